From an optimization exercise on the open Yosys and OpenROAD flow, aimed at small area, a short achievable clock period and few clock cycles per item; shortcuts taken in it are not production practice.
In this exercise RTL edits were held to simulation tests only and were not proved equivalent to the original.
The runs stand in the order in which they began. Some may have run side by side, so a run need not build on the results above it, and the first need not be the original design.
Not every run is shown, and edits may drop behaviour that the tests do not exercise.

==> flow/design.v <==
`default_nettype none
package rpn_pkg;
  localparam int STACK_DEPTH = 8;
  localparam int PTR_W       = $clog2(STACK_DEPTH);
  localparam int CNT_W       = $clog2(STACK_DEPTH + 1);
  localparam int VAL_W  = 64;    
  localparam int FRAC_W = 32;
  localparam int TGT_W  = 11;
  localparam logic KIND_DIGIT = 1'b0;
  localparam logic KIND_OP    = 1'b1;
  localparam logic [1:0] OP_ADD = 2'd0;
  localparam logic [1:0] OP_SUB = 2'd1;
  localparam logic [1:0] OP_MUL = 2'd2;
  localparam logic [1:0] OP_DIV = 2'd3;
  localparam logic [1:0] ST_OK        = 2'd0;
  localparam logic [1:0] ST_DIV_ZERO  = 2'd1;
  localparam logic [1:0] ST_MALFORMED = 2'd2;
  localparam logic [1:0] ST_OVERFLOW  = 2'd3;
  localparam logic [TGT_W-1:0] TARGET_RESET = 11'sd10;
  localparam int DIV_STEPS = VAL_W + FRAC_W;
  localparam int STEP_W    = $clog2(DIV_STEPS + 1);
endpackage
`default_nettype wire
`default_nettype none
module rpn_ram #(
  parameter int WIDTH = 64,
  parameter int DEPTH = 8
) (
  input  wire logic                     clk_i,
  input  wire logic                     we_i,
  input  wire logic [$clog2(DEPTH)-1:0] waddr_i,
  input  wire logic [WIDTH-1:0]         wdata_i,
  input  wire logic                     re_i,
  input  wire logic [$clog2(DEPTH)-1:0] raddr_i,
  output logic      [WIDTH-1:0]         rdata_o
);
  logic [WIDTH-1:0] mem_q [DEPTH];
  always_ff @(posedge clk_i) begin
    if (we_i) begin
      mem_q[waddr_i] <= wdata_i;
    end
    if (re_i) begin
      rdata_o <= mem_q[raddr_i];
    end
  end
endmodule
`default_nettype wire
`default_nettype none
import rpn_pkg::*;
module rpn_expression_evaluator
(
  input  wire logic                    clk_i,
  input  wire logic                    rst_ni,
  input  wire logic                    cfg_valid_i,
  output logic                         cfg_ready_o,
  input  wire logic signed [rpn_pkg::TGT_W-1:0] cfg_data_i,
  input  wire logic                    in_valid_i,
  output logic                         in_ready_o,
  input  wire logic                    kind_i,
  input  wire logic        [3:0]       digit_i,
  input  wire logic        [1:0]       operation_i,
  input  wire logic                    last_i,
  output logic                         out_valid_o,
  input  wire logic                    out_ready_i,
  output logic signed      [rpn_pkg::VAL_W-1:0] value_o,
  output logic             [1:0]       status_o,
  output logic                         hits_target_o
);
  localparam logic [3:0] S_IDLE = 4'd0;
  localparam logic [3:0] S_RD_R = 4'd1;
  localparam logic [3:0] S_EXEC = 4'd2;
  localparam logic [3:0] S_MUL  = 4'd3;
  localparam logic [3:0] S_DIV  = 4'd4;
  localparam logic [3:0] S_WB   = 4'd5;
  localparam logic [3:0] S_FIN  = 4'd6;
  localparam logic [3:0] S_OUT  = 4'd7;
  localparam logic [VAL_W-1:0] POS_MAX = {1'b0, {(VAL_W-1){1'b1}}};
  localparam logic [VAL_W-1:0] NEG_MAG = {1'b1, {(VAL_W-1){1'b0}}};
  function automatic logic [VAL_W-1:0] mag_of(input logic [VAL_W-1:0] x);
    mag_of = x[VAL_W-1] ? (~x + 1'b1) : x;
  endfunction
  function automatic logic [VAL_W-1:0] clamp_mag(input logic neg, input logic hi_nz,
                                                 input logic [VAL_W-1:0] lo);
    if (neg) begin
      clamp_mag = (hi_nz || lo > NEG_MAG) ? NEG_MAG : (~lo + 1'b1);
    end else begin
      clamp_mag = (hi_nz || lo > POS_MAX) ? POS_MAX : lo;
    end
  endfunction
  logic [3:0]             state_q, state_d;
  logic [CNT_W-1:0]       cnt_q, cnt_d;
  logic [1:0]             err_q, err_d;
  logic [1:0]             op_q, op_d;
  logic                   last_q, last_d;
  logic                   neg_q, neg_d;
  logic [VAL_W-1:0]       opl_q, opl_d;
  logic [VAL_W-1:0]       opr_q, opr_d;
  logic [VAL_W-1:0]       prod_q, prod_d;
  logic [2*VAL_W-FRAC_W-1:0] acc_q, acc_d;   
  logic [DIV_STEPS-1:0]   quo_q, quo_d;
  logic [VAL_W-1:0]       rem_q, rem_d;
  logic [STEP_W-1:0]      step_q, step_d;
  logic [VAL_W-1:0]       res_q, res_d;
  logic [TGT_W-1:0]       target_q;
  logic                   out_valid_q, out_valid_d;
  logic [VAL_W-1:0]       out_value_q, out_value_d;
  logic [1:0]             out_status_q, out_status_d;
  logic                   out_hit_q, out_hit_d;
  logic                   mem_we, mem_re;
  logic [PTR_W-1:0]       mem_waddr, mem_raddr;
  logic [VAL_W-1:0]       mem_wdata, mem_rdata;
  logic [CNT_W-1:0]       cnt_m1, cnt_m2;
  logic                   in_acc;
  logic [VAL_W-1:0]       sum, diff;
  logic [VAL_W-1:0]       add_res, sub_res;
  logic [FRAC_W-1:0]      a_half, b_half;
  logic [1:0]             pstep;
  logic [2*VAL_W-FRAC_W-1:0] prod_sh;
  logic [VAL_W-1:0]       rem_sh;
  logic                   rem_ge;
  logic [VAL_W-1:0]       tgt_fix;
  logic                   out_free;
  rpn_ram #(
    .WIDTH (VAL_W),
    .DEPTH (STACK_DEPTH)
  ) u_stack (
    .clk_i   (clk_i),
    .we_i    (mem_we),
    .waddr_i (mem_waddr),
    .wdata_i (mem_wdata),
    .re_i    (mem_re),
    .raddr_i (mem_raddr),
    .rdata_o (mem_rdata)
  );
  assign cnt_m1 = cnt_q - CNT_W'(1);
  assign cnt_m2 = cnt_q - CNT_W'(2);
  assign in_ready_o  = (state_q == S_IDLE);
  assign in_acc      = in_valid_i && in_ready_o;
  assign cfg_ready_o = 1'b1;
  assign out_free    = !out_valid_q || out_ready_i;
  assign sum  = mem_rdata + opr_q;
  assign diff = mem_rdata - opr_q;
  assign add_res = (mem_rdata[VAL_W-1] == opr_q[VAL_W-1] && sum[VAL_W-1] != mem_rdata[VAL_W-1])
                   ? (mem_rdata[VAL_W-1] ? NEG_MAG : POS_MAX) : sum;
  assign sub_res = (mem_rdata[VAL_W-1] != opr_q[VAL_W-1] && diff[VAL_W-1] != mem_rdata[VAL_W-1])
                   ? (mem_rdata[VAL_W-1] ? NEG_MAG : POS_MAX) : diff;
  assign a_half = step_q[1] ? opl_q[VAL_W-1:FRAC_W] : opl_q[FRAC_W-1:0];
  assign b_half = step_q[0] ? opr_q[VAL_W-1:FRAC_W] : opr_q[FRAC_W-1:0];
  assign pstep  = step_q[1:0] - 2'd1;
  always_comb begin
    case (pstep)
      2'd0:    prod_sh = {{VAL_W{1'b0}}, prod_q[VAL_W-1:FRAC_W]};
      2'd3:    prod_sh = {prod_q, {FRAC_W{1'b0}}};
      default: prod_sh = {{FRAC_W{1'b0}}, prod_q};
    endcase
  end
  assign rem_sh = {rem_q[VAL_W-2:0], quo_q[DIV_STEPS-1]};
  assign rem_ge = (rem_sh >= opr_q);
  assign tgt_fix = {{(VAL_W-FRAC_W-TGT_W){target_q[TGT_W-1]}}, target_q, {FRAC_W{1'b0}}};
  always_comb begin
    state_d      = state_q;
    cnt_d        = cnt_q;
    err_d        = err_q;
    op_d         = op_q;
    last_d       = last_q;
    neg_d        = neg_q;
    opl_d        = opl_q;
    opr_d        = opr_q;
    prod_d       = prod_q;
    acc_d        = acc_q;
    quo_d        = quo_q;
    rem_d        = rem_q;
    step_d       = step_q;
    res_d        = res_q;
    out_valid_d  = out_valid_q && !out_ready_i;
    out_value_d  = out_value_q;
    out_status_d = out_status_q;
    out_hit_d    = out_hit_q;
    mem_we       = 1'b0;
    mem_waddr    = cnt_q[PTR_W-1:0];
    mem_wdata    = {{(VAL_W-FRAC_W-4){1'b0}}, digit_i, {FRAC_W{1'b0}}};
    mem_re       = 1'b0;
    mem_raddr    = cnt_m1[PTR_W-1:0];
    case (state_q)
      S_IDLE: begin
        if (in_acc) begin
          op_d   = operation_i;
          last_d = last_i;
          state_d = last_i ? S_FIN : S_IDLE;
          if (err_q == ST_OK) begin
            if (kind_i == KIND_DIGIT) begin
              if (cnt_q >= CNT_W'(STACK_DEPTH)) begin
                err_d = ST_OVERFLOW;
              end else begin
                mem_we = 1'b1;
                cnt_d  = cnt_q + CNT_W'(1);
              end
            end else if (cnt_q < CNT_W'(2)) begin
              err_d = ST_MALFORMED;
            end else begin
              mem_re  = 1'b1;
              state_d = S_RD_R;
            end
          end
        end
      end
      S_RD_R: begin
        opr_d     = mem_rdata;
        mem_re    = 1'b1;
        mem_raddr = cnt_m2[PTR_W-1:0];
        state_d   = S_EXEC;
      end
      S_EXEC: begin
        neg_d  = mem_rdata[VAL_W-1] ^ opr_q[VAL_W-1];
        opl_d  = mag_of(mem_rdata);
        opr_d  = mag_of(opr_q);
        step_d = '0;
        case (op_q)
          OP_ADD, OP_SUB: begin
            mem_we    = 1'b1;
            mem_waddr = cnt_m2[PTR_W-1:0];
            mem_wdata = (op_q == OP_ADD) ? add_res : sub_res;
            cnt_d     = cnt_m1;
            state_d   = last_q ? S_FIN : S_IDLE;
          end
          OP_MUL: begin
            acc_d   = '0;
            state_d = S_MUL;
          end
          default: begin
            if (opr_q == '0) begin
              err_d   = ST_DIV_ZERO;
              state_d = last_q ? S_FIN : S_IDLE;
            end else begin
              quo_d   = {mag_of(mem_rdata), {FRAC_W{1'b0}}};
              rem_d   = '0;
              state_d = S_DIV;
            end
          end
        endcase
      end
      S_MUL: begin
        step_d = step_q + STEP_W'(1);
        if (step_q < STEP_W'(4)) begin
          prod_d = a_half * b_half;
        end
        if (step_q != '0 && step_q < STEP_W'(5)) begin
          acc_d = acc_q + prod_sh;
        end
        if (step_q == STEP_W'(5)) begin
          res_d   = clamp_mag(neg_q, |acc_q[2*VAL_W-FRAC_W-1:VAL_W],
                              acc_q[VAL_W-1:0]);
          state_d = S_WB;
        end
      end
      S_DIV: begin
        if (step_q == STEP_W'(DIV_STEPS)) begin
          res_d   = clamp_mag(neg_q, |quo_q[DIV_STEPS-1:VAL_W], quo_q[VAL_W-1:0]);
          state_d = S_WB;
        end else begin
          rem_d  = rem_ge ? (rem_sh - opr_q) : rem_sh;
          quo_d  = {quo_q[DIV_STEPS-2:0], rem_ge};
          step_d = step_q + STEP_W'(1);
        end
      end
      S_WB: begin
        mem_we    = 1'b1;
        mem_waddr = cnt_m2[PTR_W-1:0];
        mem_wdata = res_q;
        cnt_d     = cnt_m1;
        state_d   = last_q ? S_FIN : S_IDLE;
      end
      S_FIN: begin
        if (err_q == ST_OK && cnt_q != CNT_W'(1)) begin
          err_d = ST_MALFORMED;
        end
        mem_re    = 1'b1;
        mem_raddr = '0;
        state_d   = S_OUT;
      end
      S_OUT: begin
        if (out_free) begin
          out_valid_d  = 1'b1;
          out_status_d = err_q;
          out_value_d  = (err_q == ST_OK) ? mem_rdata : '0;
          out_hit_d    = (err_q == ST_OK) && (mem_rdata == tgt_fix);
          cnt_d        = '0;
          err_d        = ST_OK;
          state_d      = S_IDLE;
        end
      end
      default: begin
        state_d = S_IDLE;
      end
    endcase
  end
  always_ff @(posedge clk_i or negedge rst_ni) begin
    if (!rst_ni) begin
      state_q     <= S_IDLE;
      cnt_q       <= '0;
      err_q       <= ST_OK;
      step_q      <= '0;
      target_q    <= TARGET_RESET;
      out_valid_q <= 1'b0;
    end else begin
      state_q     <= state_d;
      cnt_q       <= cnt_d;
      err_q       <= err_d;
      step_q      <= step_d;
      out_valid_q <= out_valid_d;
      if (cfg_valid_i && cfg_ready_o) begin
        target_q <= cfg_data_i;
      end
    end
  end
  always_ff @(posedge clk_i) begin
    op_q         <= op_d;
    last_q       <= last_d;
    neg_q        <= neg_d;
    opl_q        <= opl_d;
    opr_q        <= opr_d;
    prod_q       <= prod_d;
    acc_q        <= acc_d;
    quo_q        <= quo_d;
    rem_q        <= rem_d;
    res_q        <= res_d;
    out_value_q  <= out_value_d;
    out_status_q <= out_status_d;
    out_hit_q    <= out_hit_d;
  end
  assign out_valid_o   = out_valid_q;
  assign value_o       = out_value_q;
  assign status_o      = out_status_q;
  assign hits_target_o = out_hit_q;
endmodule
`default_nettype wire
==> flow/run.sh <==
#!/bin/bash
# synth_recipe.tcl (not shown) runs the flow's synth.tcl, then flattens the netlist and writes it again
# the make line also repeats each setting of config.mk as NAME=value (left out here)
make -C /OpenROAD-flow-scripts/flow DESIGN_CONFIG=/design/flow/config.mk WORK_HOME=/design/flow/orfs CLKGATE_MAP_FILE= SYNTH_SCRIPT=/design/flow/synth_recipe.tcl finish
==> flow/config.mk <==
export PLATFORM = sky130hd
export DESIGN_NAME = rpn_expression_evaluator
export DESIGN_NICKNAME = rpn_expression_evaluator
export VERILOG_FILES = /design/flow/design.v
export SDC_FILE = /design/flow/constraint.sdc
export NUM_CORES = 4
export LEC_CHECK = 0
export CAP_MARGIN = 20
export CORE_MARGIN = 2
export CORE_UTILIZATION = 40
export SLEW_MARGIN = 20
==> flow/constraint.sdc <==
create_clock -name core_clock -period 10.0 [get_ports {clk_i}]
set_input_delay 2.0000 -clock core_clock [delete_from_list [all_inputs] [get_ports {clk_i}]]
set_output_delay 2.0000 -clock core_clock [all_outputs]
set_load 0.01 [all_outputs]
==> results of run 1 <==
-- worst max-delay path: cells and delay by family (launching register included) --
kind | cells | cell delay [ns]
xor gates and xnor gates | 1 | 0.16
AOI/OAI and AO/OA | 10 | 2.41
and+or+nand+nor | 4 | 0.71
buffers and inverters | 6 | 1.02
DFF | 1 | 0.48
adders and majority gates | 9 | 4.58
-- final timing paths --
| kind | from | to | slack [ns] | depth (start not counted) |
|---|---|---|---|---|
| max in group asynchronous | rst_ni | step_q[1]$_DFFE_PN0P_ | 7.98 | 1 |
| min reg2reg | step_q[6]$_DFFE_PN0P_ | step_q[6]$_DFFE_PN0P_ | 0.52 | 1 |
| min | step_q[6]$_DFFE_PN0P_ | step_q[6]$_DFFE_PN0P_ | 0.52 | 1 |
| max reg2reg | step_q[0]$_DFFE_PN0P_ | prod_q[59]$_DFFE_PP_ | 0.27 | 30 |
| max | step_q[0]$_DFFE_PN0P_ | prod_q[59]$_DFFE_PP_ | 0.27 | 30 |
| min in group asynchronous | rst_ni | target_q[4]$_DFFE_PN0P_ | 1.27 | 1 |
-- timing repair --
action,in CTS,in global routing
hold endpoints to repair,0,0
hold buffers,0,0
setup buffers,0,1
endpoints found under the setup margin,0,6
gates resized for setup,0,3
-- flip-flops by register name (all words and copies together) (netlist names) --
signal           flops
u_stack.mem_q      512
acc_q               96
quo_q               96
opl_q               64
opr_q               64
out_value_q         64
prod_q              64
res_q               64
u_stack.rdata_o     64
rem_q               63
target_q            11
step_q               7
cnt_q                4
state_q              3
err_q                2
op_q                 2
out_status_q         2
last_q               1
neg_q                1
out_hit_q            1
out_valid_q          1
-- kinds of logic after synthesis --
family / after synthesis
compound gates: 2150
other cells: 1
fa+ha+maj: 1464
mux: 92
buf+inv: 1674
xor+xnor: 447
flops: 1186
simple gates: 4174
-- layout by cell type, fill, tap and decap left out, drive strengths merged, types with 111 or more instances in the layout --
cell	n
o21ai	584
fa	902
nand3	472
inv	1073
buf	342
nor2	1236
a21oi	641
ha	562
nand4	111
and2	128
nor3	144
xnor2	348
a21o	190
edfxtp	1158
clkbuf	168
nand2	1647
-- area by class of cell --
| type | count | share of cell area |
|---|---|---|
| well taps | 3384 | 0.03700 |
| diodes | 11 | 0.0002405 |
| inverters | 1067 | 0.03500 |
| repair buffers | 433 | 0.03182 |
| clock buffers | 168 | 0.03172 |
| multi-input cells | 8328 | 0.5445 |
| flip-flops and latches | 1186 | 0.3101 |
| clock inverters | 90 | 0.009687 |
-- layer usage --
metal  share of wire  up-vias
met3           0.093      990
met2            0.46     4451
li1                -    38110
met5         0.00021        -
met4           0.068       12
met1            0.38    43900
-- stage by stage --
| step | cell area, um2 | cells | util | setup WS, ns | hold WS, ns |
|---|---|---|---|---|---|
| 2_1_floorplan | 103600 | 11190 | - | 0.8761 | 0.4681 |
| 3_3_place_gp | 109600 | 14400 | 0.4263 | 0.4398 | 0.5004 |
| 3_5_place_dp | 109600 | 14400 | 0.4263 | 0.3175 | 0.5023 |
| 4_1_cts | 114400 | 14650 | 0.4447 | 0.2688 | 0.5197 |
| 5_1_grt | 114400 | 14660 | 0.4449 | 0.03153 | 0.5395 |
| 6_report | 114400 | 14670 | 0.4450 | 0.2661 | 0.5163 |
==> notes.md, run 1 <==
- The delay of the slowest cell on the worst path is 0.61 ns.
- Sorting the synthesized cells by area gives the leading types as sky130_fd_sc_hd__edfxtp_1 34%, sky130_fd_sc_hd__fa_1 17%, sky130_fd_sc_hd__ha_1 6.8%.
- For this run, global-route usage on met1 was measured as 0.3976.
- After the first detailed-routing iteration, the DRC count stood at 10530.
- The via count of the first global-routing pass is 86660.
- The vias after detailed routing is 87460.
- Summing all multi-input logic gate instances after layout gives 0.06231 mm2.
- The kind of end point of the critical path is a flip-flop.
- Clock-pin slew was measured on the worst setup and hold paths at 0.06 ns.
- The synthesized design contains 1158 enable-type register cells.
- The Yosys step of the flow raised 2 warnings.
- Entering global routing, the biggest net connects 169 pins.
- The post-synthesis share of cell area spent on full adders, half adders and majority gates is 0.2422.
- The dominant cell type by count on the critical path is sky130_fd_sc_hd__fa_1.
- The largest family of logic cells by synthesized area is adder cells.
- The first detailed-routing pass took 13 iterations.
- Counting along the longest clock path gives a buffer depth of 3.
- In the routed design, unresolved DRC markers number 0.
- The slowest stage of the critical path is the sky130_fd_sc_hd__fa_1 cell.
- STA puts the critical path data arrival time at 10.26 ns.
- The initial utilization of the core area, before any placement, comes to 0.4029.
- The proportion of synthesized flip-flops having asynchronous set or reset is 0.02361.
- The number of antenna violations at the first check in global routing is 21.
- The routed length per placed instance is 28.65 um.
- For met3 alone, demand over resource in global routing was 0.06678.
- The number of max-slew violations in the final report is 0.
- Synthesis instantiated 99 different standard cells from the library.
- The routed design has 420200 um of wire.
- Summed over all layers, the global routing overflow is 0.
- The share of the Yosys chip area taken by registers is 0.3424.
- The tree built by TritonCTS fans out to 1186 sinks.
- Across the routed clock network, the largest skew measured is 0.06779 ns.
- The synthesized netlist net count is 12680.
- The flow ran to the end and the layout has no timing, DRC or antenna violations.
- Pin placement for this block handled 94 I/O pins.
- The share of the synthesized area in compound gates (AO/OA/AOI/OAI) came to 0.1294.
- The worst max-slew margin expressed relative to the limit is 0.1646.
- The number of storage elements in the synthesis netlist is 1186.
- The horizontal die dimension is 512.9 um.
- The global-route wire length before repair is 604100 um.
- The simple-gate area share of the yosys netlist is 0.1776.
- The count of fill cells added during filler insertion is 24670.
- The area growth from synthesis to layout is 10.47%.
- A synthesized cell averages 9.260 um2.
- Of the total synthesized cell area, the portion taken by XOR and XNOR cells is 0.03779.
- For met2 alone, demand over resource in global routing was 0.4990.
- The post-synthesis mux area share is 0.009541.
- The half-perimeter wire length after detailed placement is 323000 um.
- The number of buffers created by CTS is 141.
- The count of input and output buffers is 92.
- TritonCTS built the clock tree.
- The count of final hold-check violations is 0.
- For this run, the post-layout net count is 12650.
- In this run the worst path has a maximum fanout of 29.
- Setup repair after global routing left no endpoint under its margin.
- Of the post-synthesis cell area, the dominant cell type holds 0.3357.
- The post-detailed-route count of antenna-violating nets is 0.
- The biggest area contributor in the post-synthesis netlist is sky130_fd_sc_hd__edfxtp_1.
- The fmax is 0.1027 GHz.
- In the finished design, the share of the clock period the worst path needs comes to 0.9734.
- The startpoint-to-endpoint class of the critical path is reg -> reg.
- The footprint of the flip-flops and latches is 0.03548 mm2.
- The clock reaches the later pin of the worst-skew pair after 0.85 ns.
- After floorplanning, the core was sized to cover 0.2572 mm2.
- The share of post-route cells with drive strength above 1 is 0.06875.
- The clock root buffer is sky130_fd_sc_hd__clkbuf_16.
- Among all flip-flop cells after synthesis, the most frequent one is sky130_fd_sc_hd__edfxtp_1.
- CTS built an H-tree with a depth of 4.
- The floorplan die area is 0.2631 mm2.
- The total setup violations reported at the end of the flow is 0.
- In the routed layout, each cell is associated on average with a via count of 5.963.
- The cell area after synthesis is 0.1036 mm2.
- In this run the worst hold path is classified as reg -> reg.
- The worst path in the final design needs a cycle of 9.734 ns, including I/O delays and setup.
- The type of origin of the critical path is a flip-flop.
- The total negative setup slack is 0 ns.
- The busiest layer in global routing is met2.
- The commonest cells after synthesis are 1647 x sky130_fd_sc_hd__nand2_1, 1234 x sky130_fd_sc_hd__nor2_1, 1158 x sky130_fd_sc_hd__edfxtp_1, 1060 x sky130_fd_sc_hd__inv_1, 902 x sky130_fd_sc_hd__fa_1.
- STA puts the critical path data required time at 10.53 ns.
- The gate count after technology mapping is 11190.
- At the end of routability-driven placement, the weighted congestion stood at 1.039.
- For the pin with the worst max-slew slack, the measured transition is 1.245 ns.
- The overall routing resource usage is 0.3147.
- The die boundary height is 512.9 um.
- The number of max-capacitance violations reported is 0.
- In the post-synthesis netlist, the cell with the most instances is sky130_fd_sc_hd__nand2_1.
- In this run the core area contains 186 standard-cell rows.
Testbench counts, summed over its fixed seeds: cycles 338,779, exprs 3,200.
Power of run 1 is not shown: default switching activity piles up to over one toggle a cycle in this logic, so the estimate is an artifact.
==> run 2: changes to the inputs <==
==> flow/design.v (replaced) <==
`default_nettype none
package rpn_pkg;
  localparam int STACK_DEPTH = 8;
  localparam int PTR_W       = $clog2(STACK_DEPTH);
  localparam int CNT_W       = $clog2(STACK_DEPTH + 1);
  localparam int VAL_W  = 64;    
  localparam int FRAC_W = 32;
  localparam int TGT_W  = 11;
  localparam logic KIND_DIGIT = 1'b0;
  localparam logic KIND_OP    = 1'b1;
  localparam logic [1:0] OP_ADD = 2'd0;
  localparam logic [1:0] OP_SUB = 2'd1;
  localparam logic [1:0] OP_MUL = 2'd2;
  localparam logic [1:0] OP_DIV = 2'd3;
  localparam logic [1:0] ST_OK        = 2'd0;
  localparam logic [1:0] ST_DIV_ZERO  = 2'd1;
  localparam logic [1:0] ST_MALFORMED = 2'd2;
  localparam logic [1:0] ST_OVERFLOW  = 2'd3;
  localparam logic [TGT_W-1:0] TARGET_RESET = 11'sd10;
  localparam int DIV_STEPS = VAL_W + FRAC_W;
  localparam int STEP_W    = $clog2(DIV_STEPS + 1);
endpackage
`default_nettype wire
`default_nettype none
module rpn_ram #(
  parameter int WIDTH = 64,
  parameter int DEPTH = 6,
  parameter int AW    = 3
) (
  input  wire logic             clk_i,
  input  wire logic             we_i,
  input  wire logic [AW-1:0]    waddr_i,
  input  wire logic [WIDTH-1:0] wdata_i,
  input  wire logic [AW-1:0]    raddr_i,
  output logic      [WIDTH-1:0] rdata_o
);
  logic [WIDTH-1:0] mem_q [DEPTH];
  always_ff @(posedge clk_i) begin
    if (we_i) begin
      mem_q[waddr_i] <= wdata_i;
    end
  end
  assign rdata_o = (raddr_i < AW'(DEPTH)) ? mem_q[raddr_i] : '0;
endmodule
`default_nettype wire
`default_nettype none
import rpn_pkg::*;
module rpn_expression_evaluator
(
  input  wire logic                    clk_i,
  input  wire logic                    rst_ni,
  input  wire logic                    cfg_valid_i,
  output logic                         cfg_ready_o,
  input  wire logic signed [rpn_pkg::TGT_W-1:0] cfg_data_i,
  input  wire logic                    in_valid_i,
  output logic                         in_ready_o,
  input  wire logic                    kind_i,
  input  wire logic        [3:0]       digit_i,
  input  wire logic        [1:0]       operation_i,
  input  wire logic                    last_i,
  output logic                         out_valid_o,
  input  wire logic                    out_ready_i,
  output logic signed      [rpn_pkg::VAL_W-1:0] value_o,
  output logic             [1:0]       status_o,
  output logic                         hits_target_o
);
  localparam int XW = VAL_W + 6;   
  localparam logic [3:0] E_IDLE = 4'd0;   
  localparam logic [3:0] E_MUL2 = 4'd1;   
  localparam logic [3:0] E_FDIV = 4'd2;   
  localparam logic [3:0] E_FTAB = 4'd3;   
  localparam logic [3:0] E_S1   = 4'd4;   
  localparam logic [3:0] E_S2   = 4'd5;   
  localparam logic [3:0] E_SMUL = 4'd6;   
  localparam logic [3:0] E_SDIV = 4'd7;   
  localparam logic [3:0] E_F1   = 4'd8;   
  localparam logic [3:0] E_F2   = 4'd9;   
  localparam logic [3:0] E_FD0  = 4'd10;  
  localparam logic [VAL_W-1:0] POS_MAX = {1'b0, {(VAL_W-1){1'b1}}};
  localparam logic [VAL_W-1:0] NEG_MAG = {1'b1, {(VAL_W-1){1'b0}}};
  function automatic logic small_int(input logic [VAL_W-1:0] x);
    small_int = (x[FRAC_W-1:0] == '0) &&
                (x[VAL_W-1:FRAC_W+4] == {(VAL_W-FRAC_W-4){x[FRAC_W+4]}});
  endfunction
  function automatic logic ge6(input logic [5:0] a, input logic [5:0] b);
    logic g;
    g = 1'b1;
    for (int i = 0; i < 6; i++) begin
      g = (a[i] & ~b[i]) | (~(a[i] ^ b[i]) & g);
    end
    ge6 = g;
  endfunction
  function automatic logic [5:0] div4(input logic [3:0] r, input logic [1:0] b,
                                      input logic [5:0] d1, input logic [5:0] d2,
                                      input logic [5:0] d3);
    logic [5:0] t;
    logic       g1, g2, g3;
    t  = {r, b};
    g1 = ge6(t, d1);
    g2 = ge6(t, d2);
    g3 = ge6(t, d3);
    if (g3)      div4 = {4'(t - d3), 2'd3};
    else if (g2) div4 = {4'(t - d2), 2'd2};
    else if (g1) div4 = {4'(t - d1), 2'd1};
    else         div4 = {t[3:0], 2'd0};
  endfunction
  function automatic logic [FRAC_W-1:0] frac_tab(input logic [3:0] r, input logic [3:0] d);
    frac_tab = '0;
    case (d)
      4'h2: begin
        case (r)
          4'h0: frac_tab = 32'h00000000;
          4'h1: frac_tab = 32'h80000000;
          4'h2: frac_tab = 32'h00000000;
          default: frac_tab = '0;
        endcase
      end
      4'h3: begin
        case (r)
          4'h0: frac_tab = 32'h00000000;
          4'h1: frac_tab = 32'h55555555;
          4'h2: frac_tab = 32'haaaaaaaa;
          4'h3: frac_tab = 32'h00000000;
          default: frac_tab = '0;
        endcase
      end
      4'h4: begin
        case (r)
          4'h0: frac_tab = 32'h00000000;
          4'h1: frac_tab = 32'h40000000;
          4'h2: frac_tab = 32'h80000000;
          4'h3: frac_tab = 32'hc0000000;
          4'h4: frac_tab = 32'h00000000;
          default: frac_tab = '0;
        endcase
      end
      4'h5: begin
        case (r)
          4'h0: frac_tab = 32'h00000000;
          4'h1: frac_tab = 32'h33333333;
          4'h2: frac_tab = 32'h66666666;
          4'h3: frac_tab = 32'h99999999;
          4'h4: frac_tab = 32'hcccccccc;
          4'h5: frac_tab = 32'h00000000;
          default: frac_tab = '0;
        endcase
      end
      4'h6: begin
        case (r)
          4'h0: frac_tab = 32'h00000000;
          4'h1: frac_tab = 32'h2aaaaaaa;
          4'h2: frac_tab = 32'h55555555;
          4'h3: frac_tab = 32'h80000000;
          4'h4: frac_tab = 32'haaaaaaaa;
          4'h5: frac_tab = 32'hd5555555;
          4'h6: frac_tab = 32'h00000000;
          default: frac_tab = '0;
        endcase
      end
      4'h7: begin
        case (r)
          4'h0: frac_tab = 32'h00000000;
          4'h1: frac_tab = 32'h24924924;
          4'h2: frac_tab = 32'h49249249;
          4'h3: frac_tab = 32'h6db6db6d;
          4'h4: frac_tab = 32'h92492492;
          4'h5: frac_tab = 32'hb6db6db6;
          4'h6: frac_tab = 32'hdb6db6db;
          4'h7: frac_tab = 32'h00000000;
          default: frac_tab = '0;
        endcase
      end
      4'h8: begin
        case (r)
          4'h0: frac_tab = 32'h00000000;
          4'h1: frac_tab = 32'h20000000;
          4'h2: frac_tab = 32'h40000000;
          4'h3: frac_tab = 32'h60000000;
          4'h4: frac_tab = 32'h80000000;
          4'h5: frac_tab = 32'ha0000000;
          4'h6: frac_tab = 32'hc0000000;
          4'h7: frac_tab = 32'he0000000;
          4'h8: frac_tab = 32'h00000000;
          default: frac_tab = '0;
        endcase
      end
      4'h9: begin
        case (r)
          4'h0: frac_tab = 32'h00000000;
          4'h1: frac_tab = 32'h1c71c71c;
          4'h2: frac_tab = 32'h38e38e38;
          4'h3: frac_tab = 32'h55555555;
          4'h4: frac_tab = 32'h71c71c71;
          4'h5: frac_tab = 32'h8e38e38e;
          4'h6: frac_tab = 32'haaaaaaaa;
          4'h7: frac_tab = 32'hc71c71c7;
          4'h8: frac_tab = 32'he38e38e3;
          4'h9: frac_tab = 32'h00000000;
          default: frac_tab = '0;
        endcase
      end
      4'ha: begin
        case (r)
          4'h0: frac_tab = 32'h00000000;
          4'h1: frac_tab = 32'h19999999;
          4'h2: frac_tab = 32'h33333333;
          4'h3: frac_tab = 32'h4ccccccc;
          4'h4: frac_tab = 32'h66666666;
          4'h5: frac_tab = 32'h80000000;
          4'h6: frac_tab = 32'h99999999;
          4'h7: frac_tab = 32'hb3333333;
          4'h8: frac_tab = 32'hcccccccc;
          4'h9: frac_tab = 32'he6666666;
          4'ha: frac_tab = 32'h00000000;
          default: frac_tab = '0;
        endcase
      end
      4'hb: begin
        case (r)
          4'h0: frac_tab = 32'h00000000;
          4'h1: frac_tab = 32'h1745d174;
          4'h2: frac_tab = 32'h2e8ba2e8;
          4'h3: frac_tab = 32'h45d1745d;
          4'h4: frac_tab = 32'h5d1745d1;
          4'h5: frac_tab = 32'h745d1745;
          4'h6: frac_tab = 32'h8ba2e8ba;
          4'h7: frac_tab = 32'ha2e8ba2e;
          4'h8: frac_tab = 32'hba2e8ba2;
          4'h9: frac_tab = 32'hd1745d17;
          4'ha: frac_tab = 32'he8ba2e8b;
          4'hb: frac_tab = 32'h00000000;
          default: frac_tab = '0;
        endcase
      end
      4'hc: begin
        case (r)
          4'h0: frac_tab = 32'h00000000;
          4'h1: frac_tab = 32'h15555555;
          4'h2: frac_tab = 32'h2aaaaaaa;
          4'h3: frac_tab = 32'h40000000;
          4'h4: frac_tab = 32'h55555555;
          4'h5: frac_tab = 32'h6aaaaaaa;
          4'h6: frac_tab = 32'h80000000;
          4'h7: frac_tab = 32'h95555555;
          4'h8: frac_tab = 32'haaaaaaaa;
          4'h9: frac_tab = 32'hc0000000;
          4'ha: frac_tab = 32'hd5555555;
          4'hb: frac_tab = 32'heaaaaaaa;
          4'hc: frac_tab = 32'h00000000;
          default: frac_tab = '0;
        endcase
      end
      4'hd: begin
        case (r)
          4'h0: frac_tab = 32'h00000000;
          4'h1: frac_tab = 32'h13b13b13;
          4'h2: frac_tab = 32'h27627627;
          4'h3: frac_tab = 32'h3b13b13b;
          4'h4: frac_tab = 32'h4ec4ec4e;
          4'h5: frac_tab = 32'h62762762;
          4'h6: frac_tab = 32'h76276276;
          4'h7: frac_tab = 32'h89d89d89;
          4'h8: frac_tab = 32'h9d89d89d;
          4'h9: frac_tab = 32'hb13b13b1;
          4'ha: frac_tab = 32'hc4ec4ec4;
          4'hb: frac_tab = 32'hd89d89d8;
          4'hc: frac_tab = 32'hec4ec4ec;
          4'hd: frac_tab = 32'h00000000;
          default: frac_tab = '0;
        endcase
      end
      4'he: begin
        case (r)
          4'h0: frac_tab = 32'h00000000;
          4'h1: frac_tab = 32'h12492492;
          4'h2: frac_tab = 32'h24924924;
          4'h3: frac_tab = 32'h36db6db6;
          4'h4: frac_tab = 32'h49249249;
          4'h5: frac_tab = 32'h5b6db6db;
          4'h6: frac_tab = 32'h6db6db6d;
          4'h7: frac_tab = 32'h80000000;
          4'h8: frac_tab = 32'h92492492;
          4'h9: frac_tab = 32'ha4924924;
          4'ha: frac_tab = 32'hb6db6db6;
          4'hb: frac_tab = 32'hc9249249;
          4'hc: frac_tab = 32'hdb6db6db;
          4'hd: frac_tab = 32'hedb6db6d;
          4'he: frac_tab = 32'h00000000;
          default: frac_tab = '0;
        endcase
      end
      4'hf: begin
        case (r)
          4'h0: frac_tab = 32'h00000000;
          4'h1: frac_tab = 32'h11111111;
          4'h2: frac_tab = 32'h22222222;
          4'h3: frac_tab = 32'h33333333;
          4'h4: frac_tab = 32'h44444444;
          4'h5: frac_tab = 32'h55555555;
          4'h6: frac_tab = 32'h66666666;
          4'h7: frac_tab = 32'h77777777;
          4'h8: frac_tab = 32'h88888888;
          4'h9: frac_tab = 32'h99999999;
          4'ha: frac_tab = 32'haaaaaaaa;
          4'hb: frac_tab = 32'hbbbbbbbb;
          4'hc: frac_tab = 32'hcccccccc;
          4'hd: frac_tab = 32'hdddddddd;
          4'he: frac_tab = 32'heeeeeeee;
          4'hf: frac_tab = 32'h00000000;
          default: frac_tab = '0;
        endcase
      end
      default: frac_tab = '0;
    endcase
  endfunction
  logic [7:0]             fh_q, fs_q;       
  logic                   fvh_q, fvs_q;
  logic [VAL_W-1:0]       tos_q, tos_d;
  logic [XW-VAL_W-1:0]    tx_q, tx_d;       
  logic [VAL_W-1:0]       nos_q, nos_d;
  logic [3:0]             dc_q, dc_d;       
  logic                   dcv_q, dcv_d;     
  logic                   tsm_q, tsm_d;     
  logic                   nsm_q, nsm_d;
  logic [STACK_DEPTH-3:0] msm_q;            
  logic                   nneg_q, nneg_d;   
  logic [VAL_W-1:0]       w_q, w_d;
  logic [XW-VAL_W-1:0]    wx_q, wx_d;       
  logic [3:0]             depth_q, depth_d;
  logic [1:0]             err_q, err_d;
  logic [3:0]             st_q, st_d;
  logic [6:0]             cnt_q, cnt_d;
  logic [6:0]             lr_q, lr_d;       
  logic [6:0]             md_q, md_d;       
  logic [3:0]             rem_q, rem_d;
  logic [3:0]             dv_q, dv_d;
  logic [5:0]             dv3_q, dv3_d;
  logic                   neg_q, neg_d;
  logic                   last_q, last_d;
  logic                   mul_q, mul_d;
  logic                   fint_q, fint_d;
  logic                   fz_q, fz_d;       
  logic                   run_q, run_d;     
  logic [15:0]            oh_q, oh_d;       
  logic [3:0]             nib_q, nib_d;     
  logic                   sticky_q, sticky_d;
  logic                   fin_q, fin_d;     
  logic [TGT_W-1:0]       target_q;
  logic                   mem_we;
  logic [2:0]             mem_waddr, mem_raddr;
  logic [VAL_W-1:0]       mem_rdata;
  rpn_ram #(
    .WIDTH (VAL_W),
    .DEPTH (STACK_DEPTH - 2),
    .AW    (3)
  ) u_stack (
    .clk_i   (clk_i),
    .we_i    (mem_we),
    .waddr_i (mem_waddr),
    .wdata_i (nos_q),
    .raddr_i (mem_raddr),
    .rdata_o (mem_rdata)
  );
  assign mem_waddr = 3'(depth_q - 4'd2);
  assign mem_raddr = 3'(depth_q - 4'd3);
  logic       tk_kind, tk_last;
  logic [3:0] tk_digit;
  logic [1:0] tk_op;
  logic       consume, accept, taken;
  assign tk_kind  = fh_q[0];
  assign tk_digit = fh_q[4:1];
  assign tk_op    = fh_q[6:5];
  assign tk_last  = fh_q[7];
  assign in_ready_o  = !fvs_q;
  assign accept      = in_valid_i && !fvs_q;
  assign cfg_ready_o = 1'b1;
  assign taken   = fin_q && out_ready_i;
  logic dstall;
  assign dstall  = tk_kind == KIND_OP && tk_op == OP_DIV && !dcv_q && tsm_q &&
                   !tos_q[VAL_W-1] && nos_q[VAL_W-1];
  assign consume = fvh_q && (((st_q == E_IDLE) && (!fin_q || out_ready_i) && !dstall) ||
                             ((st_q == E_MUL2) && !last_q && tk_kind == KIND_DIGIT));
  always_ff @(posedge clk_i or negedge rst_ni) begin
    if (!rst_ni) begin
      fvh_q <= 1'b0;
      fvs_q <= 1'b0;
    end else begin
      if (!fvh_q) begin
        fvh_q <= accept;
      end else if (!fvs_q) begin
        if (consume) fvh_q <= accept;
        else         fvs_q <= accept;
      end else if (consume) begin
        fvs_q <= 1'b0;
      end
    end
  end
  always_ff @(posedge clk_i) begin
    if (!fvh_q || (consume && !fvs_q)) begin
      fh_q <= {last_i, operation_i, digit_i, kind_i};
    end else if (consume) begin
      fh_q <= fs_q;
    end
    if (!fvs_q) begin
      fs_q <= {last_i, operation_i, digit_i, kind_i};
    end
  end
  logic             t_small, n_small, tos_zero;
  logic [4:0]       t_int, n_int;
  logic [3:0]       t_abs;
  logic             div_neg;
  logic [XW-1:0]    divc;
  logic [3:0]       top_nib;
  assign t_small  = tsm_q;
  assign n_small  = nsm_q;
  assign t_int    = tos_q[FRAC_W+4:FRAC_W];
  assign n_int    = nos_q[FRAC_W+4:FRAC_W];
  assign tos_zero = (tos_q == '0);
  assign t_abs    = tos_q[VAL_W-1] ? 4'(-t_int) : t_int[3:0];
  assign div_neg  = tos_q[VAL_W-1] ^ nos_q[VAL_W-1];
  assign divc     = {{(XW-4){1'b0}}, {4{div_neg}} & (tos_q[VAL_W-1] ? ~t_int[3:0] : dc_q)};
  always_comb begin
    logic [VAL_W-1:0] m;
    m       = nos_q ^ {VAL_W{nos_q[VAL_W-1]}};
    top_nib = '0;
    for (int i = 1; i < 16; i++) begin
      if (m[4*i +: 4] != '0) top_nib = 4'(i);
    end
  end
  logic [VAL_W-1:0] mul_x;
  logic [4:0]       mul_s;
  logic [XW-1:0]    cs_s, cs_c;
  assign mul_x = t_small ? nos_q : tos_q;
  assign mul_s = t_small ? t_int : n_int;
  always_comb begin
    logic [XW-1:0] xe, pp0, pp1, pp2, corr, s1, c1;
    logic [5:0]    sb;
    logic [2:0]    one, two, neg;
    xe = {{(XW-VAL_W){mul_x[VAL_W-1]}}, mul_x};
    sb = {mul_s[4], mul_s};
    for (int i = 0; i < 3; i++) begin
      logic lo, mid, hi;
      lo     = (i == 0) ? 1'b0 : sb[2*i-1];
      mid    = sb[2*i];
      hi     = sb[2*i+1];
      one[i] = mid ^ lo;
      two[i] = (hi & ~mid & ~lo) | (~hi & mid & lo);
      neg[i] = hi & ~(mid & lo);
    end
    pp0  = (({XW{one[0]}} & xe) | ({XW{two[0]}} & (xe << 1))) ^ {XW{neg[0]}};
    pp1  = ((({XW{one[1]}} & xe) | ({XW{two[1]}} & (xe << 1))) ^ {XW{neg[1]}}) << 2;
    pp2  = ((({XW{one[2]}} & xe) | ({XW{two[2]}} & (xe << 1))) ^ {XW{neg[2]}}) << 4;
    corr = {{(XW-5){1'b0}}, neg[2], 1'b0, neg[1], 1'b0, neg[0]};
    s1   = pp0 ^ pp1 ^ pp2;
    c1   = ((pp0 & pp1) | (pp0 & pp2) | (pp1 & pp2)) << 1;
    cs_s = s1 ^ c1 ^ corr;
    cs_c = ((s1 & c1) | (s1 & corr) | (c1 & corr)) << 1;
  end
  logic             ainv, binv, cin, aext, bext;
  logic [XW-1:0]    ca, cb, raw;
  logic             dbit;
  logic             ovf, sat_en, force_sat, sat_neg;
  logic [VAL_W-1:0] res_sat;
  assign dbit = !cnt_q[6] && w_q[VAL_W-1];
  logic [XW:0] sum1;
  assign sum1 = {ca ^ {XW{ainv}}, 1'b1} + {cb ^ {XW{binv}}, cin};
  assign raw  = sum1[XW:1];
  assign ovf     = (raw[XW-1:VAL_W-1] != {(XW-VAL_W+1){raw[VAL_W-1]}});
  assign sat_neg = force_sat ? neg_q : raw[XW-1];
  assign res_sat = ((ovf && sat_en) || force_sat) ? (sat_neg ? NEG_MAG : POS_MAX) : raw[VAL_W-1:0];
  logic cpa_small;
  assign cpa_small = small_int(raw[VAL_W-1:0]) && !(ovf && sat_en) && !force_sat;
  logic [3:0]       fd_in, fd_q, fd_r;
  logic [3:0]       nib_at, nib_next;
  always_comb begin
    nib_at   = '0;
    nib_next = '0;
    for (int i = 0; i < 16; i++) begin
      nib_at = nib_at | ({4{oh_q[i]}} & tos_q[4*i +: 4]);
    end
    for (int i = 0; i < 15; i++) begin
      nib_next = nib_next | ({4{oh_q[i+1]}} & tos_q[4*i +: 4]);
    end
    nib_at   = nib_at ^ {4{neg_q}};
    nib_next = nib_next ^ {4{neg_q}};
  end
  always_comb begin
    logic [5:0] o1, o2;
    fd_in = nib_q;
    o1    = div4(rem_q, fd_in[3:2], {2'b00, dv_q}, {1'b0, dv_q, 1'b0}, dv3_q);
    o2    = div4(o1[5:2], fd_in[1:0], {2'b00, dv_q}, {1'b0, dv_q, 1'b0}, dv3_q);
    fd_q  = {o1[1:0], o2[1:0]};
    fd_r  = o2[5:2];
  end
  logic [10:0] sh_q;
  logic       op_div;
  assign op_div = (tk_op == OP_DIV);
  always_comb begin
    logic a_nos, a_s, a_sh, a_w;
    logic b_tos, b_c, b_divc;
    a_nos     = sh_q[E_IDLE] | sh_q[E_S1] | sh_q[E_SMUL];
    a_s       = sh_q[E_MUL2];
    a_sh      = sh_q[E_SDIV];
    a_w       = sh_q[E_F2];
    b_tos     = (sh_q[E_IDLE] & !op_div) | sh_q[E_S2] | (sh_q[E_SMUL] & w_q[0]) | sh_q[E_SDIV];
    b_c       = sh_q[E_MUL2];
    b_divc    = sh_q[E_IDLE] & op_div;
    aext      = nos_q[VAL_W-1] & !sh_q[E_SMUL];
    bext      = tos_q[VAL_W-1] & !(sh_q[E_SMUL] | sh_q[E_SDIV]);
    ainv      = (b_divc & tos_q[VAL_W-1]) | (sh_q[E_S1] & nos_q[VAL_W-1]) | (sh_q[E_F2] & neg_q);
    binv      = (sh_q[E_IDLE] & (tk_op == OP_SUB)) | (sh_q[E_S2] & tos_q[VAL_W-1]) |
                (sh_q[E_SDIV] & !nneg_q);
    cin       = ainv | binv;
    sat_en    = !b_divc & !sh_q[E_S2];
    force_sat = sh_q[E_F2] & sticky_q;
    ca = ({XW{a_nos}} & {{(XW-VAL_W){aext}}, nos_q}) |
         ({XW{a_s}}   & {tx_q, tos_q}) |
         ({XW{a_sh}}  & {{(XW-VAL_W-1){nneg_q}}, nos_q, dbit}) |
         ({XW{a_w}}   & {{(XW-VAL_W){1'b0}}, w_q});
    cb = ({XW{b_tos}}  & {{(XW-VAL_W){bext}}, tos_q}) |
         ({XW{b_c}}    & {wx_q, w_q}) |
         ({XW{b_divc}} & divc);
  end
  logic [VAL_W-1:0] tos_fd, tos_ft;
  always_comb begin
    tos_fd = tos_q;
    for (int i = 0; i < 16; i++) begin
      if (oh_q[i]) tos_fd[4*i +: 4] = fd_q ^ {4{neg_q}};
    end
    tos_ft = {tos_q[VAL_W-1:FRAC_W],
              (frac_tab(rem_q + 4'(neg_q), dv_q) ^ {FRAC_W{neg_q}}) + FRAC_W'(neg_q)};
  end
  logic [1:0] err_base;
  assign err_base = fin_q ? ST_OK : err_q;
  always_comb begin
    logic       fin;        
    logic [1:0] err_n;
    logic [3:0] depth_n;
    logic       pop;
    logic       skip;
    logic       pushed;
    st_d      = st_q;
    tos_d     = tos_q;
    tx_d      = tx_q;
    nos_d     = nos_q;
    w_d       = w_q;
    wx_d      = wx_q;
    cnt_d     = cnt_q;
    lr_d      = lr_q;
    md_d      = md_q;
    rem_d     = rem_q;
    dv_d      = dv_q;
    dv3_d     = dv3_q;
    neg_d     = neg_q;
    last_d    = last_q;
    mul_d     = mul_q;
    fint_d    = fint_q;
    fz_d      = fz_q;
    run_d     = run_q;
    oh_d      = oh_q;
    nib_d     = nib_q;
    nneg_d    = nneg_q;
    tsm_d     = tsm_q;
    nsm_d     = nsm_q;
    sticky_d  = sticky_q;
    err_n     = err_q;
    depth_n   = depth_q;
    fin       = 1'b0;
    pop       = 1'b0;
    skip      = 1'b0;
    pushed    = 1'b0;
    mem_we    = 1'b0;
    case (st_q)
      E_IDLE: begin
        if (consume) begin
          last_d = tk_last;
          err_n  = err_base;
          fin    = tk_last;
          if (err_base == ST_OK) begin
            if (tk_kind == KIND_DIGIT) begin
              if (depth_q == 4'(STACK_DEPTH)) begin
                err_n = ST_OVERFLOW;
              end else begin
                mem_we  = (depth_q >= 4'd2);
                pushed  = 1'b1;
                nos_d   = tos_q;
                nsm_d   = tsm_q;
                tos_d   = {{(VAL_W-FRAC_W-4){1'b0}}, tk_digit, {FRAC_W{1'b0}}};
                tsm_d   = 1'b1;
                depth_n = depth_q + 4'd1;
              end
            end else if (depth_q < 4'd2) begin
              err_n = ST_MALFORMED;
            end else begin
              case (tk_op)
                OP_ADD, OP_SUB: begin
                  tos_d = res_sat;
                  tsm_d = cpa_small;
                  pop   = 1'b1;
                end
                OP_MUL: begin
                  if (t_small || n_small) begin
                    {tx_d, tos_d} = cs_s;
                    {wx_d, w_d}   = cs_c;
                    tsm_d         = 1'b0;
                    pop           = 1'b1;
                    st_d          = E_MUL2;
                    fin           = 1'b0;
                  end else begin
                    mul_d = 1'b1;
                    st_d  = E_S1;
                    fin   = 1'b0;
                  end
                end
                default: begin
                  if (tos_zero) begin
                    err_n = ST_DIV_ZERO;
                  end else if (t_small && (t_int == 5'h01 || t_int == 5'h1f)) begin
                    {tx_d, tos_d} = cs_s;
                    {wx_d, w_d}   = cs_c;
                    tsm_d         = 1'b0;
                    pop           = 1'b1;
                    st_d          = E_MUL2;
                    fin           = 1'b0;
                  end else if (t_small && t_int != 5'h10) begin
                    neg_d = div_neg;
                    dv_d  = t_abs;
                    dv3_d = 6'(t_abs) + 6'({t_abs, 1'b0});
                    pop   = 1'b1;
                    rem_d = '0;
                    if (nos_q[VAL_W-1] && tos_q[VAL_W-1] && top_nib != 4'hf) begin
                      cnt_d = {3'd0, top_nib + 4'd1};
                    end else begin
                      cnt_d = {3'd0, top_nib};
                    end
                    oh_d   = 16'd1 << cnt_d[3:0];
                    fint_d = (nos_q[FRAC_W-1:0] == '0) && (cnt_d[3:0] >= 4'd8);
                    fz_d   = div_neg && !raw[XW-1];
                    tos_d  = raw[VAL_W-1:0];
                    tsm_d  = 1'b0;
                    fin    = 1'b0;
                    if (nos_q[VAL_W-1] || tos_q[VAL_W-1]) begin
                      st_d  = E_FD0;
                    end else begin
                      nib_d = '0;
                      for (int i = 0; i < 16; i++) begin
                        nib_d = nib_d | ({4{oh_d[i]}} & nos_q[4*i +: 4]);
                      end
                      st_d  = E_FDIV;
                    end
                  end else begin
                    mul_d = 1'b0;
                    st_d  = E_S1;
                    fin   = 1'b0;
                  end
                end
              endcase
            end
          end
        end
      end
      E_MUL2: begin
        st_d = E_IDLE;
        if (consume) begin
          last_d  = tk_last;
          fin     = tk_last;
          mem_we  = (depth_q >= 4'd2);
          pushed  = 1'b1;
          nos_d   = res_sat;
          nsm_d   = cpa_small;
          tos_d   = {{(VAL_W-FRAC_W-4){1'b0}}, tk_digit, {FRAC_W{1'b0}}};
          tsm_d   = 1'b1;
          depth_n = depth_q + 4'd1;
        end else begin
          tos_d = res_sat;
          tsm_d = cpa_small;
          fin   = last_q;
        end
      end
      E_FD0: begin
        nib_d = nib_at;
        if (fz_q) begin
          tos_d = '0;
          tsm_d = 1'b1;
          st_d  = E_IDLE;
          fin   = last_q;
        end else begin
          st_d  = E_FDIV;
        end
      end
      E_FDIV: begin
        tos_d = tos_fd;
        tsm_d = 1'b0;   
        rem_d = fd_r;
        nib_d = nib_next;
        oh_d  = oh_q >> 1;
        if (oh_q[0]) begin
          st_d = E_IDLE;
          fin  = last_q;
        end else if (fint_q && oh_q[8]) begin
          st_d = E_FTAB;
        end
      end
      E_FTAB: begin
        tos_d = tos_ft;
        tsm_d = 1'b0;
        st_d = E_IDLE;
        fin  = last_q;
      end
      E_S1: begin
        w_d   = raw[VAL_W-1:0];
        neg_d = div_neg;
        st_d  = E_S2;
      end
      E_S2: begin
        tos_d    = raw[VAL_W-1:0];
        tsm_d    = 1'b0;
        nos_d    = '0;
        nneg_d   = 1'b0;
        cnt_d    = '0;
        lr_d     = '0;
        md_d     = '0;
        run_d    = 1'b0;
        sticky_d = 1'b0;
        st_d     = mul_q ? E_SMUL : E_SDIV;
      end
      E_SMUL: begin
        nos_d = raw[VAL_W:1];
        w_d   = {raw[0], w_q[VAL_W-1:1]};
        cnt_d = cnt_q + 7'd1;
        if (cnt_q == 7'd63) st_d = E_F1;
      end
      E_F1: begin
        w_d      = {nos_q[FRAC_W-1:0], w_q[VAL_W-1:FRAC_W]};
        sticky_d = |nos_q[VAL_W-1:FRAC_W];
        st_d     = E_F2;
      end
      E_SDIV: begin
        md_d = '0;
        for (int i = 0; i < VAL_W; i++) begin
          if (tos_q[i]) md_d = 7'(i + 1);
        end
        skip = !run_q && (cnt_q <= 7'd56 || (cnt_q >= 7'd64 && cnt_q <= 7'd88)) &&
               (lr_q + 7'd9 <= md_q || (lr_q == '0 && w_q[VAL_W-1:VAL_W-8] == '0));
        if (skip) begin
          nos_d    = {nos_q[VAL_W-9:0], cnt_q[6] ? 8'd0 : w_q[VAL_W-1:VAL_W-8]};
          w_d      = {w_q[VAL_W-9:0], 8'd0};
          sticky_d = sticky_q || (cnt_q[6] && w_q[VAL_W-1:VAL_W-8] != '0);
          lr_d     = (lr_q == '0 && w_q[VAL_W-1:VAL_W-8] == '0) ? lr_q : lr_q + 7'd8;
          cnt_d    = cnt_q + 7'd8;
        end else begin
          nos_d    = raw[VAL_W-1:0];
          nneg_d   = raw[XW-1];
          run_d    = 1'b1;
          w_d      = {w_q[VAL_W-2:0], !raw[XW-1]};
          sticky_d = sticky_q || (cnt_q[6] && w_q[VAL_W-1]);
          lr_d     = (lr_q == 7'd64) ? lr_q : lr_q + 7'd1;
          cnt_d    = cnt_q + 7'd1;
        end
        if (cnt_d == 7'(DIV_STEPS)) st_d = E_F2;
      end
      default: begin   
        tos_d     = res_sat;
        tsm_d     = cpa_small;
        pop       = 1'b1;
        st_d      = E_IDLE;
        fin       = last_q;
      end
    endcase
    if (pushed) begin
      dc_d  = tk_digit - 4'd1;
      dcv_d = 1'b1;
    end else begin
      dc_d  = t_int[3:0] - 4'd1;
      dcv_d = (st_q == E_IDLE) && !consume;
    end
    if (pop) begin
      nos_d   = mem_rdata;
      nsm_d   = (mem_raddr < 3'(STACK_DEPTH - 2)) && msm_q[mem_raddr];
      depth_n = depth_q - 4'd1;
    end
    err_d   = taken ? ST_OK : err_q;
    depth_d = depth_q;
    fin_d   = fin_q && !taken;
    if (consume || st_q != E_IDLE) begin
      err_d   = err_n;
      depth_d = depth_n;
    end
    if (fin) begin
      err_d   = (err_n == ST_OK && depth_n != 4'd1) ? ST_MALFORMED : err_n;
      depth_d = '0;
      fin_d   = 1'b1;
    end
  end
  logic [VAL_W-1:0] tgt_fix;
  assign tgt_fix = {{(VAL_W-FRAC_W-TGT_W){target_q[TGT_W-1]}}, target_q, {FRAC_W{1'b0}}};
  always_ff @(posedge clk_i or negedge rst_ni) begin
    if (!rst_ni) begin
      st_q        <= E_IDLE;
      sh_q        <= 11'd1;
      depth_q     <= '0;
      err_q       <= ST_OK;
      fin_q       <= 1'b0;
      target_q    <= TARGET_RESET;
    end else begin
      st_q        <= st_d;
      sh_q        <= 11'd1 << st_d;
      depth_q     <= depth_d;
      err_q       <= err_d;
      fin_q       <= fin_d;
      if (cfg_valid_i) begin
        target_q <= cfg_data_i;
      end
    end
  end
  always_ff @(posedge clk_i) begin
    tos_q    <= tos_d;
    tx_q     <= tx_d;
    nos_q    <= nos_d;
    w_q      <= w_d;
    wx_q     <= wx_d;
    cnt_q    <= cnt_d;
    lr_q     <= lr_d;
    md_q     <= md_d;
    rem_q    <= rem_d;
    dv_q     <= dv_d;
    dv3_q    <= dv3_d;
    neg_q    <= neg_d;
    last_q   <= last_d;
    mul_q    <= mul_d;
    fint_q   <= fint_d;
    fz_q     <= fz_d;
    run_q    <= run_d;
    oh_q     <= oh_d;
    nib_q    <= nib_d;
    nneg_q   <= nneg_d;
    sticky_q <= sticky_d;
    tsm_q    <= tsm_d;
    dc_q     <= dc_d;
    dcv_q    <= dcv_d;
    nsm_q    <= nsm_d;
    if (mem_we) begin
      msm_q[mem_waddr] <= nsm_q;
    end
  end
  assign out_valid_o   = fin_q;
  assign value_o       = (err_q == ST_OK) ? tos_q : '0;
  assign status_o      = err_q;
  assign hits_target_o = (err_q == ST_OK) && (tos_q == tgt_fix);
endmodule
`default_nettype wire
--- a/flow/config.mk
+++ b/flow/config.mk
@@ -8,4 +8,5 @@
 export CAP_MARGIN = 20
 export CORE_MARGIN = 2
 export CORE_UTILIZATION = 40
+export SETUP_SLACK_MARGIN = 4.8
 export SLEW_MARGIN = 20
==> run 2 against run 1 <==
  * Worst setup slack improved by 3.3 ns
  * Die area decreased by 44%
  * Highest routed layer unchanged
  * Sequential cell count decreased by 477
  * Non-clock buffer count increased by 241
  * Critical endpoint is now nsm_q$_DFFE_PP_
==> notes.md, run 2 <==
- Result of the run: no timing/DRC/antenna violations (unchanged).
- The end of the worst register-to-register path was nsm_q$_DFFE_PP_ (was prod_q[59]$_DFFE_PP_).
- The final critical path time including I/O delays and setup came to 6.439 ns (was 9.734 ns).
- The synthesis warning total was 2 (unchanged).
- The number of storage elements in the synthesis netlist is 709 (was 1186).
- The leading cell type in the layout, fill and taps excluded is sky130_fd_sc_hd__nand2_1 (unchanged).
- The maximum level of the CTS H-tree came to 3 (was 4).
- The leading cell type by number of instances after synthesis is sky130_fd_sc_hd__nand2_1 (unchanged).
- The share of post-route cells with drive strength above 1 was 0.2137 (was 0.06875).
- The count of final hold-check violations is 0 (unchanged).
- The worst min-delay path category is reg -> reg (unchanged).
- The startpoint-to-endpoint class of the critical path is reg -> reg (unchanged).
- The total negative setup slack is 0 ns (unchanged).
- The non-filler instance count after layout is 8476 (was 14670).
- The fmax is 0.1553 GHz (was 0.1027 GHz).
- The total number of nets in the final design is 6783 (was 12650).
- The reg-to-reg setup timing slack came to 3.56 ns (was 0.27 ns).
- The DRC violation total after the first TritonRoute iteration was 12080 (was 10530).
- The required time at the worst-slack endpoint is 10.56 ns (was 10.53 ns).
- The number of max-capacitance violations reported is 0 (unchanged).
- The part of the Yosys area used for sequential elements was 0.3656 (was 0.3424).
- The type of origin of the critical path was a flip-flop (unchanged).
- The proportion of synthesized flip-flops having asynchronous set or reset is 0.04372 (was 0.02361).
- The capture endpoint of the worst hold path is target_q[6]$_DFFE_PN0P_ (was step_q[6]$_DFFE_PN0P_).
- The number of cells in the design after placement is 7961 (was 14400).
- Cells taking the most area after synthesis: sky130_fd_sc_hd__edfxtp_1 35%, sky130_fd_sc_hd__nand2_1 5.0%, sky130_fd_sc_hd__ha_1 4.7% (was sky130_fd_sc_hd__edfxtp_1 34%, sky130_fd_sc_hd__fa_1 17%, sky130_fd_sc_hd__ha_1 6.8%).
- The final cycle utilization of the critical path is 0.6439 (was 0.9734).
- The area share of the largest cell type after synthesis was 0.3504 (was 0.3357).
- The clock-pin slew on the worst setup and hold paths is 0.06 ns (about the same).
- The floorplan die area came to 0.1472 mm2 (was 0.2631 mm2).
- The row count was 139 (was 186).
- The number of instances on the worst hold path came to 1 (unchanged).
- The number of DRC violations after detailed routing came to 0 (unchanged).
- The cell area after synthesis is 0.05768 mm2 (was 0.1036 mm2).
- The actual transition at the worst max-transition pin is 1.196 ns (was 1.245 ns).
- The arrival time at the worst endpoint is 7.00 ns (was 10.26 ns).
- The start of the worst register-to-register path is tos_q[63]$_DFFE_PP_ (was step_q[0]$_DFFE_PN0P_).
- The register with the most flip-flops is u_stack.mem_q (unchanged).
- The distinct cell type count after synthesis is 112 (was 99).
- The count of input and output buffers is 92 (unchanged).
- The average vias per placed instance was 7.190 (was 5.963).
- The horizontal die dimension is 383.7 um (was 512.9 um).
- The clock root buffer is sky130_fd_sc_hd__clkbuf_16 (unchanged).
- The total setup violations reported at the end of the flow was 0 (unchanged).
- The number of buffers inserted for hold repair after clock tree synthesis is 0 (unchanged).
- The number of max-slew violations in the final report is 0 (unchanged).
- The overall routing resource usage is 0.4122 (was 0.3147).
- The weighted congestion reported at the end of routability-driven placement came to 1.083 (was 1.039).
- The core area is 0.1433 mm2 (was 0.2572 mm2).
- The vias after detailed routing is 60940 (was 87460).
- The TritonCTS clock tree is built (unchanged).
- The depth of the most critical reg-to-reg path came to 21 (was 30).
- The number of antenna violations at the first check in global routing is 44 (was 21).
- The top cell type by total area after synthesis was sky130_fd_sc_hd__edfxtp_1 (unchanged).
- The maximum fanout count along the critical path is 14 (was 29).
- The global-route wire length before repair is 432000 um (was 604100 um).
- The flip-flop count of the largest register after layout is 384 (was 512).
- The number of buffers created by CTS is 83 (was 141).
- The total wire length is 313500 um (was 420200 um).
- Unrepaired setup endpoints after global routing: yes (was no).
- The clock sink count is 709 (was 1186).
- The number of synthesized flops with an enable pin was 673 (was 1158).
- Top cell types by occurrence after synthesis: 775 x sky130_fd_sc_hd__nand2_1, 673 x sky130_fd_sc_hd__edfxtp_1, 508 x sky130_fd_sc_hd__a21oi_1, 503 x sky130_fd_sc_hd__nor2_1, 442 x sky130_fd_sc_hd__clkbuf_1 (was 1647 x sky130_fd_sc_hd__nand2_1, 1234 x sky130_fd_sc_hd__nor2_1, 1158 x sky130_fd_sc_hd__edfxtp_1, 1060 x sky130_fd_sc_hd__inv_1, 902 x sky130_fd_sc_hd__fa_1).
- The aggregate global routing overflow came to 0 (unchanged).
- The via count of the first global-routing pass is 55630 (was 86660).
- The starting density of the core was 0.4025 (was 0.4029).
- The die boundary height is 383.7 um (was 512.9 um).
- The kind of end point of the critical path is a flip-flop (unchanged).
- The synthesized area divided by synthesized cell count is 9.209 um2 (was 9.260 um2).
- The synthesized netlist net count is 6575 (was 12680).
- The count of TritonRoute iterations in the first routing pass is 15 (was 13).
- The area growth from synthesis to layout is 22.09% (was 10.47%).
- The top-level I/O count is 94 (unchanged).
- Highest-count cells in the layout ignoring fill and taps: 759 x sky130_fd_sc_hd__nand2_1, 673 x sky130_fd_sc_hd__edfxtp_1, 466 x sky130_fd_sc_hd__nor2_1 (was 1642 x sky130_fd_sc_hd__nand2_1, 1216 x sky130_fd_sc_hd__nor2_1, 1158 x sky130_fd_sc_hd__edfxtp_1).
- The later-pin clock latency in the skew report came to 0.73 ns (was 0.85 ns).
- The worst max-slew margin expressed relative to the limit is 0.1943 (was 0.1646).
- The maximum number of pins on one net before global-route repair is 98 (was 169).
- The routed length per placed instance is 36.99 um (was 28.65 um).
- The gate count after technology mapping is 6263 (was 11190).
- The worst-case clock skew came to 0.02611 ns (was 0.06779 ns).
- The worst hold path startpoint is target_q[6]$_DFFE_PN0P_ (was step_q[6]$_DFFE_PN0P_).
- The number of buffers between clock root and the deepest sink came to 3 (unchanged).
- The count of fill cells added during filler insertion was 13200 (was 24670).
- The most frequently used flop master after synthesis is sky130_fd_sc_hd__edfxtp_1 (unchanged).
- The post-detailed-route count of antenna-violating nets is 0 (unchanged).
- The half-perimeter wire length after detailed placement is 208600 um (was 323000 um).
[run 2: cell count changes after synthesis, sizes merged, moves of 306 or more]
cell / change
fa: -829
ha: -347
o21ai: -306
nand2: -871
inv: -946
edfxtp: -485
nor2: -730
nand3: -357
[run 2: per-stage QoR]
stage,setup WS (ns),hold slack [ns],instance area [um2],utilization
3_5_place_dp,2.101,0.5322,61340,0.4280
4_1_cts,3.908,0.5452,68490,0.4779
3_3_place_gp,1.433,0.4999,61300,0.4278
2_1_floorplan,4.680,0.4787,57880,-
6_report,3.561,0.5396,70420,0.4914
5_1_grt,3.656,0.5536,70330,0.4907
[run 2: kinds of logic (layout without fill, tap and decap cells)]
group	Yosys count	after routing	share of synthesized area
other	1	42	0.00006502
buffers and inverters	688	942	0.04651
XOR/XNOR	434	434	0.06664
AND/OR/NAND/NOR	1999	2009	0.1578
adder cells (fa/ha/maj)	288	288	0.07198
AO/OA/AOI/OAI	1836	1841	0.2209
flip-flops	709	709	0.3656
multiplexers	308	308	0.07046
[run 2: per-layer routing]
metal | vias up | wire length, um | global-route usage
met3 | 1821 | 51630 | 0.2183
met1 | 29240 | 107800 | 0.4847
li1 | 24220 | - | -
met2 | 5634 | 120300 | 0.5543
met5 | - | 1037 | 0.04548
met4 | 29 | 32690 | 0.3181
[run 2: worst max path at each step]
| stage | start | endpoint | depth (start not counted) |
|---|---|---|---|
| detailed placement | tos_q[63]$_DFFE_PP_ | nos_q[45]$_DFFE_PP_ | 21 |
| global route | fh_q[5]$_DFFE_PP_ | nsm_q$_DFFE_PP_ | 23 |
| global placement | tos_q[63]$_DFFE_PP_ | nos_q[25]$_DFFE_PP_ | 21 |
| floorplan | fh_q[6]$_DFFE_PP_ | nos_q[52]$_DFFE_PP_ | 24 |
| finish | tos_q[63]$_DFFE_PP_ | nsm_q$_DFFE_PP_ | 21 |
| CTS | fh_q[5]$_DFFE_PP_ | nsm_q$_DFFE_PP_ | 24 |
[run 2: final cells by class]
class                           count  area (um2)  share of cell area
Antenna cell                       41       102.6            0.001457
Clock buffer                      101        2218             0.03150
Clock inverter                     45       523.0            0.007427
Inverter                          122       484.2            0.006877
Multi-Input combinational cell   4881       36970              0.5251
Sequential cell                   709       21100              0.2997
Tap cell                         1903        2381             0.03381
Timing Repair Buffer              674        6630             0.09416
[run 2: critical path, stage by stage (launching register included)]
cell	delay [ns]
sky130_fd_sc_hd__edfxtp_1	0.37
sky130_fd_sc_hd__buf_12	0.23
sky130_fd_sc_hd__inv_12	0.11
sky130_fd_sc_hd__o21ai_0	0.91
sky130_fd_sc_hd__a222oi_1	0.25
sky130_fd_sc_hd__xnor2_1	0.19
sky130_fd_sc_hd__ha_1	0.25
sky130_fd_sc_hd__or3_4	0.40
sky130_fd_sc_hd__a21o_4	0.23
sky130_fd_sc_hd__a41o_1	0.19
sky130_fd_sc_hd__xor2_1	0.14
sky130_fd_sc_hd__buf_4	0.15
sky130_fd_sc_hd__or4_1	0.52
sky130_fd_sc_hd__or4_4	0.44
sky130_fd_sc_hd__nor3_4	0.14
sky130_fd_sc_hd__nand4_1	0.12
sky130_fd_sc_hd__nor2_1	0.14
sky130_fd_sc_hd__nor3b_4	0.37
sky130_fd_sc_hd__o211ai_1	0.15
sky130_fd_sc_hd__buf_4	0.21
sky130_fd_sc_hd__or4_4	0.57
sky130_fd_sc_hd__a21oi_2	0.16
[run 2: timing repair]
item                                    CTS  global route
pin swaps                               148           143
resized for setup                       425           210
cloned                                   32             5
endpoints found under the setup margin  544           390
setup buffers                           214            74
Testbench counts for the RTL of run 2, summed over its fixed seeds: cycles 52,245, exprs 3,200.
Power of run 2 is left out for the same reason.
==> run 3: changes to the inputs <==
--- a/flow/design.v
+++ b/flow/design.v
@@ -76,33 +76,38 @@
   localparam logic [3:0] E_F1   = 4'd8;   
   localparam logic [3:0] E_F2   = 4'd9;   
   localparam logic [3:0] E_FD0  = 4'd10;  
+  localparam logic [3:0] E_CHK  = 4'd11;  
   localparam logic [VAL_W-1:0] POS_MAX = {1'b0, {(VAL_W-1){1'b1}}};
   localparam logic [VAL_W-1:0] NEG_MAG = {1'b1, {(VAL_W-1){1'b0}}};
   function automatic logic small_int(input logic [VAL_W-1:0] x);
     small_int = (x[FRAC_W-1:0] == '0) &&
                 (x[VAL_W-1:FRAC_W+4] == {(VAL_W-FRAC_W-4){x[FRAC_W+4]}});
   endfunction
-  function automatic logic ge6(input logic [5:0] a, input logic [5:0] b);
+  function automatic logic byte_int(input logic [VAL_W-1:0] x);
+    byte_int = (x[FRAC_W-1:0] == '0) &&
+               (x[VAL_W-1:FRAC_W+8] == {(VAL_W-FRAC_W-8){x[FRAC_W+8]}});
+  endfunction
+  function automatic logic ge10(input logic [9:0] a, input logic [9:0] b);
     logic g;
     g = 1'b1;
-    for (int i = 0; i < 6; i++) begin
+    for (int i = 0; i < 10; i++) begin
       g = (a[i] & ~b[i]) | (~(a[i] ^ b[i]) & g);
     end
-    ge6 = g;
+    ge10 = g;
   endfunction
-  function automatic logic [5:0] div4(input logic [3:0] r, input logic [1:0] b,
-                                      input logic [5:0] d1, input logic [5:0] d2,
-                                      input logic [5:0] d3);
-    logic [5:0] t;
+  function automatic logic [9:0] div4(input logic [7:0] r, input logic [1:0] b,
+                                      input logic [9:0] d1, input logic [9:0] d2,
+                                      input logic [9:0] d3);
+    logic [9:0] t;
     logic       g1, g2, g3;
     t  = {r, b};
-    g1 = ge6(t, d1);
-    g2 = ge6(t, d2);
-    g3 = ge6(t, d3);
-    if (g3)      div4 = {4'(t - d3), 2'd3};
-    else if (g2) div4 = {4'(t - d2), 2'd2};
-    else if (g1) div4 = {4'(t - d1), 2'd1};
-    else         div4 = {t[3:0], 2'd0};
+    g1 = ge10(t, d1);
+    g2 = ge10(t, d2);
+    g3 = ge10(t, d3);
+    if (g3)      div4 = {8'(t - d3), 2'd3};
+    else if (g2) div4 = {8'(t - d2), 2'd2};
+    else if (g1) div4 = {8'(t - d1), 2'd1};
+    else         div4 = {t[7:0], 2'd0};
   endfunction
   function automatic logic [FRAC_W-1:0] frac_tab(input logic [3:0] r, input logic [3:0] d);
     frac_tab = '0;
@@ -318,8 +323,10 @@
   logic [VAL_W-1:0]       tos_q, tos_d;
   logic [XW-VAL_W-1:0]    tx_q, tx_d;       
   logic [VAL_W-1:0]       nos_q, nos_d;
-  logic [3:0]             dc_q, dc_d;       
+  logic [7:0]             dc_q, dc_d;       
   logic                   dcv_q, dcv_d;     
+  logic                   psg_q, psg_d;     
+  logic                   tbi_q, tbi_d;     
   logic                   tsm_q, tsm_d;     
   logic                   nsm_q, nsm_d;
   logic [STACK_DEPTH-3:0] msm_q;            
@@ -332,9 +339,9 @@
   logic [6:0]             cnt_q, cnt_d;
   logic [6:0]             lr_q, lr_d;       
   logic [6:0]             md_q, md_d;       
-  logic [3:0]             rem_q, rem_d;
-  logic [3:0]             dv_q, dv_d;
-  logic [5:0]             dv3_q, dv3_d;
+  logic [7:0]             rem_q, rem_d;
+  logic [7:0]             dv_q, dv_d;
+  logic [9:0]             dv3_q, dv3_d;
   logic                   neg_q, neg_d;
   logic                   last_q, last_d;
   logic                   mul_q, mul_d;
@@ -375,10 +382,13 @@
   assign accept      = in_valid_i && !fvs_q;
   assign cfg_ready_o = 1'b1;
   assign taken   = fin_q && out_ready_i;
-  logic dstall;
-  assign dstall  = tk_kind == KIND_OP && tk_op == OP_DIV && !dcv_q && tsm_q &&
-                   !tos_q[VAL_W-1] && nos_q[VAL_W-1];
-  assign consume = fvh_q && (((st_q == E_IDLE) && (!fin_q || out_ready_i) && !dstall) ||
+  logic dstall, need_chk, chkd_q, chkd_d;
+  assign need_chk = tk_kind == KIND_OP && !chkd_q && !fin_q && depth_q >= 4'd2 &&
+                    err_q == ST_OK &&
+                    ((tk_op == OP_MUL && !tsm_q && !nsm_q) || (tk_op == OP_DIV && !tbi_q));
+  assign dstall  = tk_kind == KIND_OP && tk_op == OP_DIV && !dcv_q && tbi_q;
+  assign consume = fvh_q && (((st_q == E_IDLE) && (!fin_q || out_ready_i) && !dstall &&
+                              !need_chk) ||
                              ((st_q == E_MUL2) && !last_q && tk_kind == KIND_DIGIT));
   always_ff @(posedge clk_i or negedge rst_ni) begin
     if (!rst_ni) begin
@@ -407,7 +417,8 @@
   end
   logic             t_small, n_small, tos_zero;
   logic [4:0]       t_int, n_int;
-  logic [3:0]       t_abs;
+  logic [8:0]       t_int8;
+  logic [7:0]       t_abs;
   logic             div_neg;
   logic [XW-1:0]    divc;
   logic [3:0]       top_nib;
@@ -416,9 +427,10 @@
   assign t_int    = tos_q[FRAC_W+4:FRAC_W];
   assign n_int    = nos_q[FRAC_W+4:FRAC_W];
   assign tos_zero = (tos_q == '0);
-  assign t_abs    = tos_q[VAL_W-1] ? 4'(-t_int) : t_int[3:0];
+  assign t_int8   = tos_q[FRAC_W+8:FRAC_W];
+  assign t_abs    = tos_q[VAL_W-1] ? 8'(-t_int8) : t_int8[7:0];
   assign div_neg  = tos_q[VAL_W-1] ^ nos_q[VAL_W-1];
-  assign divc     = {{(XW-4){1'b0}}, {4{div_neg}} & (tos_q[VAL_W-1] ? ~t_int[3:0] : dc_q)};
+  assign divc     = {{(XW-8){1'b0}}, dc_q};
   always_comb begin
     logic [VAL_W-1:0] m;
     m       = nos_q ^ {VAL_W{nos_q[VAL_W-1]}};
@@ -431,6 +443,9 @@
   logic [4:0]       mul_s;
   logic [XW-1:0]    cs_s, cs_c;
   assign mul_x = t_small ? nos_q : tos_q;
+  logic mul_neg;
+  assign mul_neg = (mul_x[VAL_W-1] ^ mul_s[4]) && (mul_s != '0) &&
+                   (t_small ? (nos_q != '0) : !tos_zero);
   assign mul_s = t_small ? t_int : n_int;
   always_comb begin
     logic [XW-1:0] xe, pp0, pp1, pp2, corr, s1, c1;
@@ -468,9 +483,8 @@
   assign ovf     = (raw[XW-1:VAL_W-1] != {(XW-VAL_W+1){raw[VAL_W-1]}});
   assign sat_neg = force_sat ? neg_q : raw[XW-1];
   assign res_sat = ((ovf && sat_en) || force_sat) ? (sat_neg ? NEG_MAG : POS_MAX) : raw[VAL_W-1:0];
-  logic cpa_small;
-  assign cpa_small = small_int(raw[VAL_W-1:0]) && !(ovf && sat_en) && !force_sat;
-  logic [3:0]       fd_in, fd_q, fd_r;
+  logic [3:0]       fd_in, fd_q;
+  logic [7:0]       fd_r;
   logic [3:0]       nib_at, nib_next;
   always_comb begin
     nib_at   = '0;
@@ -484,15 +498,25 @@
     nib_at   = nib_at ^ {4{neg_q}};
     nib_next = nib_next ^ {4{neg_q}};
   end
+  logic tail_zero;
+  always_comb begin
+    logic below;
+    below     = 1'b0;
+    tail_zero = 1'b1;
+    for (int i = 14; i >= 0; i--) begin
+      below = below | oh_q[i+1];
+      if (below && tos_q[4*i +: 4] != {4{neg_q}}) tail_zero = 1'b0;
+    end
+  end
   always_comb begin
-    logic [5:0] o1, o2;
+    logic [9:0] o1, o2;
     fd_in = nib_q;
     o1    = div4(rem_q, fd_in[3:2], {2'b00, dv_q}, {1'b0, dv_q, 1'b0}, dv3_q);
-    o2    = div4(o1[5:2], fd_in[1:0], {2'b00, dv_q}, {1'b0, dv_q, 1'b0}, dv3_q);
+    o2    = div4(o1[9:2], fd_in[1:0], {2'b00, dv_q}, {1'b0, dv_q, 1'b0}, dv3_q);
     fd_q  = {o1[1:0], o2[1:0]};
-    fd_r  = o2[5:2];
+    fd_r  = o2[9:2];
   end
-  logic [10:0] sh_q;
+  logic [11:0] sh_q;
   logic       op_div;
   assign op_div = (tk_op == OP_DIV);
   always_comb begin
@@ -528,7 +552,7 @@
       if (oh_q[i]) tos_fd[4*i +: 4] = fd_q ^ {4{neg_q}};
     end
     tos_ft = {tos_q[VAL_W-1:FRAC_W],
-              (frac_tab(rem_q + 4'(neg_q), dv_q) ^ {FRAC_W{neg_q}}) + FRAC_W'(neg_q)};
+              (frac_tab(rem_q[3:0] + 4'(neg_q), dv_q[3:0]) ^ {FRAC_W{neg_q}}) + FRAC_W'(neg_q)};
   end
   logic [1:0] err_base;
   assign err_base = fin_q ? ST_OK : err_q;
@@ -538,7 +562,7 @@
     logic [3:0] depth_n;
     logic       pop;
     logic       skip;
-    logic       pushed;
+    logic       pushed, mpushed;
     st_d      = st_q;
     tos_d     = tos_q;
     tx_d      = tx_q;
@@ -561,6 +585,7 @@
     nib_d     = nib_q;
     nneg_d    = nneg_q;
     tsm_d     = tsm_q;
+    tbi_d     = tbi_q;
     nsm_d     = nsm_q;
     sticky_d  = sticky_q;
     err_n     = err_q;
@@ -569,9 +594,21 @@
     pop       = 1'b0;
     skip      = 1'b0;
     pushed    = 1'b0;
+    mpushed   = 1'b0;
+    psg_d     = mul_neg;
+    chkd_d    = (st_q == E_CHK) || (chkd_q && !consume);
     mem_we    = 1'b0;
     case (st_q)
+      E_CHK: begin
+        tsm_d  = small_int(tos_q);
+        nsm_d  = small_int(nos_q);
+        tbi_d  = byte_int(tos_q);
+        st_d   = E_IDLE;
+      end
       E_IDLE: begin
+        if (fvh_q && need_chk) begin
+          st_d = E_CHK;
+        end
         if (consume) begin
           last_d = tk_last;
           err_n  = err_base;
@@ -587,6 +624,7 @@
                 nsm_d   = tsm_q;
                 tos_d   = {{(VAL_W-FRAC_W-4){1'b0}}, tk_digit, {FRAC_W{1'b0}}};
                 tsm_d   = 1'b1;
+                tbi_d   = 1'b1;
                 depth_n = depth_q + 4'd1;
               end
             end else if (depth_q < 4'd2) begin
@@ -595,7 +633,8 @@
               case (tk_op)
                 OP_ADD, OP_SUB: begin
                   tos_d = res_sat;
-                  tsm_d = cpa_small;
+                  tsm_d = 1'b0;
+                  tbi_d = 1'b0;
                   pop   = 1'b1;
                 end
                 OP_MUL: begin
@@ -603,6 +642,7 @@
                     {tx_d, tos_d} = cs_s;
                     {wx_d, w_d}   = cs_c;
                     tsm_d         = 1'b0;
+                    tbi_d         = 1'b0;
                     pop           = 1'b1;
                     st_d          = E_MUL2;
                     fin           = 1'b0;
@@ -619,13 +659,14 @@
                     {tx_d, tos_d} = cs_s;
                     {wx_d, w_d}   = cs_c;
                     tsm_d         = 1'b0;
+                    tbi_d         = 1'b0;
                     pop           = 1'b1;
                     st_d          = E_MUL2;
                     fin           = 1'b0;
-                  end else if (t_small && t_int != 5'h10) begin
+                  end else if (tbi_q && t_int8 != 9'h100) begin
                     neg_d = div_neg;
                     dv_d  = t_abs;
-                    dv3_d = 6'(t_abs) + 6'({t_abs, 1'b0});
+                    dv3_d = 10'(t_abs) + 10'({t_abs, 1'b0});
                     pop   = 1'b1;
                     rem_d = '0;
                     if (nos_q[VAL_W-1] && tos_q[VAL_W-1] && top_nib != 4'hf) begin
@@ -634,10 +675,12 @@
                       cnt_d = {3'd0, top_nib};
                     end
                     oh_d   = 16'd1 << cnt_d[3:0];
-                    fint_d = (nos_q[FRAC_W-1:0] == '0) && (cnt_d[3:0] >= 4'd8);
+                    fint_d = (nos_q[FRAC_W-1:0] == '0) && (cnt_d[3:0] >= 4'd8) &&
+                             (t_abs[7:4] == '0);
                     fz_d   = div_neg && !raw[XW-1];
                     tos_d  = raw[VAL_W-1:0];
                     tsm_d  = 1'b0;
+                    tbi_d  = 1'b0;
                     fin    = 1'b0;
                     if (nos_q[VAL_W-1] || tos_q[VAL_W-1]) begin
                       st_d  = E_FD0;
@@ -665,15 +708,17 @@
           last_d  = tk_last;
           fin     = tk_last;
           mem_we  = (depth_q >= 4'd2);
-          pushed  = 1'b1;
+          mpushed = 1'b1;
           nos_d   = res_sat;
-          nsm_d   = cpa_small;
+          nsm_d   = 1'b0;
           tos_d   = {{(VAL_W-FRAC_W-4){1'b0}}, tk_digit, {FRAC_W{1'b0}}};
           tsm_d   = 1'b1;
+          tbi_d   = 1'b1;
           depth_n = depth_q + 4'd1;
         end else begin
           tos_d = res_sat;
-          tsm_d = cpa_small;
+          tsm_d = 1'b0;
+          tbi_d = 1'b0;
           fin   = last_q;
         end
       end
@@ -682,6 +727,7 @@
         if (fz_q) begin
           tos_d = '0;
           tsm_d = 1'b1;
+          tbi_d = 1'b1;
           st_d  = E_IDLE;
           fin   = last_q;
         end else begin
@@ -691,10 +737,11 @@
       E_FDIV: begin
         tos_d = tos_fd;
         tsm_d = 1'b0;   
+        tbi_d = 1'b0;
         rem_d = fd_r;
         nib_d = nib_next;
         oh_d  = oh_q >> 1;
-        if (oh_q[0]) begin
+        if (oh_q[0] || (fd_r == '0 && tail_zero)) begin
           st_d = E_IDLE;
           fin  = last_q;
         end else if (fint_q && oh_q[8]) begin
@@ -704,6 +751,7 @@
       E_FTAB: begin
         tos_d = tos_ft;
         tsm_d = 1'b0;
+        tbi_d = 1'b0;
         st_d = E_IDLE;
         fin  = last_q;
       end
@@ -715,6 +763,7 @@
       E_S2: begin
         tos_d    = raw[VAL_W-1:0];
         tsm_d    = 1'b0;
+        tbi_d    = 1'b0;
         nos_d    = '0;
         nneg_d   = 1'b0;
         cnt_d    = '0;
@@ -761,18 +810,19 @@
       end
       default: begin   
         tos_d     = res_sat;
-        tsm_d     = cpa_small;
+        tsm_d     = 1'b0;
+        tbi_d     = 1'b0;
         pop       = 1'b1;
         st_d      = E_IDLE;
         fin       = last_q;
       end
     endcase
-    if (pushed) begin
-      dc_d  = tk_digit - 4'd1;
+    if (pushed || mpushed) begin
+      dc_d  = {8{mpushed ? psg_q : tos_q[VAL_W-1]}} & (8'(tk_digit) - 8'd1);
       dcv_d = 1'b1;
     end else begin
-      dc_d  = t_int[3:0] - 4'd1;
-      dcv_d = (st_q == E_IDLE) && !consume;
+      dc_d  = {8{div_neg}} & (tos_q[VAL_W-1] ? ~t_int8[7:0] : t_int8[7:0] - 8'd1);
+      dcv_d = ((st_q == E_IDLE) && !consume) || (st_q == E_CHK);
     end
     if (pop) begin
       nos_d   = mem_rdata;
@@ -797,14 +847,16 @@
   always_ff @(posedge clk_i or negedge rst_ni) begin
     if (!rst_ni) begin
       st_q        <= E_IDLE;
-      sh_q        <= 11'd1;
+      sh_q        <= 12'd1;
+      chkd_q      <= 1'b0;
       depth_q     <= '0;
       err_q       <= ST_OK;
       fin_q       <= 1'b0;
       target_q    <= TARGET_RESET;
     end else begin
       st_q        <= st_d;
-      sh_q        <= 11'd1 << st_d;
+      sh_q        <= 12'd1 << st_d;
+      chkd_q      <= chkd_d;
       depth_q     <= depth_d;
       err_q       <= err_d;
       fin_q       <= fin_d;
@@ -836,8 +888,10 @@
     nneg_q   <= nneg_d;
     sticky_q <= sticky_d;
     tsm_q    <= tsm_d;
+    tbi_q    <= tbi_d;
     dc_q     <= dc_d;
     dcv_q    <= dcv_d;
+    psg_q    <= psg_d;
     nsm_q    <= nsm_d;
     if (mem_we) begin
       msm_q[mem_waddr] <= nsm_q;
--- a/flow/config.mk
+++ b/flow/config.mk
@@ -7,6 +7,6 @@
 export LEC_CHECK = 0
 export CAP_MARGIN = 20
 export CORE_MARGIN = 2
-export CORE_UTILIZATION = 40
-export SETUP_SLACK_MARGIN = 4.8
+export CORE_UTILIZATION = 35
+export SETUP_SLACK_MARGIN = 2.5
 export SLEW_MARGIN = 20
==> run 3 against run 2 <==
  * Now fails the layout checks on capacitance limit, slew limit
  * Critical endpoint is now tos_q[63]$_DFFE_PP_
  * Maximum frequency is 14% lower
  * Sequential share of layout area rose by 2.0 points
  * Hold slack got worse by 0.027 ns
  * Synthesized cell count up 3.7%
  * Non-clock buffer count shrank 252
  * Clock-buffer cell count is 2 higher
  * Clock skew up 0.067 ns
  * Via count barely moved
  * Routed wire length up 9.5%
  * Final area shrank 3.9%
==> notes.md, run 3 <==
- Result of the run: failed layout checks (was no timing/DRC/antenna violations).
- The violated checks flagged are capacitance limit, slew limit.
- The final design instance area without fill was 0.06770 mm2 (was 0.07042 mm2).
- The count of input and output buffers is 92 (unchanged).
- The type of origin of the critical path is a flip-flop (unchanged).
- The maximum number of pins on one net before global-route repair is 131 (was 98).
- The horizontal die dimension was 418.5 um (was 383.7 um).
- The number of max-capacitance violations reported came to 1 (was 0).
- The actual transition at the worst max-transition pin is 1.958 ns (was 1.196 ns).
- The number of buffers created by CTS is 86 (was 83).
- The count of fill cells added during filler insertion was 17030 (was 13200).
- The register with the most flip-flops is u_stack.mem_q (unchanged).
- The maximum fanout count along the critical path is 62 (was 14).
- The part of the Yosys area used for sequential elements was 0.3593 (was 0.3656).
- The area growth from synthesis to layout is 12.60% (was 22.09%).
- The cell area after synthesis came to 0.06013 mm2 (was 0.05768 mm2).
- The top cell type by total area after synthesis is sky130_fd_sc_hd__edfxtp_1 (unchanged).
- The cell area after placement is 0.06447 mm2 (was 0.06134 mm2).
- The die boundary height is 418.5 um (was 383.7 um).
- The total number of nets in the final design is 6798 (was 6783).
- The row count came to 152 (was 139).
- The clock-pin slew on the worst setup and hold paths came to 0.06 ns (about the same).
- The arrival time at the worst endpoint is 7.88 ns (was 7.00 ns).
- The area share of the largest cell type after synthesis is 0.3426 (was 0.3504).
- The count of final hold-check violations is 0 (unchanged).
- The synthesized area divided by synthesized cell count is 9.256 um2 (was 9.209 um2).
- The DRC violation total after the first TritonRoute iteration is 10470 (was 12080).
- The number of DRC violations after detailed routing came to 0 (unchanged).
- The worst-case clock skew is 0.09329 ns (was 0.02611 ns).
- The top-level I/O count was 94 (unchanged).
- The number of synthesized flops with an enable pin is 686 (was 673).
- The weighted congestion reported at the end of routability-driven placement is 1.082 (was 1.083).
- The post-detailed-route count of antenna-violating nets was 0 (unchanged).
- The synthesis warning total is 2 (unchanged).
- The distinct cell type count after synthesis is 120 (was 112).
- Unrepaired setup endpoints after global routing: no (was yes).
- Highest-count cells in the layout ignoring fill and taps: 783 x sky130_fd_sc_hd__nand2_1, 686 x sky130_fd_sc_hd__edfxtp_1, 520 x sky130_fd_sc_hd__nor2_1 (was 759 x sky130_fd_sc_hd__nand2_1, 673 x sky130_fd_sc_hd__edfxtp_1, 466 x sky130_fd_sc_hd__nor2_1).
- The global-route wire length before repair is 465100 um (was 432000 um).
- The post-route worst hold slack came to 0.5124 ns (was 0.5396 ns).
- The flip-flop count of the largest register after layout came to 384 (unchanged).
- The starting density of the core is 0.3513 (was 0.4025).
- The share of post-route cells with drive strength above 1 is 0.1202 (was 0.2137).
- Top cell types by occurrence after synthesis: 786 x sky130_fd_sc_hd__nand2_1, 686 x sky130_fd_sc_hd__edfxtp_1, 529 x sky130_fd_sc_hd__nor2_1, 461 x sky130_fd_sc_hd__a21oi_1, 438 x sky130_fd_sc_hd__clkbuf_1 (was 775 x sky130_fd_sc_hd__nand2_1, 673 x sky130_fd_sc_hd__edfxtp_1, 508 x sky130_fd_sc_hd__a21oi_1, 503 x sky130_fd_sc_hd__nor2_1, 442 x sky130_fd_sc_hd__clkbuf_1).
- The leading cell type by number of instances after synthesis is sky130_fd_sc_hd__nand2_1 (unchanged).
- Crit-path cells: a22o_1, a21oi_4, buf_12, xnor2_1, ha_1, o21a_1, o21a_1, a311oi_2, nand3_1, o21a_4, or4_1, and4_1, or3_1, a41o_4, or3_1, a31oi_1 (was buf_12, inv_12, o21ai_0, a222oi_1, xnor2_1, ha_1, or3_4, a21o_4, a41o_1, xor2_1, buf_4, or4_1, or4_4, nor3_4, nand4_1, nor2_1, nor3b_4, o211ai_1, buf_4, or4_4, a21oi_2).
- The post-layout utilization of the core is 0.3955 (was 0.4914).
- The number of buffers inserted for hold repair after clock tree synthesis is 0 (unchanged).
- The core area is 0.1712 mm2 (was 0.1433 mm2).
- The fmax was 0.1331 GHz (was 0.1553 GHz).
- The proportion of synthesized flip-flops having asynchronous set or reset is 0.04396 (was 0.04372).
- The overall routing resource usage is 0.3788 (was 0.4122).
- The worst min-delay path category is reg -> reg (unchanged).
- The total setup violations reported at the end of the flow is 0 (unchanged).
- The worst max-slew margin expressed relative to the limit is -0.3188 (was 0.1943).
- The kind of end point of the critical path is a flip-flop (unchanged).
- The vias after detailed routing is 60920 (was 60940).
- The clock root buffer is sky130_fd_sc_hd__clkbuf_16 (unchanged).
- The clock sink count is 728 (was 709).
- The total wire length is 343500 um (was 313500 um).
- Cells taking the most area after synthesis: sky130_fd_sc_hd__edfxtp_1 34%, sky130_fd_sc_hd__ha_1 5.2%, sky130_fd_sc_hd__nand2_1 4.9% (was sky130_fd_sc_hd__edfxtp_1 35%, sky130_fd_sc_hd__nand2_1 5.0%, sky130_fd_sc_hd__ha_1 4.7%).
- The TritonCTS clock tree is built (unchanged).
- The maximum level of the CTS H-tree is 3 (unchanged).
- The final cycle utilization of the critical path is 0.7512 (was 0.6439).
- The leading cell type in the layout, fill and taps excluded is sky130_fd_sc_hd__nand2_1 (unchanged).
- The number of buffers between clock root and the deepest sink is 3 (unchanged).
- The routed length per placed instance is 39.11 um (was 36.99 um).
- The gate count after technology mapping is 6496 (was 6263).
- The average vias per placed instance was 6.938 (was 7.190).
- The slowest cell on the critical path is sky130_fd_sc_hd__a31oi_1 (was sky130_fd_sc_hd__o21ai_0).
- The half-perimeter wire length after detailed placement is 247600 um (was 208600 um).
- The synthesized netlist net count is 6843 (was 6575).
- The aggregate global routing overflow is 0 (unchanged).
- The number of storage elements in the synthesis netlist is 728 (was 709).
- The final critical path time including I/O delays and setup came to 7.512 ns (was 6.439 ns).
- The floorplan die area is 0.1751 mm2 (was 0.1472 mm2).
- The startpoint-to-endpoint class of the critical path is reg -> reg (unchanged).
- The number of antenna violations at the first check in global routing is 47 (was 44).
- The total negative setup slack is 0 ns (unchanged).
- The required time at the worst-slack endpoint is 10.37 ns (was 10.56 ns).
- The delay of the slowest cell on the worst path was 0.80 ns (was 0.91 ns).
- The later-pin clock latency in the skew report was 0.76 ns (was 0.73 ns).
- The via count of the first global-routing pass was 56550 (was 55630).
- The number of max-slew violations in the final report is 7 (was 0).
- The count of TritonRoute iterations in the first routing pass is 10 (was 15).
- The most frequently used flop master after synthesis is sky130_fd_sc_hd__edfxtp_1 (unchanged).
## run 3: final timing paths
path                                         from                       to  slack, ns  cells past startpoint
worst max-delay path            sh_q[9]$_DFF_PN0_      tos_q[63]$_DFFE_PP_       2.49                     16
worst min-delay path             chkd_q$_DFF_PN0_         chkd_q$_DFF_PN0_       0.51                      1
worst max register to register  sh_q[9]$_DFF_PN0_      tos_q[63]$_DFFE_PP_       2.49                     16
worst min register to register   chkd_q$_DFF_PN0_         chkd_q$_DFF_PN0_       0.51                      1
max in group asynchronous                  rst_ni   depth_q[0]$_DFFE_PN0P_       7.73                      1
min in group asynchronous                  rst_ni  target_q[6]$_DFFE_PN0P_       1.43                      1
## run 3: metal layers
| layer | vias to the layer above | GRT usage | wire (um) |
|---|---|---|---|
| met5 | - | 0.003056 | 261 |
| met4 | 26 | 0.3114 | 35190 |
| met3 | 1480 | 0.1425 | 43160 |
| met2 | 4802 | 0.5513 | 142200 |
| met1 | 29950 | 0.4424 | 122600 |
| li1 | 24670 | - | - |
## run 3: kinds of logic after synthesis
kind of cell    share of synthesized area
compound gates                     0.2340
simple gates                       0.1469
flops                              0.3593
buf+inv                           0.04649
xor+xnor                          0.06857
fa+ha+maj                         0.07633
mux                               0.06836
other cells                    0.00006237
## run 3: cell type report
type                    instances  area (um2)  area share
repair buffers                422        3497     0.05165
clock inverters                54       665.6    0.009832
diodes                         28       70.07    0.001035
well taps                    2233        2794     0.04127
multi-input cells            5052       36230      0.5351
inverters                     161       609.3    0.009000
clock buffers                 103        2226     0.03288
flip-flops and latches        728       21610      0.3193
## run 3: worst max-delay path: cells and delay by family (launching register included)
family | cells | cell delay, ns
AO/OA/AOI/OAI | 8 | 3.29
adder cells (fa/ha/maj) | 1 | 0.37
AND/OR/NAND/NOR | 5 | 2.17
XOR/XNOR | 1 | 0.14
flip-flops | 1 | 0.69
buffers and inverters | 1 | 0.36
## run 3: timing repair
item | 4_1_cts | 5_1_grt
pin swaps | 2 | 1
setup endpoints to repair | 123 | 137
setup buffers | 3 | 10
resized for setup | 10 | 18
gates cloned | 1 | 1
## run 3: through the flow
step | std cells | setup slack, ns
after floorplan | 6496 | 3.255
after global placement | 8581 | 2.098
after detailed placement | 8581 | 1.917
after CTS | 8742 | 2.506
after global routing | 8755 | 2.543
final | 8781 | 2.488
Testbench counts for the RTL of run 3, summed over its fixed seeds: cycles 49,220, exprs 3,200.
Power of run 3 is left out for the same reason.

==> re-timing with driven ports <==
The results above use ideal ports. As a check the final layouts listed here were re-extracted and re-timed, cells and wires unchanged.
Step 1 (the two cells are an assumption about what drives the block):
set clk [get_ports {clk_i}]
set_driving_cell -lib_cell sky130_fd_sc_hd__clkbuf_16 $clk
set_driving_cell -lib_cell sky130_fd_sc_hd__buf_2 [delete_from_list [all_inputs] $clk]
Step 2 times the ports against the registers' clock, not the clock port: input delays grow and output delays shrink by t, the midpoint of the rising clock arrivals with the driver on.
Slacks: no drivers / after step 1 / after step 2; pairs: no drivers / after step 1.
run | shift t [ns] | slack for setup (ns) | worst setup path at the end | latest minus earliest clock arrival (ns) | worst data-port slew with drivers (ns)
run 1 | 0.926 | 0.266 / 0.266 / 0.266 | register to register | 0.077 / 0.077 | 0.08
run 2 | 0.805 | 3.561 / 3.561 / 3.561 | register to register | 0.026 / 0.027 | 0.06
run 3 | 0.807 | 2.488 / 2.488 / 2.488 | register to register | 0.094 / 0.093 | 0.05
